Background: an optimization exercise with open tools, aiming at small area, a short achievable clock period and few clock cycles per item. Do not read the settings as production practice. At most, simulation tests tie the RTL to the original design; equivalence was not proved. Order is by start time. A run may have started before the one above it ended, and the first run may already hold edits. Some runs may be left out. An edit can pass the tests and still lose a function that they never use. The RTL of run 4 was laid out without a check of its function. No activity file was given, so power comes from the tool's default toggle rates.

File: design/flow/design.v
`timescale 1ns / 1ps
`default_nettype none
package glu_pkg;
  localparam int unsigned DataW = 64;
  localparam int unsigned CntW  = $clog2(DataW);
  localparam int unsigned InDataW  = 2 * DataW;
  localparam int unsigned OutDataW = DataW;
  localparam logic OpGcd = 1'b0;
  localparam logic OpLcm = 1'b1;
  typedef enum logic [8:0] {
    StIdle = 9'b000000001,
    StAbsA = 9'b000000010,
    StAbsB = 9'b000000100,
    StChk  = 9'b000001000,
    StGcd  = 9'b000010000,
    StShl  = 9'b000100000,
    StDiv  = 9'b001000000,
    StMul  = 9'b010000000,
    StOut  = 9'b100000000
  } state_e;
endpackage : glu_pkg
`default_nettype wire
`timescale 1ns / 1ps
`default_nettype none
import glu_pkg::*;
module gcd_lcm_unit_core (
  input  wire logic                clk_i,
  input  wire logic                rst_ni,
  input  wire logic                s_axis_tvalid,
  output      logic                s_axis_tready,
  input  wire logic [glu_pkg::InDataW-1:0]  s_axis_tdata,   
  input  wire logic                s_axis_tuser,   
  output      logic                m_axis_tvalid,
  input  wire logic                m_axis_tready,
  output      logic [glu_pkg::OutDataW-1:0] m_axis_tdata,   
  output      logic                m_axis_tuser    
);
  glu_pkg::state_e   state_q, state_d;
  logic [DataW-1:0]  x_q, x_d;      
  logic [DataW-1:0]  y_q, y_d;      
  logic [DataW-1:0]  a_q, a_d;      
  logic [DataW-1:0]  b_q, b_d;      
  logic [CntW-1:0]   k_q, k_d;      
  logic [CntW-1:0]   cnt_q, cnt_d;  
  logic              op_q, op_d;
  logic              ovf_q, ovf_d;
  logic [DataW-1:0]  res_q, res_d;
  logic              rovf_q, rovf_d;
  logic [DataW-1:0]  add_a, add_b;
  logic              add_ci;
  logic [DataW:0]    sum;
  logic [DataW-1:0]  rem_sh;
  logic              ovf_step;
  logic in_xfer, out_xfer;
  assign in_xfer  = s_axis_tvalid && s_axis_tready;
  assign out_xfer = m_axis_tvalid && m_axis_tready;
  assign s_axis_tready = (state_q == StIdle);
  assign m_axis_tvalid = (state_q == StOut);
  assign m_axis_tdata  = res_q;
  assign m_axis_tuser  = rovf_q;
  assign rem_sh = {y_q[DataW-2:0], a_q[DataW-1]};
  always_comb begin
    add_a  = '0;
    add_b  = '0;
    add_ci = 1'b0;
    case (state_q)
      StAbsA: begin
        add_a  = ~x_q;
        add_ci = 1'b1;
      end
      StAbsB: begin
        add_a  = ~y_q;
        add_ci = 1'b1;
      end
      StGcd: begin
        add_a  = x_q;
        add_b  = ~y_q;
        add_ci = 1'b1;
      end
      StDiv: begin
        add_a  = rem_sh;
        add_b  = ~x_q;
        add_ci = 1'b1;
      end
      StMul: begin
        add_a  = {y_q[DataW-2:0], 1'b0};
        add_b  = a_q[DataW-1] ? b_q : '0;
      end
      default: ;
    endcase
  end
  assign sum = {1'b0, add_a} + {1'b0, add_b} + {{DataW{1'b0}}, add_ci};
  assign ovf_step = y_q[DataW-1] | sum[DataW];
  always_comb begin
    state_d = state_q;
    x_d     = x_q;
    y_d     = y_q;
    a_d     = a_q;
    b_d     = b_q;
    k_d     = k_q;
    cnt_d   = cnt_q;
    op_d    = op_q;
    ovf_d   = ovf_q;
    res_d   = res_q;
    rovf_d  = rovf_q;
    case (state_q)
      StIdle: begin
        if (in_xfer) begin
          x_d     = s_axis_tdata[DataW-1:0];
          y_d     = s_axis_tdata[InDataW-1:DataW];
          op_d    = s_axis_tuser;
          k_d     = '0;
          state_d = StAbsA;
        end
      end
      StAbsA: begin
        if (x_q[DataW-1]) x_d = sum[DataW-1:0];
        state_d = StAbsB;
      end
      StAbsB: begin
        if (y_q[DataW-1]) y_d = sum[DataW-1:0];
        state_d = StChk;
      end
      StChk: begin
        a_d = x_q;
        b_d = y_q;
        if (x_q == '0 || y_q == '0) begin
          res_d   = (op_q == OpGcd) ? (x_q | y_q) : '0;
          rovf_d  = 1'b0;
          state_d = StOut;
        end else begin
          state_d = StGcd;
        end
      end
      StGcd: begin
        if (x_q == y_q) begin
          state_d = StShl;
        end else if (!x_q[0] && !y_q[0]) begin
          x_d = x_q >> 1;
          y_d = y_q >> 1;
          k_d = k_q + CntW'(1);
        end else if (!x_q[0]) begin
          x_d = x_q >> 1;
        end else if (!y_q[0]) begin
          y_d = y_q >> 1;
        end else if (sum[DataW]) begin
          x_d = sum[DataW-1:0] >> 1;
        end else begin
          x_d = y_q;
          y_d = x_q;
        end
      end
      StShl: begin
        if (k_q != '0) begin
          x_d = x_q << 1;
          k_d = k_q - CntW'(1);
        end else if (op_q == OpGcd) begin
          res_d   = x_q;
          rovf_d  = 1'b0;
          state_d = StOut;
        end else begin
          y_d     = '0;
          cnt_d   = '1;
          state_d = StDiv;
        end
      end
      StDiv: begin
        y_d   = sum[DataW] ? sum[DataW-1:0] : rem_sh;
        a_d   = {a_q[DataW-2:0], sum[DataW]};
        cnt_d = cnt_q - CntW'(1);
        if (cnt_q == '0) begin
          y_d     = '0;
          cnt_d   = '1;
          ovf_d   = 1'b0;
          state_d = StMul;
        end
      end
      StMul: begin
        y_d   = sum[DataW-1:0];
        ovf_d = ovf_q | ovf_step;
        a_d   = a_q << 1;
        cnt_d = cnt_q - CntW'(1);
        if (cnt_q == '0) begin
          res_d   = (ovf_q | ovf_step) ? '1 : sum[DataW-1:0];
          rovf_d  = ovf_q | ovf_step;
          state_d = StOut;
        end
      end
      StOut: begin
        if (out_xfer) state_d = StIdle;
      end
      default: state_d = StIdle;
    endcase
  end
  always_ff @(posedge clk_i or negedge rst_ni) begin
    if (!rst_ni) begin
      state_q <= StIdle;
    end else begin
      state_q <= state_d;
    end
  end
  always_ff @(posedge clk_i) begin
    x_q    <= x_d;
    y_q    <= y_d;
    a_q    <= a_d;
    b_q    <= b_d;
    k_q    <= k_d;
    cnt_q  <= cnt_d;
    op_q   <= op_d;
    ovf_q  <= ovf_d;
    res_q  <= res_d;
    rovf_q <= rovf_d;
  end
endmodule
`default_nettype wire
File: design/flow/run.sh
#!/bin/bash
# synth_recipe.tcl (not shown) runs the flow's synth.tcl, then flattens the netlist and writes it again
# the make line also repeats each setting of config.mk as NAME=value (left out here)
make -C /OpenROAD-flow-scripts/flow DESIGN_CONFIG=/design/flow/config.mk WORK_HOME=/design/flow/orfs CLKGATE_MAP_FILE= SYNTH_SCRIPT=/design/flow/synth_recipe.tcl finish
File: design/flow/config.mk
export PLATFORM = sky130hd
export DESIGN_NAME = gcd_lcm_unit_core
export DESIGN_NICKNAME = gcd_lcm_unit_core
export VERILOG_FILES = /design/flow/design.v
export SDC_FILE = /design/flow/constraint.sdc
export NUM_CORES = 4
export LEC_CHECK = 0
export CAP_MARGIN = 20
export CORE_MARGIN = 2
export CORE_UTILIZATION = 40
export SLEW_MARGIN = 20
File: design/flow/constraint.sdc
create_clock -name core_clock -period 6.0 [get_ports {clk_i}]
set_input_delay 1.2000 -clock core_clock [delete_from_list [all_inputs] [get_ports {clk_i}]]
set_output_delay 1.2000 -clock core_clock [all_outputs]
set_load 0.01 [all_outputs]
==> notes.md, run 1 <==
Run status
The flow ran to the end and the layout has no timing, DRC or antenna violations.

Floorplanning
200 I/O pins were placed. The floorplan die area is 64,900 um^2. The height of the chip is around 250 um.

The region available for standard cell placement spans a little over 60,000 um^2. The initial standard-cell utilization of the core is 40.6%. The x dimension of the die is 255 um. The standard-cell row count is between 90 and 100.

Synthesis
The share of flip-flops with an asynchronous set or reset is 2.62%. The compound-cell area share of the yosys netlist is 27.6%. The largest area contributor in the netlist is edfxtp_1.

After Yosys synthesis, full adders, half adders and majority gates account for 6.91% of the synthesized area. After technology mapping, the gate count stands at roughly 2,900. The main combinational cell family by area after synthesis is compound AO/OA/AOI/OAI gates. The area fraction of the dominant cell type after synthesis is 40.0%. The commonest cells after synthesis are 459 x nand2_1, 335 x edfxtp_1, 300 x o21ai_0. The number of synthesized flops with an enable pin is 335.

Yosys attributes the largest share of cell area to edfxtp_1 40%, nand2_1 6.9%, ha_1 6.7%, o21ai_0 6.0%, a21oi_1 5.0%. The synthesized area per cell is 8.72 um^2. The post-synth net total is 3,153. The number of different library cells used by synthesis comes to 94. After Yosys synthesis, XOR and XNOR cells account for approximately 2.4% of the synthesized area. The total of flip-flops plus latches after synthesis is 344. The share of the yosys chip area belonging to registers is 40.9%. The most common cell in the netlist is nand2_1. Summing the areas of all and, or, nand and nor instances in the mapped netlist gives 14.5% of the synthesized area.

For this run, the number of Yosys warnings is 1. The share of cell area taken by muxes after synthesis is 1.36%. The most used flip-flop cell after synthesis is edfxtp_1. The post-synth design cell area is between 20,000 and 30,000 um^2.

Clock tree
The root buffer cell chosen for the clock tree is clkbuf_16. The number of clock sinks is around 340. The buffer depth of the longest clock path is 3. In this run the number of H-tree levels came out at 2.

Counting the buffers created by CTS gives 43. Clock-pin slew was measured on the worst setup and hold paths at 0.06 ns. For this design, the CTS-stage hold fixing added 0 buffers. The CTS tree is done. Clock latency on the worst-skew pair, taken at its later pin, is a little under 0.6 ns.

STA
The final clock period utilization by the worst path is 93.8%. The achievable frequency is between 0.15 and 0.2 GHz. The setup clock skew after layout is 0.0260 ns. The number of pins exceeding their max-slew limit in the final report is 0. The max-slew headroom at the worst pin is a little under an eighth. The total setup violations reported at the end of the flow is 0. Setup repair after global routing left no endpoint under its margin. For the finished layout, the period the worst path requires is 5.63 ns. For the pin with the worst max-slew slack, the measured transition is around 1.3 ns. The number of hold violations in the final report is 0.

The worst hold margin is around 0.52 ns.

Power and ir drop
The maximum vdd drop is between 0.2 and 0.3 mV. For this design the static power due to leakage is 11.0 nW. In this run the power density over the cells is 477 nW/um^2.

Place
The final RePlAce weighted congestion is 1.00. The final HPWL from detailed placement is 75,800 um. Port buffering added ~200 buffers.

The number of placed instances with taps included is 3,759.

Worst setup path
The worst setup path category is flip-flop to flip-flop. The kind of end point of the critical path is a flip-flop. The maximum fanout along the worst path is 34.

The worst setup path is launched from a flip-flop. The setup check on the worst reg-to-reg path leaves a slack of 0.37 ns. The required time of the critical path is 6.29 ns. Data arrives at the worst endpoint at between 5 and 6 ns.

Global routing
The pin count of the biggest net entering global routing is around 140. The wire length of the first global-routing pass is 155,000 um. The via count of the first global-routing pass is 24,000.

The remaining global-route overflow is 0. The global-route total usage across every layer is approximately a third. The initial antenna violation count is 2.

Routing
Using the TritonRoute via totals, the vias-per-cell ratio works out to 6.51. The number of remaining DRC errors is 0. The routed via count is approximately 25,000. The first TritonRoute pass finished after 7 iterations. In this run, the number of DRC markers left after iteration 0 of detailed routing was between 3,000 and 4,000. The routed length per instance is 27.4 um. The total length of routed wires is between 100,000 and 150,000 um.

The number of routed nets with antenna violations is 0.

Layout
After filler insertion, the fill cell instance count of the layout stands at 5,999. The final net count is 3,241. The share of cells above drive strength 1 is under 10%. Compared with the post-synthesis result, the final layout area differs by 17.7%. The post-layout instance count excluding filler cells is approximately 3,800.

Min path
The path type of the worst min-delay path is flip-flop to flip-flop.

Job
Max-cap violations in this run came to 0.
==> through the flow <==
step	setup TNS (ns)	setup WS, ns	power [mW]	utilization, %	cell area, um^2
3_5_place_dp	0	0.391	11.3	45.5	28200
2_1_floorplan	-6.42	-0.104	8.54	-	25300
4_1_cts	0	0.400	13.9	47.7	29500
6_report	0	0.370	14.1	47.8	29600
5_1_grt	0	0.0847	14.8	47.8	29600
3_3_place_gp	0	0.516	11.2	45.5	28200
==> routing by layer <==
layer / vias to the layer above / GRT usage (%) / part of all wire (%)
met1: 12000 / 42.6 / 40
met5: - / 0 / 0.026
met3: 257 / 6.11 / 10
li1: 11000 / - / -
met2: 1653 / 50.6 / 45
met4: 4 / 12.5 / 3.9
==> kinds of logic (layout without fill, tap and decap cells) <==
kind of cell	count (synthesis)	after routing
compound gates	1051	1051
xor+xnor	70	70
fa+ha+maj	137	137
buf+inv	402	515
flops	344	344
mux	34	34
other cells	0	1
simple gates	845	845
==> critical path: stages (launching register included) <==
cell and delay, ns:
dfrtp_2 0.48, nor3_2 0.23, nand2_1 0.08, or3_1 0.33
or3b_1 0.40, inv_2 0.13, buf_12 0.19, o21ai_0 0.10
o221ai_1 0.09, ha_1 0.33, a211oi_2 0.31, o211ai_1 0.21
a211oi_2 0.44, o21ai_4 0.12, a41oi_4 0.36, o21ai_4 0.08
buf_4 0.17, a31oi_4 0.38, o21ai_1 0.19, buf_4 0.25
a222oi_1 0.32, a21oi_1 0.12
==> layout by cell type, fill, tap and decap left out, drive strengths merged, types with 9 or more instances in the layout <==
cell / instances
nand2: 460
edfxtp: 335
o21ai: 309
a21oi: 250
nor2: 200
clkdlybuf4s50: 199
inv: 153
ha: 134
o221ai: 132
buf: 94
nor4: 58
clkbuf: 53
o211ai: 47
o21a: 46
a221oi: 46
xnor2: 37
nand4: 36
a21o: 35
xor2: 33
mux2i: 32
a222oi: 30
o22ai: 22
nor3: 20
nand3: 19
a22oi: 18
a211oi: 17
a31oi: 16
clkinv: 14
o21bai: 11
or3: 10
o2111ai: 9
o31ai: 9
==> where the power goes <==
part / internal, mW / switching, mW / total [mW] / leakage [nW]
combinational: 2.15 / 4.40 / 6.55 / 7.15
sequential: 3.75 / 1.26 / 5.01 / 3.22
clock: 1.45 / 1.09 / 2.54 / 0.650
total: 7.35 / 6.75 / 14.1 / 11.0
==> flip-flops by register name (all words and copies together) (netlist names) <==
name     count
rovf_q       1
b_q         64
cnt_q        6
res_q       64
k_q          6
y_q         64
ovf_q        1
op_q         1
a_q         64
state_q      9
x_q         64
==> path summary, 6_finish.rpt <==
| kind | start | endpoint | cells after the start |
|---|---|---|---|
| max reg2reg | state_q[4]$_DFFE_PN0P_ | y_q[36]$_DFFE_PP_ | 21 |
| min reg2reg | a_q[45]$_DFFE_PP_ | a_q[46]$_DFFE_PP_ | 2 |
| min | a_q[45]$_DFFE_PP_ | a_q[46]$_DFFE_PP_ | 2 |
| min in group asynchronous | rst_ni | state_q[5]$_DFFE_PN0P_ | 1 |
| max | state_q[4]$_DFFE_PN0P_ | y_q[36]$_DFFE_PP_ | 21 |
| max in group asynchronous | rst_ni | state_q[0]$_DFFE_PN1P_ | 1 |
==> layout make-up <==
cell class	count	area [um^2]	area share, %
tap	837	1050	3.54
sequential	344	10300	34.8
multi-input combinational	2137	13500	45.6
clock inverter	17	87.6	0.296
timing repair buffer	293	2850	9.63
clock buffer	53	1240	4.19
inverter	152	571	1.93
antenna	1	2.50	0.00846
==> timing repair <==
action	in CTS	in global routing
hold endpoints to repair	0	0
setup endpoints to repair	0	6
gates resized for setup	0	2
setup buffers	0	3
Testbench counts, summed over its fixed seeds: cycles 116,177, items 960.
==> run 2, diff against run 1 <==
==> design/flow/design.v (replaced) <==
`timescale 1ns / 1ps
`default_nettype none
package glu_pkg;
  localparam int unsigned DataW = 64;
  localparam int unsigned WorkW = DataW + 1;
  localparam int unsigned CntW  = 7;
  localparam int unsigned InDataW  = 2 * DataW;
  localparam int unsigned OutDataW = DataW;
  localparam logic OpGcd = 1'b0;
  localparam logic OpLcm = 1'b1;
  typedef enum logic [2:0] {
    StIdle = 3'd0,
    StSa   = 3'd1,   
    StGcd  = 3'd2,   
    StGfin = 3'd3,   
    StDiv  = 3'd4,   
    StMul  = 3'd5,   
    StFill = 3'd6,   
    StOut  = 3'd7
  } state_e;
endpackage : glu_pkg
`default_nettype wire
`timescale 1ns / 1ps
`default_nettype none
import glu_pkg::*;
module gcd_lcm_unit_core (
  input  wire logic                clk_i,
  input  wire logic                rst_ni,
  input  wire logic                s_axis_tvalid,
  output      logic                s_axis_tready,
  input  wire logic [glu_pkg::InDataW-1:0]  s_axis_tdata,   
  input  wire logic                s_axis_tuser,   
  output      logic                m_axis_tvalid,
  input  wire logic                m_axis_tready,
  output      logic [glu_pkg::OutDataW-1:0] m_axis_tdata,   
  output      logic                m_axis_tuser    
);
  glu_pkg::state_e   state_q, state_d;
  logic [WorkW-1:0]  u_q, u_d;      
  logic [WorkW-1:0]  v_q, v_d;      
  logic [CntW-1:0]   k_q, k_d;      
  logic [CntW-1:0]   c_q, c_d;      
  logic              sb_q, sb_d;    
  logic              ovf_q, ovf_d;
  logic [DataW-1:0]  op_a, op_b;
  logic              op_lcm, a_zero, b_zero;
  assign op_a   = s_axis_tdata[DataW-1:0];
  assign op_b   = s_axis_tdata[InDataW-1:DataW];
  assign op_lcm = s_axis_tuser;
  assign a_zero = (op_a == '0);
  assign b_zero = (op_b == '0);
  typedef enum logic [1:0] {ASelZero, ASelU, ASelV2} asel_e;
  typedef enum logic [1:0] {BSelZero, BSelV, BSelA, BSelB} bsel_e;
  asel_e             asel;
  bsel_e             bsel;
  logic              inv, cin;
  logic [WorkW-1:0]  add_a, add_b, s;
  logic              sh0;           
  logic              divmode;       
  logic              qbit;
  logic [1:0]        j;
  logic [2:0]        fill;
  logic [WorkW+2:0]  sh_ext;
  logic [WorkW-1:0]  sh;
  logic              r_zero;
  logic [WorkW-1:0]  rmask;
  logic              mbit, mul_ovf;
  logic [CntW-1:0]   c_dec;
  logic              mul_last;
  always_comb begin
    case (asel)
      ASelU:   add_a = u_q;
      ASelV2:  add_a = {v_q[WorkW-2:0], 1'b0};
      default: add_a = '0;
    endcase
    case (bsel)
      BSelV:   add_b = v_q;
      BSelA:   add_b = {op_a[DataW-1], op_a};
      BSelB:   add_b = {op_b[DataW-1], op_b};
      default: add_b = '0;
    endcase
  end
  assign s = add_a + (add_b ^ {WorkW{inv}}) + {{(WorkW-1){1'b0}}, cin};
  always_comb begin
    if (sh0 || s[0]) j = 2'd0;
    else if (s[1])   j = 2'd1;
    else if (s[2])   j = 2'd2;
    else             j = 2'd3;
  end
  assign fill   = divmode ? {2'b00, qbit} : {3{s[WorkW-1]}};
  assign sh_ext = {fill, s} >> j;
  assign sh     = sh_ext[WorkW-1:0];
  always_comb begin
    for (int i = 0; i < WorkW; i++) rmask[i] = (i + int'(c_q) <= DataW);
  end
  assign r_zero = ((u_q & rmask) == '0);
  assign mbit     = u_q[WorkW-1];
  assign mul_ovf  = v_q[DataW-1] | s[WorkW-1];
  assign c_dec    = c_q - CntW'(1);
  assign mul_last = (c_dec == k_q);
  assign m_axis_tvalid = (state_q == StOut);
  assign m_axis_tdata  = v_q[DataW-1:0];
  assign m_axis_tuser  = ovf_q;
  always_comb begin
    state_d = state_q;
    u_d     = u_q;
    v_d     = v_q;
    k_d     = k_q;
    c_d     = c_q;
    sb_d    = sb_q;
    ovf_d   = ovf_q;
    asel    = ASelZero;
    bsel    = BSelZero;
    inv     = 1'b0;
    cin     = 1'b0;
    sh0     = 1'b0;
    divmode = 1'b0;
    qbit    = 1'b0;
    s_axis_tready = 1'b0;
    case (state_q)
      StIdle, StOut: begin
        if (state_q == StIdle || m_axis_tready) begin
          state_d = StIdle;
          if (s_axis_tvalid) begin
            bsel    = BSelA;
            inv     = op_a[DataW-1];
            cin     = op_a[DataW-1];
            u_d     = sh;
            k_d     = CntW'(j);
            ovf_d   = 1'b0;
            state_d = StSa;
          end
        end
      end
      StSa: begin
        if (a_zero || b_zero) begin
          sh0 = 1'b1;
          if (op_lcm == OpGcd) begin
            bsel = a_zero ? BSelB : BSelA;
            inv  = a_zero ? op_b[DataW-1] : op_a[DataW-1];
            cin  = inv;
          end
          v_d           = sh;
          s_axis_tready = 1'b1;
          state_d       = StOut;
        end else if (!u_q[0]) begin
          asel = ASelU;
          u_d  = sh;
          k_d  = k_q + CntW'(j);
        end else begin
          bsel    = BSelB;
          v_d     = sh;
          c_d     = CntW'(j);
          sb_d    = 1'b1;
          state_d = StGcd;
        end
      end
      StGcd: begin
        if (u_q == '0) begin
          if (op_lcm == OpGcd) begin
            if (!v_q[WorkW-1] && k_q == '0) begin
              s_axis_tready = 1'b1;
              state_d       = StOut;
            end else begin
              state_d = StGfin;
            end
          end else begin
            bsel    = BSelA;
            inv     = op_a[DataW-1];
            cin     = op_a[DataW-1];
            divmode = 1'b1;
            u_d     = sh;
            c_d     = CntW'(j);
            state_d = StDiv;
          end
        end else if (!u_q[0]) begin
          asel = ASelU;
          u_d  = sh;
        end else if (!v_q[0]) begin
          bsel = BSelV;
          v_d  = sh;
          if (sb_q) c_d = c_q + CntW'(j);
        end else begin
          asel = ASelU;
          bsel = BSelV;
          inv  = !v_q[WorkW-1];
          cin  = !v_q[WorkW-1];
          if (s[WorkW-1]) v_d = sh;
          else            u_d = sh;
          if (sb_q) begin
            sb_d = 1'b0;
            if (c_q < k_q) k_d = c_q;
          end
        end
      end
      StGfin: begin
        sh0 = 1'b1;
        if (v_q[WorkW-1]) begin
          bsel = BSelV;
          inv  = 1'b1;
          cin  = 1'b1;
          if (k_q == '0) begin
            s_axis_tready = 1'b1;
            state_d       = StOut;
          end
        end else begin
          asel = ASelV2;
          k_d  = k_q - CntW'(1);
          if (k_q == CntW'(1)) begin
            s_axis_tready = 1'b1;
            state_d       = StOut;
          end
        end
        v_d = sh;
      end
      StDiv: begin
        divmode = 1'b1;
        if (r_zero) begin
          sh0 = 1'b1;
          bsel = mbit ? BSelB : BSelZero;
          inv  = mbit & op_b[DataW-1];
          cin  = inv;
          v_d  = sh;
          u_d  = {u_q[WorkW-2:0], 1'b0};
          c_d  = c_dec;
          if (mul_last) begin
            s_axis_tready = 1'b1;
            state_d       = StOut;
          end else begin
            state_d = StMul;
          end
        end else begin
          asel = ASelU;
          if (u_q[0]) begin
            bsel = BSelV;
            inv  = !v_q[WorkW-1];
            cin  = !v_q[WorkW-1];
            qbit = 1'b1;
          end
          u_d = sh;
          c_d = c_q + CntW'(j);
        end
      end
      StMul: begin
        sh0  = 1'b1;
        asel = ASelV2;
        bsel = mbit ? BSelB : BSelZero;
        inv  = mbit & op_b[DataW-1];
        cin  = inv;
        v_d  = sh;
        u_d  = {u_q[WorkW-2:0], 1'b0};
        c_d  = c_dec;
        if (mul_ovf) begin
          state_d = StFill;
        end else if (mul_last) begin
          s_axis_tready = 1'b1;
          state_d       = StOut;
        end
      end
      StFill: begin
        sh0           = 1'b1;
        inv           = 1'b1;
        v_d           = sh;
        ovf_d         = 1'b1;
        s_axis_tready = 1'b1;
        state_d       = StOut;
      end
      default: state_d = StIdle;
    endcase
  end
  always_ff @(posedge clk_i or negedge rst_ni) begin
    if (!rst_ni) begin
      state_q <= StIdle;
    end else begin
      state_q <= state_d;
    end
  end
  always_ff @(posedge clk_i) begin
    u_q   <= u_d;
    v_q   <= v_d;
    k_q   <= k_d;
    c_q   <= c_d;
    sb_q  <= sb_d;
    ovf_q <= ovf_d;
  end
endmodule
`default_nettype wire
==> notes.md, run 2 <==
Layout
The multi-input combinational cell area is 14,300 um^2. The sequential cell area is 4460 um^2. The area growth from synthesis to layout is 63.5%. The layout has 3,774 filler cells. Leaving out fill and tap cells, the most frequent cell in the layout is buf_4. The library cells used most frequently in the layout, excluding fill and tap cells, are 773 x buf_4, 302 x nand2_1, 198 x clkdlybuf4s50_1, 151 x nor2_1, 146 x edfxtp_1. The count of antenna diodes in the layout is 0. At the end of the flow, the number of nets in the layout was 3,487. The largest registers in the layout are u_q: 65 flops, v_q: 65 flops.

The share of cells above drive strength 1 is 37.3%. The post-layout instance count excluding filler cells is 3,880. Once layout is done, the placed cells without fillers occupy 30,200 um^2.

Global routing
Global routing finished with a remaining overflow of 0. The initial antenna violation count is 4. The pin count of the biggest net entering global routing is between 60 and 70.

The first global-routing pass estimated 145,000 um of wire. Across every metal layer, demand over resource in global routing totals 40.9%. The via count of the first global-routing pass was 22,700.

Worst setup path
The worst reg2reg path endpoint is v_q[60]$_DFFE_PP_. The slowest stage of the critical path belongs to the cell clkdlybuf4s50_1. The type of origin of the critical path is an input pin. The maximum fanout along the worst path is 25. The worst setup path category is input pin to output pin. STA puts the critical path data required time at between 4 and 5 ns.

The kind of end point of the critical path is an output pin. For the worst flop-to-flop path, the logic depth is slightly below 50. On the worst path, the slowest cell contributes a delay of 0.57 ns. The startpoint identified for the worst register-to-register timing path is c_q[1]$_DFFE_PP_. By instance count, the cell type seen most on the critical path is buf_4. The launch point of the worst path is s_axis_tdata[127]. The setup check on the worst reg-to-reg path leaves a slack of -3.39 ns. The data arrival time of the critical path is between 8 and 9 ns.

Routing
In the routed design, unresolved DRC markers number 0. The initial detailed-routing violation count is 2,677. The total length of routed wires is 102,000 um.

The routed length per instance is around 26 um. The number of routed nets with antenna violations is 0. In the routed layout, each cell is associated on average with a via count of 6.18.

The detailed router placed 24,000 vias in this run. The first detailed-routing pass ran for 7 iterations.

STA
The transition time at the pin with the least slew margin is 0.819 ns. Once routing completed, OpenROAD measured the worst setup slack at -3.74 ns. The number of pins exceeding their max-slew limit in the final report is 0. Setup repair after global routing could not meet its margin everywhere. The total setup violations reported at the end of the flow is around 280.

The final critical delay including setup and external delays is approximately 9.7 ns. For this run, the top clock speed supported by timing is 0.103 GHz. The clock arrives with 0.0162 ns of skew. In the finished design, the share of the clock period the worst path needs comes to 162%.

The number of hold violations in the final report is 0. Headroom to the max-slew limit came out at approximately 45%.

Clock tree
TritonCTS built the clock tree. The hold-fix buffer count after cts is 0. The clock latency of the later-clocked register in the worst-skew pair is ~0.49 ns. The clock passes through at most 2 buffers.

CTS placed an instance of clkbuf_16 at the clock tree root. The H-tree was split into 4 levels. In this run, CTS created clock tree buffers numbering 17. The number of clock sinks is 149. The clock slew seen by the registers of the worst setup and hold paths is 0.07 ns.

Floorplanning
The x dimension of the die is 219 um. The area of the core is ~45,000 um^2. The initial utilization of the core area, before any placement, comes to about two fifths. In this run the core area contains 78 standard-cell rows. The floorplan step set the die height to 219 um. Pin placement for this block handled 200 I/O pins.

The floorplan die area is approximately 48,000 um^2.

Min path
The startpoint of the tightest hold check path is u_q[25]$_DFFE_PP_. For hold timing, the worst endpoint is u_q[26]$_DFFE_PP_. The min-delay analysis places its worst path in the category flip-flop to flip-flop. The number of cells traversed by the worst hold path is 3.

Synthesis
The area fraction of the dominant cell type after synthesis is 23.8%. The share of flip-flops with an asynchronous set or reset is 2.01%. The total of flip-flops plus latches after synthesis is between 100 and 150. The post-synth net total is 2,602. The number of synthesized flops with an enable pin is 146. The most used flip-flop cell after synthesis is edfxtp_1. In the post-synthesis netlist, the biggest area contributors are edfxtp_1 24%, nand2_1 6.5%, mux2i_1 6.5%, o21ai_0 6.0%, xnor2_1 5.8%. Counting distinct cell types in the post-synthesis netlist gives 83. In the synthesized netlist, the cells that appear most often are 321 x nand2_1, 221 x o21ai_0, 173 x nor2_1. The post-synth design cell area is 18,400 um^2. The synthesized design spends more area on one cell type than any other, namely edfxtp_1. Dividing the synthesized area by the synthesized cell count gives 7.74 um^2. Counting every instance in the synthesized netlist gives 2,382.

The most common cell in the netlist is nand2_1. Sequential elements use about a quarter of the synthesized area. The number of warnings reported in the yosys synthesis log is 1.

Run status
In this run the layout check failures are negative setup slack. The flow ran to the end, but the layout failed its checks.

Place
The number of placed instances with taps included is ~3,700. After legalization and detailed placement, the total HPWL measured 78,700 um. The final RePlAce weighted congestion is 1.07. The pre-CTS worst setup slack is -4.53 ns. The cell area reported after detailed placement is 26,500 um^2. The count of buffers inserted at the top-level ports is 199.

Job
The number of violations of the max-capacitance limit is 0.
## run 2: layout make-up
cell class	instances	area share, %
tap	600	2.49
clock inverter	15	0.543
multi-input combinational	1950	47.6
timing repair buffer	1096	32.5
clock buffer	17	1.41
inverter	53	0.689
sequential	149	14.8
## run 2: repair_timing
action / CTS / global route
resized for setup: 301 / 170
setup buffers: 81 / 39
gates cloned: 6 / 15
pin swaps: 150 / 115
endpoints found under the setup margin: 276 / 276
## run 2: metal layers
layer	up-vias	track usage (%)	wire [um]
met5	-	0	27
met3	344	8.36	10700
met2	1642	64.1	44900
met4	4	21.3	6310
li1	10600	-	-
met1	11400	53.1	40000
## run 2: kinds of logic (layout without fill, tap and decap cells)
logic type	count (synthesis)	count (layout)	synth area share, %
AND/OR/NAND/NOR	833	834	21.2
AO/OA/AOI/OAI	740	740	26.1
buffers and inverters	284	1181	7.64
XOR/XNOR	151	151	7.21
flip-flops	149	149	24.2
multiplexers	137	137	7.55
adder cells (fa/ha/maj)	88	88	6.12
## run 2: through the flow
| step | TNS [ns] | util [%] | hold WS, ns |
|---|---|---|---|
| after floorplan | -524.01 | - | 0.544 |
| after global placement | -960.19 | 58.2 | 0.662 |
| after detailed placement | -977.87 | 58.2 | 0.680 |
| after CTS | -703.09 | 63.7 | 0.702 |
| after global routing | -777.57 | 66.3 | 0.738 |
| final | -757.44 | 66.3 | 0.695 |
## run 2: worst max-delay path by stage
stage                     cells past startpoint                end  slack (ns)
after floorplan                              39  v_q[10]$_DFFE_PP_       -2.96
after global placement                       31      s_axis_tready       -4.48
after detailed placement                     31      s_axis_tready       -4.53
after CTS                                    36      s_axis_tready       -3.57
after global routing                         29      s_axis_tready       -3.77
final                                        29      s_axis_tready       -3.74
## run 2: worst max-delay path, delay by kind of cell
kind	cells	cell delay (ns)
AOI/OAI and AO/OA	15	3.27
adders and majority gates	1	0.34
and+or+nand+nor	5	1.55
buffers and inverters	5	1.55
xor gates and xnor gates	3	0.57
Testbench counts for the RTL of run 2, summed over its fixed seeds: cycles 42,368, items 960.
Power of run 2 is not shown: default switching activity piles up to over one toggle a cycle in this logic, so the estimate is an artifact.
==> run 3, diff against run 2 <==
==> design/flow/design.v (replaced) <==
`timescale 1ns / 1ps
`default_nettype none
package glu_pkg;
  localparam int unsigned DataW = 64;
  localparam int unsigned WorkW = DataW + 1;
  localparam int unsigned CntW  = 7;
  localparam int unsigned InDataW  = 2 * DataW;
  localparam int unsigned OutDataW = DataW;
  localparam logic OpGcd = 1'b0;
  localparam logic OpLcm = 1'b1;
  localparam int unsigned NumSt = 10;
  localparam int unsigned SIdle = 0;
  localparam int unsigned SSa   = 1;   
  localparam int unsigned SGcd  = 2;   
  localparam int unsigned SGfin = 3;   
  localparam int unsigned SRld  = 4;   
  localparam int unsigned SDiv  = 5;   
  localparam int unsigned SMul  = 6;   
  localparam int unsigned SFill = 7;   
  localparam int unsigned SZero = 8;   
  localparam int unsigned SOut  = 9;
endpackage : glu_pkg
`default_nettype wire
`timescale 1ns / 1ps
`default_nettype none
import glu_pkg::*;
module gcd_lcm_unit_core (
  input  wire logic                clk_i,
  input  wire logic                rst_ni,
  input  wire logic                s_axis_tvalid,
  output      logic                s_axis_tready,
  input  wire logic [glu_pkg::InDataW-1:0]  s_axis_tdata,   
  input  wire logic                s_axis_tuser,   
  output      logic                m_axis_tvalid,
  input  wire logic                m_axis_tready,
  output      logic [glu_pkg::OutDataW-1:0] m_axis_tdata,   
  output      logic                m_axis_tuser    
);
  logic [NumSt-1:0]  st_q, st_d;
  logic [WorkW-1:0]  u_q, u_d;      
  logic [WorkW-1:0]  v_q, v_d;      
  logic [CntW-1:0]   k_q, k_d;      
  logic [CntW-1:0]   c_q, c_d;      
  logic              sb_q, sb_d;    
  logic              mf_q, mf_d;    
  logic              za_q, za_d;    
  logic              zb_q, zb_d;    
  logic              ovf_q, ovf_d;
  logic [DataW-1:0]  op_a, op_b;
  logic              op_lcm;
  assign op_a   = s_axis_tdata[DataW-1:0];
  assign op_b   = s_axis_tdata[InDataW-1:DataW];
  assign op_lcm = s_axis_tuser;
  logic              a_u, a_v2;               
  logic              b_v, b_a, b_b;           
  logic              inv, cin;
  logic [WorkW-1:0]  add_a, add_b, s;
  logic              sh0;           
  logic              divmode;       
  logic              qbit;
  logic [1:0]        j;
  logic [2:0]        fill;
  logic [WorkW+2:0]  sh_ext;
  logic [WorkW-1:0]  sh;
  logic              u_zero, r_zero;
  logic [WorkW-1:0]  rmask;
  logic              mbit, mul_ovf, mul_last;
  logic [CntW-1:0]   c_dec;
  logic              start;
  assign add_a = ({WorkW{a_u}} & u_q) | ({WorkW{a_v2}} & {v_q[WorkW-2:0], 1'b0});
  assign add_b = ({WorkW{b_v}} & v_q)
               | ({WorkW{b_a}} & {op_a[DataW-1], op_a})
               | ({WorkW{b_b}} & {op_b[DataW-1], op_b});
  assign s = add_a + (add_b ^ {WorkW{inv}}) + {{(WorkW-1){1'b0}}, cin};
  always_comb begin
    if (sh0 || s[0]) j = 2'd0;
    else if (s[1])   j = 2'd1;
    else if (s[2])   j = 2'd2;
    else             j = 2'd3;
  end
  assign fill   = divmode ? {2'b00, qbit} : {3{s[WorkW-1]}};
  assign sh_ext = {fill, s} >> j;
  assign sh     = sh_ext[WorkW-1:0];
  assign rmask  = {WorkW{1'b1}} >> c_q;
  assign r_zero = ((u_q & rmask) == '0);
  assign u_zero = (u_q == '0);
  assign mbit     = u_q[WorkW-1];
  assign mul_ovf  = (v_q[DataW-1] & !mf_q) | s[WorkW-1];
  assign c_dec    = c_q - CntW'(1);
  assign mul_last = (c_dec == k_q);
  assign m_axis_tvalid = st_q[SOut];
  assign m_axis_tdata  = v_q[DataW-1:0];
  assign m_axis_tuser  = ovf_q;
  assign start = s_axis_tvalid && (st_q[SIdle] || (st_q[SOut] && m_axis_tready));
  always_comb begin
    st_d    = st_q;
    u_d     = u_q;
    v_d     = v_q;
    k_d     = k_q;
    c_d     = c_q;
    sb_d    = sb_q;
    mf_d    = mf_q;
    za_d    = za_q;
    zb_d    = zb_q;
    ovf_d   = ovf_q;
    a_u     = 1'b0;
    a_v2    = 1'b0;
    b_v     = 1'b0;
    b_a     = 1'b0;
    b_b     = 1'b0;
    inv     = 1'b0;
    cin     = 1'b0;
    sh0     = 1'b0;
    divmode = 1'b0;
    qbit    = 1'b0;
    s_axis_tready = 1'b0;
    if (st_q[SIdle] || st_q[SOut] || st_q[SRld]) begin
      b_a = 1'b1;
      inv = op_a[DataW-1];
      cin = op_a[DataW-1];
    end
    if (st_q[SSa]) begin
      a_u = !u_q[0];
      b_b = u_q[0];
    end
    if (st_q[SGcd]) begin
      a_u = !u_q[0] | v_q[0];
      b_v = u_q[0];
      inv = u_q[0] & v_q[0] & !v_q[WorkW-1];
      cin = u_q[0] & v_q[0] & !v_q[WorkW-1];
    end
    if (st_q[SDiv]) begin
      a_u = 1'b1;
      b_v = u_q[0];
      inv = u_q[0] & !v_q[WorkW-1];
      cin = u_q[0] & !v_q[WorkW-1];
    end
    if (st_q[SGfin]) begin
      sh0  = 1'b1;
      b_v  = v_q[WorkW-1];
      a_v2 = !v_q[WorkW-1];
      inv  = v_q[WorkW-1];
      cin  = v_q[WorkW-1];
    end
    if (st_q[SMul]) begin
      sh0  = 1'b1;
      a_v2 = !mf_q;
      b_b  = mbit;
      inv  = mbit & op_b[DataW-1];
      cin  = mbit & op_b[DataW-1];
    end
    if (st_q[SFill]) begin
      sh0 = 1'b1;
      inv = 1'b1;
    end
    if (st_q[SZero]) begin
      sh0 = 1'b1;
      if (op_lcm == OpGcd) begin
        b_a = !za_q;
        b_b = za_q;
        inv = za_q ? op_b[DataW-1] : op_a[DataW-1];
        cin = inv;
      end
    end
    if (st_q[SRld] || st_q[SDiv]) begin
      divmode = 1'b1;
      qbit    = u_q[0] & st_q[SDiv];
    end
    if (st_q[SIdle] || st_q[SOut]) begin
      if (st_q[SIdle] || m_axis_tready) begin
        st_d = '0;
        st_d[SIdle] = 1'b1;
      end
      if (start) begin
        u_d   = sh;
        k_d   = CntW'(j);
        za_d  = (op_a == '0);
        zb_d  = (op_b == '0);
        ovf_d = 1'b0;
        st_d  = '0;
        st_d[SSa] = 1'b1;
      end
    end
    if (st_q[SSa]) begin
      if (za_q || zb_q) begin
        st_d = '0;
        st_d[SZero] = 1'b1;
      end else if (!u_q[0]) begin
        u_d = sh;
        k_d = k_q + CntW'(j);
      end else begin
        v_d  = sh;
        c_d  = CntW'(j);
        sb_d = 1'b1;
        st_d = '0;
        st_d[SGcd] = 1'b1;
      end
    end
    if (st_q[SZero]) begin
      v_d           = sh;
      s_axis_tready = 1'b1;
      st_d          = '0;
      st_d[SOut]    = 1'b1;
    end
    if (st_q[SGcd]) begin
      if (u_zero) begin
        st_d = '0;
        if (op_lcm == OpLcm) begin
          st_d[SRld] = 1'b1;
        end else if (!v_q[WorkW-1] && k_q == '0) begin
          s_axis_tready = 1'b1;
          st_d[SOut]    = 1'b1;
        end else begin
          st_d[SGfin] = 1'b1;
        end
      end else if (!u_q[0]) begin
        u_d = sh;
      end else if (!v_q[0]) begin
        v_d = sh;
        if (sb_q) c_d = c_q + CntW'(j);
      end else begin
        if (s[WorkW-1]) v_d = sh;
        else            u_d = sh;
        if (sb_q) begin
          sb_d = 1'b0;
          if (c_q < k_q) k_d = c_q;
        end
      end
    end
    if (st_q[SGfin]) begin
      v_d = sh;
      if (!v_q[WorkW-1]) k_d = k_q - CntW'(1);
      if (v_q[WorkW-1] ? (k_q == '0) : (k_q == CntW'(1))) begin
        s_axis_tready = 1'b1;
        st_d          = '0;
        st_d[SOut]    = 1'b1;
      end
    end
    if (st_q[SRld]) begin
      u_d  = sh;
      c_d  = CntW'(j);
      st_d = '0;
      st_d[SDiv] = 1'b1;
    end
    if (st_q[SDiv]) begin
      if (r_zero) begin
        mf_d = 1'b1;
        st_d = '0;
        st_d[SMul] = 1'b1;
      end else begin
        u_d = sh;
        c_d = c_q + CntW'(j);
      end
    end
    if (st_q[SMul]) begin
      v_d  = sh;
      u_d  = {u_q[WorkW-2:0], 1'b0};
      c_d  = c_dec;
      mf_d = 1'b0;
      if (mul_ovf) begin
        st_d = '0;
        st_d[SFill] = 1'b1;
      end else if (mul_last) begin
        s_axis_tready = 1'b1;
        st_d          = '0;
        st_d[SOut]    = 1'b1;
      end
    end
    if (st_q[SFill]) begin
      v_d           = sh;
      ovf_d         = 1'b1;
      s_axis_tready = 1'b1;
      st_d          = '0;
      st_d[SOut]    = 1'b1;
    end
  end
  always_ff @(posedge clk_i or negedge rst_ni) begin
    if (!rst_ni) begin
      st_q <= NumSt'(1) << SIdle;
    end else begin
      st_q <= st_d;
    end
  end
  always_ff @(posedge clk_i) begin
    u_q   <= u_d;
    v_q   <= v_d;
    k_q   <= k_d;
    c_q   <= c_d;
    sb_q  <= sb_d;
    mf_q  <= mf_d;
    za_q  <= za_d;
    zb_q  <= zb_d;
    ovf_q <= ovf_d;
  end
endmodule
`default_nettype wire
==> notes.md, run 3 <==
STA
The number of pins exceeding their max-slew limit in the final report is 0. The number of hold violations in the final report is 0. The tightest hold path in the finished design has a slack of 0.454 ns. The setup clock skew after layout is 0.0181 ns. Static timing analysis puts the maximum clock frequency at 0.163 GHz. The transition time at the pin with the least slew margin is approximately 0.94 ns. After layout, the minimum clock period comes to 6.13 ns. Setup repair after global routing could not meet its margin everywhere.

Setup slack on the critical path of the routed design comes to -0.133 ns. The max-slew headroom at the worst pin is 36.7%. The final clock period utilization by the worst path is 102%. The total setup violations reported at the end of the flow is 1.

Routing
The number of iterations in the first detailed-routing pass is 7. In this run, the number of DRC markers left after iteration 0 of detailed routing was ~2,900. For this run, design rule violations remaining after detail routing come to 0. The per-cell via count in the routed design is 6.29. The routed via count is 20,700.

The total length of routed wires is 84,200 um. The number of routed nets with antenna violations is 0. The routed length per instance is around 26 um.

Synthesis
By count the netlist is led by 208 x nand2_1, 165 x o21ai_0, 158 x a21oi_1. The synthesized design contains around 160 register bits. After synthesis, the share of cell area in mux cells is about 8%. For this run, the number of Yosys warnings is 1. Of all flip-flops after synthesis, the portion carrying an async set or reset was 6.29%. The post-synth net total is about 2,400. The synthesized netlist devotes 32.1% of its cell area to compound gates. Synthesis produced a netlist whose cell count is 2,218.

The main combinational cell family by area after synthesis is compound AO/OA/AOI/OAI gates. The fraction of the mapped netlist area in simple logic gates is 18.9%. The most used flip-flop cell after synthesis is dfxtp_1. Yosys attributes the largest share of cell area to dfxtp_1 17%, ha_1 5.9%, o21ai_0 4.9%, a21oi_1 4.7%, nand2_1 4.6%. The number of different library cells used by synthesis comes to 100. Dividing the synthesized area by the synthesized cell count gives roughly 7.6 um^2. The area share of fa/ha/maj cells after synthesis is under 10%. The cell area that synthesis handed to floorplanning was 16,900 um^2. The share of the synthesized netlist area taken by xor and xnor gates is 7.28%. The synthesized design contains 2 enable-type register cells. The share of the yosys chip area belonging to registers is between 10% and 20%.

Summed over its instances, the top area cell type makes up ~17% of the synthesized netlist area. Yosys instantiated no cell more often than nand2_1. The largest area contributor in the netlist is dfxtp_1.

Floorplanning
The floorplan step defined a die boundary enclosing 44,000 um^2. For this configuration, the core starts out at a cell density of 40.5%. The number of top-level pins is 200. In this run the horizontal extent of the chip is 210 um. The area of the core is around 42,000 um^2. The floorplan has 75 rows. The height of the chip is roughly 210 um.

Clock tree
Counting every sink on the clock net gives 159. Clock tree synthesis selected as its root buffer the cell clkbuf_16. The H-tree was split into 4 levels.

The hold-fix buffer count after cts is 0. The clock slew seen by the registers of the worst setup and hold paths is 0.07 ns. Buffers inserted during clock tree synthesis total 17.

The CTS tree is done. In this run the deepest clock path goes through 2 buffers. For the worst-skew pair, the clock arrives at the later sink with an insertion delay of 0.48 ns.

Run status
The run finished, with violations left. The checks that failed: negative setup slack.

Layout
The share of cells above drive strength 1 is about 27%. The library cells used most frequently in the layout, excluding fill and tap cells, are 502 x buf_4, 203 x nand2_1, 194 x clkdlybuf4s50_1, 157 x o21ai_0, 152 x a21oi_1. The final net count is 2,959.

The largest registers in the layout are u_q: 65 flops, v_q: 65 flops, st_q: 10 flops. The area growth from synthesis to layout is 41.3%. The layout has 3,942 filler cells.

The library cell used most frequently in the layout, excluding fill and tap cells, is buf_4. 0 antenna diodes ended up in the layout.

Worst setup path
The required time of the critical path is between 4 and 5 ns. STA classifies the critical path endpoint as an output pin. The worst setup path is launched from an input pin. The data arrival time of the critical path is a little under 5 ns. Along the worst path, the maximum fanout reaches 7. The length in cells of the worst reg-to-reg path is 25.

In this run the critical register-to-register path is launched from u_q[0]$_SDFF_PP0_. In this run the critical register-to-register path is captured at u_q[61]$_DFF_P_. The internal reg-to-reg setup slack is 0.25 ns. The setup path with the least slack is of type input pin to output pin.

Global routing
The pin count of the biggest net entering global routing is 80. For this run the aggregate overflow at the end of global routing stands at 0. The initial antenna violation count came to 0. The via count of the first global-routing pass came to 19,800. The wire length of the first global-routing pass is between 100,000 and 150,000 um. In the global route stage, overall resource usage came out at 37.3%.

Place
The count of buffers inserted at the top-level ports is 199. Once detailed placement completed, the half-perimeter wirelength came to 66,000 um. The final RePlAce weighted congestion is between 1 and 1.5.

Min path
The startpoint of the tightest hold check path is ovf_q$_SDFFE_PP1P_. The number of cells traversed by the worst hold path is 1. The min-delay analysis places its worst path in the category flip-flop to flip-flop. The worst hold path terminates at ovf_q$_SDFFE_PP1P_.

Job
The number of violations of the max-capacitance limit is 0.
==> run 3: critical path, stage by stage <==
cell and delay, ns:
buf_4 0.14, mux2i_2 0.18, nand3_2 0.15, o311ai_4 0.12, and2_4 0.22, buf_12 0.15, buf_16 0.15, buf_4 0.12
buf_8 0.10, xor2_1 0.16, ha_1 0.26, a211oi_2 0.09, o31ai_1 0.42, a311oi_2 0.19, o22ai_2 0.24, buf_4 0.17
nor3_1 0.05, mux2_4 0.28, nor3_4 0.25, nand3_2 0.13, nand2_2 0.08, buf_6 0.10
==> run 3: stage by stage <==
| step | TNS (ns) | setup WS (ns) | util [%] | instances | cell area (um^2) |
|---|---|---|---|---|---|
| after global placement | -70.04 | -1.22 | 53.6 | 3229 | 22400 |
| after CTS | -0.0579 | -0.0579 | 56.5 | 3283 | 23600 |
| after global routing | -0.265 | -0.215 | 57.2 | 3294 | 23900 |
| final | -0.133 | -0.133 | 57.2 | 3294 | 23900 |
| after detailed placement | -76.35 | -1.30 | 53.6 | 3229 | 22400 |
| after floorplan | 0 | 0.0233 | - | 2218 | 17000 |
==> run 3: cells by family after synthesis <==
family          count (synthesis)
compound gates                782
simple gates                  646
buf+inv                       279
flops                         159
xor+xnor                      140
mux                           125
fa+ha+maj                      87
==> run 3: metal layers <==
metal	global-route usage [%]	share of wire [%]
met1	51.0	43
met2	57.6	43
met3	6.28	9.0
met4	16.9	4.5
met5	0	0
==> run 3: what timing repair did <==
action | 4_1_cts | 5_1_grt
setup buffers | 17 | 12
resized for setup | 89 | 46
pin swaps | 55 | 41
cloned | 5 | 0
endpoints found under the setup margin | 92 | 28
==> run 3: layout make-up <==
| type | count | area (um^2) | area share [%] |
|---|---|---|---|
| clock buffer | 19 | 443 | 1.85 |
| tap | 539 | 674 | 2.82 |
| multi-input combinational | 1780 | 12800 | 53.6 |
| sequential | 159 | 3260 | 13.6 |
| timing repair buffer | 732 | 6370 | 26.6 |
| inverter | 52 | 195 | 0.815 |
| clock inverter | 13 | 153 | 0.638 |
==> run 3: worst max-delay path by stage <==
stage,startpoint,cells after the start,to,slack [ns]
global placement,s_axis_tuser,21,s_axis_tready,-1.22
floorplan,s_axis_tuser,18,s_axis_tready,0.02
global route,s_axis_tdata[63],22,s_axis_tready,-0.21
CTS,s_axis_tuser,20,s_axis_tready,-0.06
finish,s_axis_tdata[63],22,s_axis_tready,-0.13
detailed placement,s_axis_tuser,21,s_axis_tready,-1.30
Testbench counts for the RTL of run 3, summed over its fixed seeds: cycles 43,300, items 960.
Power of run 3 is left out for the same reason.
==> run 4, diff against run 3 <==
--- a/design/flow/design.v
+++ b/design/flow/design.v
@@ -46,11 +46,10 @@
   logic              za_q, za_d;    
   logic              zb_q, zb_d;    
   logic              ovf_q, ovf_d;
+  logic              lcm_q, lcm_d;  
   logic [DataW-1:0]  op_a, op_b;
-  logic              op_lcm;
   assign op_a   = s_axis_tdata[DataW-1:0];
   assign op_b   = s_axis_tdata[InDataW-1:DataW];
-  assign op_lcm = s_axis_tuser;
   logic              a_u, a_v2;               
   logic              b_v, b_a, b_b;           
   logic              inv, cin;
@@ -103,6 +102,7 @@
     za_d    = za_q;
     zb_d    = zb_q;
     ovf_d   = ovf_q;
+    lcm_d   = lcm_q;
     a_u     = 1'b0;
     a_v2    = 1'b0;
     b_v     = 1'b0;
@@ -149,13 +149,9 @@
       inv  = mbit & op_b[DataW-1];
       cin  = mbit & op_b[DataW-1];
     end
-    if (st_q[SFill]) begin
-      sh0 = 1'b1;
-      inv = 1'b1;
-    end
     if (st_q[SZero]) begin
       sh0 = 1'b1;
-      if (op_lcm == OpGcd) begin
+      if (lcm_q == OpGcd) begin
         b_a = !za_q;
         b_b = za_q;
         inv = za_q ? op_b[DataW-1] : op_a[DataW-1];
@@ -177,6 +173,7 @@
         za_d  = (op_a == '0);
         zb_d  = (op_b == '0);
         ovf_d = 1'b0;
+        lcm_d = s_axis_tuser;
         st_d  = '0;
         st_d[SSa] = 1'b1;
       end
@@ -205,7 +202,7 @@
     if (st_q[SGcd]) begin
       if (u_zero) begin
         st_d = '0;
-        if (op_lcm == OpLcm) begin
+        if (lcm_q == OpLcm) begin
           st_d[SRld] = 1'b1;
         end else if (!v_q[WorkW-1] && k_q == '0) begin
           s_axis_tready = 1'b1;
@@ -253,22 +250,21 @@
       end
     end
     if (st_q[SMul]) begin
-      v_d  = sh;
-      u_d  = {u_q[WorkW-2:0], 1'b0};
-      c_d  = c_dec;
-      mf_d = 1'b0;
-      if (mul_ovf) begin
-        st_d = '0;
-        st_d[SFill] = 1'b1;
-      end else if (mul_last) begin
+      v_d   = sh | {WorkW{mul_ovf}};
+      ovf_d = mul_ovf;
+      u_d   = {u_q[WorkW-2:0], 1'b0};
+      c_d   = c_dec;
+      mf_d  = 1'b0;
+      if (mul_last) begin
         s_axis_tready = 1'b1;
         st_d          = '0;
         st_d[SOut]    = 1'b1;
+      end else if (mul_ovf) begin
+        st_d = '0;
+        st_d[SFill] = 1'b1;
       end
     end
     if (st_q[SFill]) begin
-      v_d           = sh;
-      ovf_d         = 1'b1;
       s_axis_tready = 1'b1;
       st_d          = '0;
       st_d[SOut]    = 1'b1;
@@ -291,6 +287,7 @@
     za_q  <= za_d;
     zb_q  <= zb_d;
     ovf_q <= ovf_d;
+    lcm_q <= lcm_d;
   end
 endmodule
 `default_nettype wire
--- a/design/flow/config.mk
+++ b/design/flow/config.mk
@@ -8,4 +8,5 @@
 export CAP_MARGIN = 20
 export CORE_MARGIN = 2
 export CORE_UTILIZATION = 40
+export GPL_TIMING_DRIVEN = 0
 export SLEW_MARGIN = 20
==> notes.md, run 4 <==
Run status
The run finished, with violations left. The checks that failed: negative setup slack.

Worst setup path
The critical path's largest stage delay is 0.44 ns. The data arrival time of the critical path is 6.36 ns. Together, buffers and inverters on the worst path number 8. The setup path with the least slack is of type input pin to flip-flop. In this run the register-to-register setup slack is ~0.030 ns. The worst setup path is captured at a flip-flop. Traced cell by cell, the critical path runs through clkdlybuf4s18_2 -> inv_1 -> o41ai_2 -> o211ai_1 -> buf_4 -> clkbuf_16 -> clkbuf_16 -> xor2_4 -> ha_4 -> a21o_1 -> a22o_4 -> a211oi_4 -> buf_12 -> o311ai_1 -> o21ai_2 -> a31oi_4 -> o31a_1 -> or4_1 -> buf_6 -> buf_6 -> a31oi_4 -> o21ai_0. The maximum fanout along the worst path is 10. The gate family responsible for the most delay along the worst path is compound AO/OA/AOI/OAI gates. On the critical path, the stage with the largest delay is an instance of or4_1. The type of origin of the critical path is an input pin.

The required time of the critical path is 6.31 ns.

Floorplanning
The area of the core is around 42,000 um^2. The floorplan die area is 44,000 um^2. During I/O placement, the number of pins put on the boundary was 200. For this configuration, the core starts out at a cell density of around two fifths.

The height of the chip is 210 um. The standard-cell row count is 75. From left edge to right edge, the die measures 210 um.

Routing
The first detailed-routing pass ran for 10 iterations. The per-cell via count in the routed design is 6.90. In this run the remaining antenna-violating nets after routing total 0. After the first detailed-routing iteration, the DRC count stood at 3,219. The final layout contains routed wiring with a total length of 99,600 um. For this run, design rule violations remaining after detail routing come to 0.

The routed length per instance is about 32 um. The routed via count is 21,500.

Clock tree
The clock reaches the later pin of the worst-skew pair after 0.46 ns. The buffer depth of the longest clock path is 2. The CTS tree is done. The number of clock sinks is 160. The hold-fix buffer count after cts is 0. The number of clock buffers inserted by TritonCTS is 17.

The clock slew seen by the registers of the worst setup and hold paths is 0.07 ns. The master cell of the clock root buffer is clkbuf_16. The number of H-tree levels is 4.

Synthesis
The number of synthesized flops with an enable pin is 4. Summed over its instances, the top area cell type makes up 17.3% of the synthesized netlist area. The synthesized area per cell is 7.27 um^2.

The number of warnings reported in the yosys synthesis log is 1. The largest area contributor in the netlist is dfxtp_1. In the post-synthesis netlist, the biggest area contributors are dfxtp_1 17%, nand2_1 6.3%, ha_1 5.9%, a21oi_1 5.5%, xor2_1 4.9%. The post-synth design cell area is 16,900 um^2.

Counting instances in the post-synthesis netlist gives the leading cell types as 285 x nand2_1, 185 x a21oi_1, 173 x nor2_1. The post-synth net total is around 2,500. The total of flip-flops plus latches after synthesis is 160. The share of the yosys chip area belonging to registers is between 15 and 20%. Among all flip-flop cells after synthesis, the most frequent one is dfxtp_1.

Synthesis produced a netlist whose cell count is 2,330. The count of cell types in the netlist is between 90 and 100. nand2_1 is the most common cell in the netlist.

The share of flip-flops with an asynchronous set or reset is 6.25%.

Place
Buffers placed on the I/O ports in this run total between 150 and 200. The wire-length estimate of the detail-placed layout is 79,000 um. At the end of routability-driven placement, the weighted congestion stood at 1.05. Before CTS, the worst setup slack after placement is -3.89 ns.

Global routing
The remaining global-route overflow is 0. The initial antenna violation count is 5. Global routing used 12.0% of the available met3 tracks.

The highest-utilization routing layer at the global route stage is met2. The global-route total usage across every layer is between 40 and 50%. In the global route stage, met1 resource usage came out at around 59%. The first global-routing pass estimated 141,000 um of wire. In the global route stage, met2 resource usage came out at 62.4%.

The via count of the first global-routing pass came to 20,000. Entering global routing, the biggest net connects 17 pins.

STA
For the finished layout, the period the worst path requires is 6.05 ns. The number of pins exceeding their max-slew limit in the final report came to 0. The number of hold violations in the final report is 0. Static timing analysis puts the maximum clock frequency at 0.165 GHz. The final clock period utilization by the worst path is 101%.

At the pin with the least slew margin, the transition time is 1.16 ns. The worst pin sits at a relative slew slack of 22.7%. Setup violations remaining at the end of the flow were counted as 7. For the final database, setup skew stands at 0.0142 ns. Across all setup checks in the final design, the least slack found is -0.0531 ns. Hold is met by roughly 0.52 ns.

Layout
In the layout the commonest cells are 279 x nand2_1, 197 x clkdlybuf4s50_1, 170 x nor2_1, 169 x a21oi_1, 151 x o21ai_0. The number of fillers in the final layout is 4,177. In the final layout, flip-flops and latches occupy approximately 3300 um^2. The largest registers in the layout are u_q: 65 flops, v_q: 65 flops, st_q: 10 flops. The final net count is approximately 2,800. In the final layout, the share of cells above drive strength 1 is about 14%. The multi-input combinational cell area is 13,000 um^2.

Leaving out fill and tap cells, the most frequent cell in the layout is nand2_1. The area growth from synthesis to layout is 26.2%.

Min path
The path type of the worst min-delay path is flip-flop to flip-flop.

Job
The number of violations of the max-capacitance limit is 0.
[run 4: changes by cell type after synthesis, moves of 9 or more]
cell,previous run,this run
a31oi_1,20,32
a21oi_1,158,185
nor2_1,139,173
a22oi_1,16,6
o211ai_1,24,44
clkbuf_1,109,127
mux2_2,52,10
xnor2_1,53,44
nand4_1,42,57
nand2_1,208,285
mux2i_1,71,54
[run 4: logic make-up (layout without fill, tap and decap cells)]
group	Yosys count	in the layout	synth area share, %
AND/OR/NAND/NOR	773	773	21.4
other	0	3	0
buffers and inverters	289	530	8.15
adder cells (fa/ha/maj)	85	85	6.38
flip-flops	160	160	19.5
XOR/XNOR	139	139	7.27
multiplexers	65	65	3.94
AO/OA/AOI/OAI	819	819	33.4
[run 4: path summary, 6_finish.rpt]
path                                endpoint  depth (start not counted)         startpoint
min reg2reg                  v_q[23]$_DFF_P_                          2    v_q[23]$_DFF_P_
max in group asynchronous  st_q[0]$_DFF_PN1_                          1             rst_ni
max reg2reg                  u_q[16]$_DFF_P_                         20  st_q[5]$_DFF_PN0_
min                          v_q[23]$_DFF_P_                          2    v_q[23]$_DFF_P_
min in group asynchronous  st_q[2]$_DFF_PN0_                          1             rst_ni
max                          u_q[16]$_DFF_P_                         22   s_axis_tdata[63]
[run 4: area by class of cell]
class,instances,area share (%)
plain buffers,216,6.13
clock buffers,19,2.13
repair buffers,230,10.6
clock inverters,13,0.920
multi-input cells,1881,60.7
inverters,52,0.937
diodes,3,0.0351
flip-flops and latches,160,15.4
well taps,539,3.16
[run 4: worst register-to-register path, cell delays in order (launching register included)]
cell and delay (ns):
dfrtp_1 0.36, buf_2 0.20, o21ai_2 0.20, o21ai_4 0.22, buf_2 0.35, a222oi_1 0.73, xor2_4 0.31, ha_4 0.28
a21o_1 0.23, a22o_4 0.26, a211oi_4 0.26, buf_12 0.17, o311ai_1 0.14, o21ai_2 0.43, a31oi_4 0.23, o31a_1 0.33
or4_1 0.44, buf_6 0.18, buf_6 0.17, a31oi_4 0.23, o21ai_0 0.10
[run 4: timing repair]
action,CTS,global route
endpoints found under the setup margin,155,146
hold endpoints to repair,0,0
setup buffers,16,15
gates resized for setup,139,121
pin swaps,17,22
[run 4: per-layer routing]
metal	up-vias	share of wire, %
li1	9218	-
met1	10300	40
met2	1599	40
met3	340	12
met4	4	6.9
met5	-	0.026
[run 4: per-stage QoR]
stage	area, um^2	util (%)	instances	setup TNS, ns
4_1_cts	20900	49.9	3103	-0.0144
2_1_floorplan	16900	-	2330	0
3_3_place_gp	19600	46.8	3068	-531.80
5_1_grt	21400	51.0	3110	-0.208
6_report	21400	51.0	3113	-0.148
3_5_place_dp	19600	46.9	3068	-524.63
Power of run 4 is left out for the same reason.
==> run 5, diff against run 4 <==
--- a/design/flow/design.v
+++ b/design/flow/design.v
@@ -37,6 +37,7 @@
   output      logic                m_axis_tuser    
 );
   logic [NumSt-1:0]  st_q, st_d;
+  logic [NumSt-1:0]  sd_q;          
   logic [WorkW-1:0]  u_q, u_d;      
   logic [WorkW-1:0]  v_q, v_d;      
   logic [CntW-1:0]   k_q, k_d;      
@@ -71,11 +72,21 @@
                | ({WorkW{b_a}} & {op_a[DataW-1], op_a})
                | ({WorkW{b_b}} & {op_b[DataW-1], op_b});
   assign s = add_a + (add_b ^ {WorkW{inv}}) + {{(WorkW-1){1'b0}}, cin};
+  function automatic logic [1:0] tz3(input logic [2:0] x);
+    if (x[0])      tz3 = 2'd0;
+    else if (x[1]) tz3 = 2'd1;
+    else if (x[2]) tz3 = 2'd2;
+    else           tz3 = 2'd3;
+  endfunction
+  logic [2:0] v_mag3, d3;
+  assign v_mag3 = v_q[WorkW-1] ? (3'd0 - v_q[2:0]) : v_q[2:0];
+  assign d3     = u_q[2:0] - v_mag3;
   always_comb begin
-    if (sh0 || s[0]) j = 2'd0;
-    else if (s[1])   j = 2'd1;
-    else if (s[2])   j = 2'd2;
-    else             j = 2'd3;
+    j = 2'd0;
+    if (sd_q[SIdle] || sd_q[SOut] || sd_q[SRld]) j = tz3(op_a[2:0]);
+    if (sd_q[SSa])  j = u_q[0] ? tz3(op_b[2:0]) : tz3(u_q[2:0]);
+    if (sd_q[SGcd]) j = !u_q[0] ? tz3(u_q[2:0]) : !v_q[0] ? tz3(v_q[2:0]) : tz3(d3);
+    if (sd_q[SDiv]) j = u_q[0] ? tz3(d3) : tz3(u_q[2:0]);
   end
   assign fill   = divmode ? {2'b00, qbit} : {3{s[WorkW-1]}};
   assign sh_ext = {fill, s} >> j;
@@ -90,9 +101,9 @@
   assign m_axis_tvalid = st_q[SOut];
   assign m_axis_tdata  = v_q[DataW-1:0];
   assign m_axis_tuser  = ovf_q;
-  assign start = s_axis_tvalid && (st_q[SIdle] || (st_q[SOut] && m_axis_tready));
+  assign start = s_axis_tvalid && (sd_q[SIdle] || (sd_q[SOut] && m_axis_tready));
   always_comb begin
-    st_d    = st_q;
+    st_d    = sd_q;
     u_d     = u_q;
     v_d     = v_q;
     k_d     = k_q;
@@ -114,42 +125,42 @@
     divmode = 1'b0;
     qbit    = 1'b0;
     s_axis_tready = 1'b0;
-    if (st_q[SIdle] || st_q[SOut] || st_q[SRld]) begin
+    if (sd_q[SIdle] || sd_q[SOut] || sd_q[SRld]) begin
       b_a = 1'b1;
       inv = op_a[DataW-1];
       cin = op_a[DataW-1];
     end
-    if (st_q[SSa]) begin
+    if (sd_q[SSa]) begin
       a_u = !u_q[0];
       b_b = u_q[0];
     end
-    if (st_q[SGcd]) begin
+    if (sd_q[SGcd]) begin
       a_u = !u_q[0] | v_q[0];
       b_v = u_q[0];
       inv = u_q[0] & v_q[0] & !v_q[WorkW-1];
       cin = u_q[0] & v_q[0] & !v_q[WorkW-1];
     end
-    if (st_q[SDiv]) begin
+    if (sd_q[SDiv]) begin
       a_u = 1'b1;
       b_v = u_q[0];
       inv = u_q[0] & !v_q[WorkW-1];
       cin = u_q[0] & !v_q[WorkW-1];
     end
-    if (st_q[SGfin]) begin
+    if (sd_q[SGfin]) begin
       sh0  = 1'b1;
       b_v  = v_q[WorkW-1];
       a_v2 = !v_q[WorkW-1];
       inv  = v_q[WorkW-1];
       cin  = v_q[WorkW-1];
     end
-    if (st_q[SMul]) begin
+    if (sd_q[SMul]) begin
       sh0  = 1'b1;
       a_v2 = !mf_q;
       b_b  = mbit;
       inv  = mbit & op_b[DataW-1];
       cin  = mbit & op_b[DataW-1];
     end
-    if (st_q[SZero]) begin
+    if (sd_q[SZero]) begin
       sh0 = 1'b1;
       if (lcm_q == OpGcd) begin
         b_a = !za_q;
@@ -158,12 +169,12 @@
         cin = inv;
       end
     end
-    if (st_q[SRld] || st_q[SDiv]) begin
+    if (sd_q[SRld] || sd_q[SDiv]) begin
       divmode = 1'b1;
-      qbit    = u_q[0] & st_q[SDiv];
+      qbit    = u_q[0] & sd_q[SDiv];
     end
-    if (st_q[SIdle] || st_q[SOut]) begin
-      if (st_q[SIdle] || m_axis_tready) begin
+    if (sd_q[SIdle] || sd_q[SOut]) begin
+      if (sd_q[SIdle] || m_axis_tready) begin
         st_d = '0;
         st_d[SIdle] = 1'b1;
       end
@@ -178,7 +189,7 @@
         st_d[SSa] = 1'b1;
       end
     end
-    if (st_q[SSa]) begin
+    if (sd_q[SSa]) begin
       if (za_q || zb_q) begin
         st_d = '0;
         st_d[SZero] = 1'b1;
@@ -193,13 +204,13 @@
         st_d[SGcd] = 1'b1;
       end
     end
-    if (st_q[SZero]) begin
+    if (sd_q[SZero]) begin
       v_d           = sh;
       s_axis_tready = 1'b1;
       st_d          = '0;
       st_d[SOut]    = 1'b1;
     end
-    if (st_q[SGcd]) begin
+    if (sd_q[SGcd]) begin
       if (u_zero) begin
         st_d = '0;
         if (lcm_q == OpLcm) begin
@@ -224,7 +235,7 @@
         end
       end
     end
-    if (st_q[SGfin]) begin
+    if (sd_q[SGfin]) begin
       v_d = sh;
       if (!v_q[WorkW-1]) k_d = k_q - CntW'(1);
       if (v_q[WorkW-1] ? (k_q == '0) : (k_q == CntW'(1))) begin
@@ -233,13 +244,13 @@
         st_d[SOut]    = 1'b1;
       end
     end
-    if (st_q[SRld]) begin
+    if (sd_q[SRld]) begin
       u_d  = sh;
       c_d  = CntW'(j);
       st_d = '0;
       st_d[SDiv] = 1'b1;
     end
-    if (st_q[SDiv]) begin
+    if (sd_q[SDiv]) begin
       if (r_zero) begin
         mf_d = 1'b1;
         st_d = '0;
@@ -249,7 +260,7 @@
         c_d = c_q + CntW'(j);
       end
     end
-    if (st_q[SMul]) begin
+    if (sd_q[SMul]) begin
       v_d   = sh | {WorkW{mul_ovf}};
       ovf_d = mul_ovf;
       u_d   = {u_q[WorkW-2:0], 1'b0};
@@ -264,7 +275,7 @@
         st_d[SFill] = 1'b1;
       end
     end
-    if (st_q[SFill]) begin
+    if (sd_q[SFill]) begin
       s_axis_tready = 1'b1;
       st_d          = '0;
       st_d[SOut]    = 1'b1;
@@ -278,6 +289,10 @@
     end
   end
   always_ff @(posedge clk_i) begin
+    if (!rst_ni) sd_q <= NumSt'(1) << SIdle;
+    else         sd_q <= st_d;
+  end
+  always_ff @(posedge clk_i) begin
     u_q   <= u_d;
     v_q   <= v_d;
     k_q   <= k_d;
--- a/design/flow/config.mk
+++ b/design/flow/config.mk
@@ -7,6 +7,5 @@
 export LEC_CHECK = 0
 export CAP_MARGIN = 20
 export CORE_MARGIN = 2
-export CORE_UTILIZATION = 40
-export GPL_TIMING_DRIVEN = 0
+export CORE_UTILIZATION = 55
 export SLEW_MARGIN = 20
==> notes.md, run 5 <==
Run status
The flow ran to the end, but the layout failed its checks. The checks that failed: negative setup slack.

Worst setup path
The launch point of the worst path is s_axis_tdata[127]. By startpoint and endpoint, the worst setup path is classified as input pin to flip-flop. In this run the worst path has a maximum fanout of 18. At the worst endpoint, the required time is 6.34 ns. The startpoint identified for the worst register-to-register timing path is u_q[0]$_SDFF_PP0_. The data arrival time of the critical path is 6.35 ns. The kind of end point of the critical path is a flip-flop.

STA classifies the critical path startpoint as an input pin.

Synthesis
The post-synth net total is 2,470. Counting flops with a built-in enable in the synthesized netlist gives 4. The count of mapped cells out of synthesis is 2,249.

The share of flip-flops with an asynchronous set or reset is 0.621%. The area fraction of the dominant cell type after synthesis is 18.8%. The total of flip-flops plus latches after synthesis is 161. The share of the yosys chip area belonging to registers is 19.6%.

By area the synthesized netlist is led by dfxtp_1 19%, a21oi_1 7.3%, ha_1 6.3%, xnor2_1 6.1%, o21ai_0 5.5%. The synthesized area per cell is ~7.4 um^2. The number of different library cells used by synthesis comes to 89. The largest area contributor in the netlist is dfxtp_1. The most common cell in the netlist is a21oi_1. The number of warnings reported in the yosys synthesis log is 1. The commonest cells after synthesis are 242 x a21oi_1, 219 x nand2_1, 183 x o21ai_0. The post-synth design cell area is around 17,000 um^2. Among all flip-flop cells after synthesis, the most frequent one is dfxtp_1.

Min path
The path type of the worst min-delay path is flip-flop to flip-flop. The startpoint identified for the worst hold timing path is mf_q$_SDFFE_PP0P_.

Clock tree
After clock tree synthesis, the clock-pin slew on the worst setup and hold paths is around 0.060 ns. The number of clock sinks is 161. The master cell of the clock root buffer is clkbuf_16. The number of H-tree levels is 4. The clock latency of the later-clocked register in the worst-skew pair is roughly 0.44 ns. TritonCTS built the clock tree. After clock tree synthesis, the flow added hold-fix buffers numbering 0. The number of clock buffers inserted by TritonCTS is 17.

The buffer depth of the longest clock path is 2.

Place
At the end of routability-driven placement, the weighted congestion stood at 1.05. The final HPWL from detailed placement is 58,500 um. The number of placed instances with taps included is 2,990.

Input and output buffers added on the ports amount to 199.

Floorplanning
The die covers between 30,000 and 40,000 um^2. The total area inside the core boundary comes to 29,700 um^2. The initial standard-cell utilization of the core is 56.0%. After floorplanning, the core was divided into 63 placement rows. Pin placement for this block handled 200 I/O pins. The x dimension of the die is 178 um. The die is 178 um tall.

Routing
After detailed routing, the average wire length per cell comes to roughly 25 um. The detailed router finished its first iteration with approximately 3,200 violations. The routed via count is around 21,000.

The detail route stage leaves a number of antenna-violating nets equal to 0. The per-cell via count in the routed design is 6.89. After detailed routing, the number of remaining DRC violations is 0. For this run, the detailed router's first-pass iteration total came to 10.

The total length of routed wires is 74,500 um.

Power and ir drop
The total power is 9.13 mW. Across the VDD grid, the largest voltage drop is 0.329 mV. The leakage power figure is 9.06 nW. The power density normalized to cell area is 419 nW/um^2.

Layout
Once layout is complete, the cells apart from fillers number 3,027. After the last flow step, the layout net total stands at 2,843. The multi-input combinational cell area is ~12,000 um^2. The sequential cell area is 3270 um^2. In the final layout, the share of cells above drive strength 1 is 19.0%. The number of fillers in the final layout is 2,420. Leaving out fill and tap cells, the most frequent cells in the layout are 376 x buf_4, 236 x a21oi_1, 219 x nand2_1, 198 x clkdlybuf4s50_1, 181 x o21ai_0. The largest registers in the layout are u_q: 65 flops, v_q: 65 flops, sd_q: 10 flops. The most common cell after layout, fill and taps aside is buf_4.

The area growth from synthesis to layout is 30.7%.

STA
Setup repair after global routing could not meet its margin everywhere. The transition time at the pin with the least slew margin is 1.23 ns. In the finished design, the share of the clock period the worst path needs comes to 100%. For this run, the top clock speed supported by timing is 0.167 GHz. The max-slew headroom at the worst pin is 17.5%. Setup slack on the critical path of the routed design comes to -0.00209 ns. The number of pins exceeding their max-slew limit in the final report is 0. The number of hold violations in the final report is 0. The clock arrives with 0.0141 ns of skew. The worst hold margin is ~0.49 ns. Counting I/O delays and the setup requirement, the final critical path takes between 6 and 7 ns. The total setup violations reported at the end of the flow is 1.

Global routing
The via count of the first global-routing pass is 19,100. The first global-routing pass estimated 110,000 um of wire. Summed over all layers, the global routing overflow is 0. Entering global routing, the biggest net connects between 80 and 90 pins. The initial antenna violation count is 2. Global routing used 45.2% of the available tracks across all layers.

Job
Across the run, the number of max-cap violations was 0.
==> run 5: critical path, cell delays in order <==
cell	delay [ns]
clkdlybuf4s50_1	0.46
buf_4	0.19
a31oi_1	0.12
buf_4	0.19
a21oi_4	0.20
buf_4	0.24
buf_12	0.20
buf_4	0.17
xnor2_1	0.09
ha_1	0.38
nand2_1	0.17
buf_4	0.18
nor2_1	0.15
and4_1	0.36
o2111ai_1	0.28
nand3_1	0.17
buf_4	0.17
o21ai_1	0.12
buf_4	0.17
xnor2_1	0.35
nand2_1	0.12
o31ai_1	0.11
buf_4	0.18
a21oi_1	0.09
o21ai_0	0.25
==> run 5: metrics by stage <==
stage	cell area [um^2]	TNS [ns]	util [%]	worst slack [ns]
floorplan	16700	0	-	0.429
global placement	21000	-18.95	70.7	-0.277
detailed placement	21000	-27.66	70.7	-0.418
CTS	21600	0	72.6	0.0221
global route	21800	-0.213	73.3	-0.0440
finish	21800	-0.00209	73.3	-0.00209
==> run 5: final timing paths <==
check	cells past startpoint	slack, ns	to
setup / recovery	25	-0.002	v_q[53]$_DFF_P_
hold / removal	2	0.49	mf_q$_SDFFE_PP0P_
setup reg to reg	22	0.18	u_q[55]$_DFF_P_
hold reg to reg	2	0.49	mf_q$_SDFFE_PP0P_
max in group asynchronous	1	4.91	st_q[9]$_DFF_PN0_
min in group asynchronous	1	0.94	st_q[9]$_DFF_PN0_
==> run 5: logic make-up after synthesis <==
kind of cell	count (synthesis)	synth area share (%)
adder cells (fa/ha/maj)	89	6.85
AO/OA/AOI/OAI	845	34.2
flip-flops	161	19.6
multiplexers	80	4.94
buffers and inverters	289	8.26
XOR/XNOR	144	7.62
AND/OR/NAND/NOR	641	18.5
==> run 5: area by class of cell <==
cell class,count,share of cell area [%]
sequential,161,15.0
clock inverter,13,0.460
clock buffer,19,2.13
timing repair buffer,586,23.0
inverter,57,0.983
multi-input combinational,1799,56.1
antenna,2,0.0230
tap,390,2.24
==> run 5: repair_timing <==
| item | CTS | global route |
|---|---|---|
| setup buffers | 0 | 2 |
| endpoints found under the setup margin | 0 | 137 |
| gates resized for setup | 0 | 35 |
| hold endpoints to repair | 0 | 0 |
==> run 5: where the power goes <==
part	switching [mW]	internal, mW	leakage (nW)	total (mW)
sequential	0.921	1.55	1.36	2.47
combinational	2.97	2.62	7.42	5.59
clock	0.495	0.572	0.281	1.07
==> run 5: layer usage <==
| layer | routed length (um) | global-route usage [%] | share of wire [%] | vias up |
|---|---|---|---|---|
| met5 | 20 | 0 | 0.027 | - |
| met4 | 4500 | 23.7 | 6.0 | 4 |
| met3 | 9840 | 11.4 | 13 | 326 |
| met2 | 30600 | 66.5 | 41 | 1656 |
| met1 | 29500 | 60.8 | 40 | 9682 |
| li1 | - | - | - | 9188 |
Testbench counts for the RTL of run 5, summed over its fixed seeds: cycles 43,298, items 960.
==> run 6, diff against run 5 <==
--- a/design/flow/design.v
+++ b/design/flow/design.v
@@ -93,6 +93,21 @@
   assign sh     = sh_ext[WorkW-1:0];
   assign rmask  = {WorkW{1'b1}} >> c_q;
   assign r_zero = ((u_q & rmask) == '0);
+  function automatic logic [CntW-2:0] hipair(input logic [WorkW:0] x);
+    hipair = '0;
+    for (int i = 0; i < (WorkW + 1) / 2; i++) begin
+      if (x[2*i] | x[2*i+1]) hipair = (CntW-1)'(i);
+    end
+  endfunction
+  logic [CntW-2:0]   hp_a, hp_b, hp_u;
+  logic              nz_a, nz_b, gcd_ovf;
+  assign hp_a    = hipair({2'b00, op_a ^ {DataW{op_a[DataW-1]}}});
+  assign hp_b    = hipair({2'b00, op_b ^ {DataW{op_b[DataW-1]}}});
+  assign hp_u    = hipair({1'b0, u_q});
+  assign nz_a    = ((op_a ^ {DataW{op_a[DataW-1]}}) != '0);
+  assign nz_b    = ((op_b ^ {DataW{op_b[DataW-1]}}) != '0);
+  assign gcd_ovf = nz_a && nz_b &&
+                   ({hp_a, 1'b0} + {hp_b, 1'b0}) >= ({1'b0, hp_u, 1'b0} + {1'b0, k_q} + 8'd66);
   assign u_zero = (u_q == '0);
   assign mbit     = u_q[WorkW-1];
   assign mul_ovf  = (v_q[DataW-1] & !mf_q) | s[WorkW-1];
@@ -153,6 +168,10 @@
       inv  = v_q[WorkW-1];
       cin  = v_q[WorkW-1];
     end
+    if (sd_q[SFill]) begin
+      sh0 = 1'b1;
+      inv = 1'b1;
+    end
     if (sd_q[SMul]) begin
       sh0  = 1'b1;
       a_v2 = !mf_q;
@@ -235,6 +254,10 @@
         end
       end
     end
+    if (sd_q[SGcd] && !u_zero && lcm_q == OpLcm && gcd_ovf) begin
+      st_d = '0;
+      st_d[SFill] = 1'b1;
+    end
     if (sd_q[SGfin]) begin
       v_d = sh;
       if (!v_q[WorkW-1]) k_d = k_q - CntW'(1);
@@ -276,6 +299,8 @@
       end
     end
     if (sd_q[SFill]) begin
+      v_d           = sh;
+      ovf_d         = 1'b1;
       s_axis_tready = 1'b1;
       st_d          = '0;
       st_d[SOut]    = 1'b1;
--- a/design/flow/config.mk
+++ b/design/flow/config.mk
@@ -7,5 +7,5 @@
 export LEC_CHECK = 0
 export CAP_MARGIN = 20
 export CORE_MARGIN = 2
-export CORE_UTILIZATION = 55
+export CORE_UTILIZATION = 40
 export SLEW_MARGIN = 20
==> notes.md, run 6 <==
Floorplanning
Measured along the x axis, the die boundary spans 226 um. The area of the core is 48,700 um^2. The floorplan has 81 rows. 200 I/O pins were placed. Measured along the y axis, the die boundary spans between 200 and 250 um. The initial utilization of the core area, before any placement, comes to 40.3%. The die covers just over 50,000 um^2.

Power and ir drop
The total power is 10.8 mW. In this run the power density over the cells is 411 nW/um^2. The clock network is responsible for 10.9% of the overall power. Combinational logic burns approximately 66% of the power. The maximum vdd drop is roughly 0.27 mV. The fraction of power spent switching nets is 49.7%.

The analysis attributes to net switching a power of 5.36 mW. Summed over all cells, the static leakage comes to 11.1 nW. Cell internal power was estimated by the tool at 5.43 mW. The relative contribution of sequential cells to total power is a little under a quarter.

Clock tree
The tree built by TritonCTS fans out to 161 sinks. The hold-fix buffer count after cts is 0. The tree is rooted in a clkbuf_16. In this run, CTS created clock tree buffers numbering 17. The clock reaches the later pin of the worst-skew pair after 0.47 ns.

CTS built an H-tree with a depth of 4. The buffer depth of the longest clock path is 2. The CTS tree is done. After clock tree synthesis, the clock-pin slew on the worst setup and hold paths is 0.07 ns.

Synthesis
The total of flip-flops plus latches after synthesis is roughly 160. The post-synth net total is around 2,900. The number of warnings reported in the yosys synthesis log is 1. The number of synthesized flops with an enable pin is 3. Ranked by total cell area, the synthesized netlist is headed by dfxtp_1 16%, ha_1 6.9%, xnor2_1 5.1%, mux2i_1 4.9%, a21oi_1 4.8%. A synthesized cell averages between 7 and 8 um^2. The post-synth design cell area is 19,600 um^2. Sequential elements use 16.6% of the synthesized area. The most used flip-flop cell after synthesis is dfxtp_1.

After technology mapping, the gate count stands at around 2,700. The count of cell types in the netlist is 96. The area fraction of the dominant cell type after synthesis is 16.0%. The share of flip-flops with an asynchronous set or reset is less than 1%.

By instance count, the leading cell after synthesis is nand2_1. By count the netlist is led by 245 x nand2_1, 220 x nor2_1, 189 x a21oi_1. dfxtp_1 takes more of the synthesized area than any other cell.

Layout
In the final layout, the registers with the most flip-flops are u_q: 65 flops, v_q: 65 flops, sd_q: 10 flops. In the layout the commonest cells are 518 x buf_4, 245 x nand2_1, 217 x nor2_1, 197 x clkdlybuf4s50_1, 186 x a21oi_1. From synthesis to final layout, the design area changed by 33.4%. The most common cell after layout, fill and taps aside is buf_4. In the final layout, the share of cells above drive strength 1 is between 10% and 20%.

The utilization after layout is 53.8%. The post-layout instance count excluding filler cells is 3,885. The final net count is 3,455.

STA
Setup repair after global routing left no endpoint under its margin. The setup clock skew after layout is 0.0195 ns. The final clock period utilization by the worst path is between 90% and 100%. For this run, the top clock speed supported by timing is about 0.17 GHz. The least setup slack across all paths after layout is between 0.1 and 0.15 ns.

The number of hold violations in the final report is 0. The max-slew headroom at the worst pin is a little under a quarter. The total setup violations reported at the end of the flow is 0. For the pin with the worst max-slew slack, the measured transition is 1.14 ns. The number of pins exceeding their max-slew limit in the final report is 0. Counting I/O delays and the setup requirement, the final critical path takes approximately 5.9 ns.

Worst setup path
The worst path buffer plus inverter count is 6. STA classifies the critical path endpoint as a flip-flop. Setup slack on the worst reg-to-reg path comes out at 0.18 ns. The library cell appearing most often on the critical path is buf_4. The critical path crosses 21 cells after its start point.

The length in cells of the worst reg-to-reg path is 18. In this run the worst path has a maximum fanout of 10. At the worst endpoint, the required time is 6.34 ns. On the critical path, the stage with the largest delay is an instance of o21ai_1. The worst reg2reg path endpoint is u_q[55]$_DFF_P_. The worst register-to-register path begins at lcm_q$_DFFE_PP_.

Broken down by cell family, the worst path's largest delay share belongs to compound AO/OA/AOI/OAI gates. The critical path starts at s_axis_tdata[63]. Data on the critical path arrives at its endpoint at ~6.2 ns. The type of origin of the critical path is an input pin. The critical path's largest stage delay is 0.56 ns. The worst setup path category is input pin to flip-flop. The signal on the critical path passes through buf_2 -> inv_2 -> nor4_1 -> o31ai_1 -> buf_4 -> a21oi_4 -> buf_4 -> buf_4 -> xnor2_1 -> ha_1 -> a21oi_1 -> nand2_1 -> o21ai_1 -> nand4_1 -> a211oi_2 -> buf_4 -> o21bai_2 -> a211o_1 -> a31oi_1 -> a211oi_2 -> a221o_1.

Global routing
The pin count of the biggest net entering global routing is 77. The global routing usage on met1 is 54.0%. The highest-utilization routing layer at the global route stage is met2. The met2 demand-to-capacity share in global routing is 63.2%. The via count of the first global-routing pass is 23,800. The first global-routing pass estimated 154,000 um of wire. The global-route total usage across every layer is 40.5%. The met3 global-route usage is 7.79%.

The remaining global-route overflow is 0. The initial antenna violation count is 1.

Routing
The final layout contains routed wiring with a total length of 105,000 um. The routed length per instance is about 27 um. In this run the remaining antenna-violating nets after routing total 0. After detailed routing, the number of remaining DRC violations is 0. For this block, the initial DRC count from the detailed router was 3,340. Using the TritonRoute via totals, the vias-per-cell ratio works out to 6.48. The number of iterations in the first detailed-routing pass is 8.

The routed via count is 25,200.

Run status
The flow ran to the end and the layout has no timing, DRC or antenna violations.

Job
The number of violations of the max-capacitance limit is 0.

Min path
The path type of the worst min-delay path is flip-flop to flip-flop. The number of cells traversed by the worst hold path is 1. In this run the most critical hold path is launched from sb_q$_DFF_P_. The worst hold path terminates at sb_q$_DFF_P_.

Place
Buffers placed on the I/O ports in this run total 199. The pre-CTS worst setup slack is -0.482 ns. Including well taps, the total number of placed cells is 3,850.

The congestion estimate from routability-driven global placement came to 1.10. The final HPWL from detailed placement is 86,100 um.
-- run 6: cell count changes after synthesis, sizes merged, moves of 22 or more --
cell   before  now
nor2      148  220
nand3      33   89
a21oi     243  190
o22ai       8   47
mux2i      65   97
o22a       20   51
a31oi      14   40
nand2     219  245
nor3       42   67
or4         6   31
ha         84  108
or3         4   26
-- run 6: worst max path at each step --
stage               slack [ns]                  to
finish                    0.13     u_q[55]$_DFF_P_
global route             0.002     u_q[45]$_DFF_P_
detailed placement       -0.48  sd_q[1]$_SDFF_PN0_
CTS                        0.1  sd_q[1]$_SDFF_PN0_
floorplan                  0.1     u_q[56]$_DFF_P_
global placement         -0.38  sd_q[1]$_SDFF_PN0_
-- run 6: worst reg2reg max path: stages (launching register included) --
cell and delay, ns:
edfxtp_1 0.58, nand2b_2 0.35, mux2i_4 0.23, buf_4 0.28
a222oi_1 0.49, xnor2_1 0.12, ha_1 0.35, buf_4 0.15
o21ai_0 0.29, a211oi_1 0.13, o21ai_1 0.39, nand4_1 0.42
a211oi_2 0.45, buf_4 0.19, o21bai_2 0.10, a211o_1 0.30
a31oi_1 0.35, a211oi_2 0.18, a221o_1 0.35
-- run 6: per-stage QoR --
stage	cell area (um^2)	hold WS, ns	TNS [ns]
6_report	26200	0.506	0
5_1_grt	26200	0.511	0
4_1_cts	26100	0.497	0
3_5_place_dp	25500	0.485	-15.76
3_3_place_gp	25500	0.478	-5.40
2_1_floorplan	19600	0.457	0
-- run 6: per-layer routing --
metal	wire length, um	vias to the layer above
met5	0	-
met4	5330	0
met3	10400	225
met2	45000	1485
met1	44500	12200
li1	-	11300
-- run 6: area by class of cell --
cell class | count | area (um^2)
fill | 4779 | 22500
multi-input combinational | 2217 | 15000
timing repair buffer | 733 | 6180
sequential | 161 | 3260
tap | 664 | 831
clock buffer | 20 | 458
inverter | 77 | 289
clock inverter | 12 | 146
antenna | 1 | 2.50
-- run 6: power by group through the flow --
| stage | combinational (mW) | clock (mW) | sequential (mW) |
|---|---|---|---|
| after CTS | 6.93 | 1.18 | 2.43 |
| after detailed placement | 6.88 | 0 | 2.46 |
| after global routing | 7.59 | 1.22 | 2.51 |
| final | 7.10 | 1.18 | 2.51 |
| after global placement | 6.82 | 0 | 2.45 |
| after floorplan | 4.17 | 0 | 1.98 |
-- run 6: kinds of logic after synthesis --
logic type | Yosys count | synth area share (%)
and+or+nand+nor | 898 | 22.2
xor gates and xnor gates | 145 | 6.61
DFF | 161 | 16.6
AOI/OAI and AO/OA | 958 | 34.2
muxes | 100 | 5.13
adders and majority gates | 116 | 7.64
buffers and inverters | 309 | 7.62
-- run 6: repair_timing --
item,in CTS,in global routing
setup buffers,0,2
endpoints found under the setup margin,1,135
resized for setup,1,25
pin swaps,0,3
Testbench counts for the RTL of run 6, summed over its fixed seeds: cycles 25,869, items 960.
==> run 7, diff against run 6 <==
--- a/design/flow/design.v
+++ b/design/flow/design.v
@@ -4,11 +4,13 @@
   localparam int unsigned DataW = 64;
   localparam int unsigned WorkW = DataW + 1;
   localparam int unsigned CntW  = 7;
+  localparam int unsigned ShMax = 4;
+  localparam int unsigned ShW   = 3;
   localparam int unsigned InDataW  = 2 * DataW;
   localparam int unsigned OutDataW = DataW;
   localparam logic OpGcd = 1'b0;
   localparam logic OpLcm = 1'b1;
-  localparam int unsigned NumSt = 10;
+  localparam int unsigned NumSt = 11;
   localparam int unsigned SIdle = 0;
   localparam int unsigned SSa   = 1;   
   localparam int unsigned SGcd  = 2;   
@@ -19,6 +21,7 @@
   localparam int unsigned SFill = 7;   
   localparam int unsigned SZero = 8;   
   localparam int unsigned SOut  = 9;
+  localparam int unsigned SOne  = 10;  
 endpackage : glu_pkg
 `default_nettype wire
 `timescale 1ns / 1ps
@@ -58,9 +61,9 @@
   logic              sh0;           
   logic              divmode;       
   logic              qbit;
-  logic [1:0]        j;
-  logic [2:0]        fill;
-  logic [WorkW+2:0]  sh_ext;
+  logic [ShW-1:0]    j;
+  logic [ShMax-1:0]  fill;
+  logic [WorkW+ShMax-1:0] sh_ext;
   logic [WorkW-1:0]  sh;
   logic              u_zero, r_zero;
   logic [WorkW-1:0]  rmask;
@@ -72,23 +75,23 @@
                | ({WorkW{b_a}} & {op_a[DataW-1], op_a})
                | ({WorkW{b_b}} & {op_b[DataW-1], op_b});
   assign s = add_a + (add_b ^ {WorkW{inv}}) + {{(WorkW-1){1'b0}}, cin};
-  function automatic logic [1:0] tz3(input logic [2:0] x);
-    if (x[0])      tz3 = 2'd0;
-    else if (x[1]) tz3 = 2'd1;
-    else if (x[2]) tz3 = 2'd2;
-    else           tz3 = 2'd3;
+  function automatic logic [ShW-1:0] tz3(input logic [ShMax-1:0] x);
+    tz3 = ShW'(ShMax);
+    for (int i = ShMax - 1; i >= 0; i--) begin
+      if (x[i]) tz3 = ShW'(i);
+    end
   endfunction
-  logic [2:0] v_mag3, d3;
-  assign v_mag3 = v_q[WorkW-1] ? (3'd0 - v_q[2:0]) : v_q[2:0];
-  assign d3     = u_q[2:0] - v_mag3;
+  logic [ShMax-1:0] v_mag3, d3;
+  assign v_mag3 = v_q[WorkW-1] ? (ShMax'(0) - v_q[ShMax-1:0]) : v_q[ShMax-1:0];
+  assign d3     = u_q[ShMax-1:0] - v_mag3;
   always_comb begin
-    j = 2'd0;
-    if (sd_q[SIdle] || sd_q[SOut] || sd_q[SRld]) j = tz3(op_a[2:0]);
-    if (sd_q[SSa])  j = u_q[0] ? tz3(op_b[2:0]) : tz3(u_q[2:0]);
-    if (sd_q[SGcd]) j = !u_q[0] ? tz3(u_q[2:0]) : !v_q[0] ? tz3(v_q[2:0]) : tz3(d3);
-    if (sd_q[SDiv]) j = u_q[0] ? tz3(d3) : tz3(u_q[2:0]);
+    j = '0;
+    if (sd_q[SIdle] || sd_q[SOut] || sd_q[SRld]) j = tz3(op_a[ShMax-1:0]);
+    if (sd_q[SSa])  j = u_q[0] ? tz3(op_b[ShMax-1:0]) : tz3(u_q[ShMax-1:0]);
+    if (sd_q[SGcd]) j = !u_q[0] ? tz3(u_q[ShMax-1:0]) : !v_q[0] ? tz3(v_q[ShMax-1:0]) : tz3(d3);
+    if (sd_q[SDiv]) j = u_q[0] ? tz3(d3) : tz3(u_q[ShMax-1:0]);
   end
-  assign fill   = divmode ? {2'b00, qbit} : {3{s[WorkW-1]}};
+  assign fill   = divmode ? {{(ShMax-1){1'b0}}, qbit} : {ShMax{s[WorkW-1]}};
   assign sh_ext = {fill, s} >> j;
   assign sh     = sh_ext[WorkW-1:0];
   assign rmask  = {WorkW{1'b1}} >> c_q;
@@ -109,6 +112,10 @@
   assign gcd_ovf = nz_a && nz_b &&
                    ({hp_a, 1'b0} + {hp_b, 1'b0}) >= ({1'b0, hp_u, 1'b0} + {1'b0, k_q} + 8'd66);
   assign u_zero = (u_q == '0);
+  logic              g_done;
+  assign g_done = u_zero || (!sb_q && (v_q == WorkW'(1) || v_q == '1));
+  logic              u_one;
+  assign u_one  = !sb_q && (u_q == WorkW'(1));
   assign mbit     = u_q[WorkW-1];
   assign mul_ovf  = (v_q[DataW-1] & !mf_q) | s[WorkW-1];
   assign c_dec    = c_q - CntW'(1);
@@ -168,6 +175,10 @@
       inv  = v_q[WorkW-1];
       cin  = v_q[WorkW-1];
     end
+    if (sd_q[SOne]) begin
+      sh0 = 1'b1;
+      cin = 1'b1;
+    end
     if (sd_q[SFill]) begin
       sh0 = 1'b1;
       inv = 1'b1;
@@ -230,7 +241,7 @@
       st_d[SOut]    = 1'b1;
     end
     if (sd_q[SGcd]) begin
-      if (u_zero) begin
+      if (g_done) begin
         st_d = '0;
         if (lcm_q == OpLcm) begin
           st_d[SRld] = 1'b1;
@@ -254,6 +265,22 @@
         end
       end
     end
+    if (sd_q[SGcd] && !g_done && u_one) begin
+      st_d = '0;
+      st_d[SOne] = 1'b1;
+    end
+    if (sd_q[SOne]) begin
+      v_d  = sh;
+      st_d = '0;
+      if (lcm_q == OpLcm) begin
+        st_d[SRld] = 1'b1;
+      end else if (k_q == '0) begin
+        s_axis_tready = 1'b1;
+        st_d[SOut]    = 1'b1;
+      end else begin
+        st_d[SGfin] = 1'b1;
+      end
+    end
     if (sd_q[SGcd] && !u_zero && lcm_q == OpLcm && gcd_ovf) begin
       st_d = '0;
       st_d[SFill] = 1'b1;
==> notes.md, run 7 <==
Worst setup path
The startpoint identified for the worst register-to-register timing path is sd_q[3]$_SDFF_PN0_. Data on the critical path is required at its endpoint by 4.80 ns. The internal reg-to-reg setup slack is 0.23 ns. The worst setup path category is flip-flop to output pin. The kind of end point of the critical path is an output pin. The length in cells of the worst reg-to-reg path is 17.

The worst reg2reg path endpoint is u_q[21]$_DFF_P_. Along the worst path, the maximum fanout reaches 6. STA puts the critical path data arrival time at 4.91 ns. The type of origin of the critical path is a flip-flop.

Power and ir drop
The internal power contribution is 5.89 mW. Power spread over the standard cell area amounts to 453 nW/um^2. For this design the static power due to leakage is 11.3 nW. Per report_power, the clock group accounts for 9.2% of the total.

The reported net switching power is 6.50 mW. The fraction of power spent switching nets is around 52%. Sequential cells burn about 23% of the power. IR analysis of the VDD net gives a maximum drop of 0.338 mV. Combinational logic burns 68.2% of the power.

Floorplanning
The x dimension of the die is 230 um. The number of top-level pins is 200. The height of the chip is 230 um. Once the floorplan was initialized, standard cells occupied 40.7% of the core. The standard-cell row count is 82. The die covers 53,000 um^2.

The core region is 50,400 um^2.

Place
Port buffering added a little under 200 buffers. The final HPWL from detailed placement is 91,900 um. Timing analysis after detailed placement gives a worst setup slack of -0.598 ns.

At the end of routability-driven placement, the weighted congestion stood at ~1.1.

Layout
In the final layout, the registers with the most flip-flops are u_q: 65 flops, v_q: 65 flops, sd_q: 11 flops. The final net count is 3,674. Counting the fill cells in the layout gives between 4,000 and 5,000.

The share of cells above drive strength 1 is 20.1%. Leaving out fill and tap cells, the most frequent cells in the layout are 535 x buf_4, 297 x nand2_1, 265 x nor2_1, 250 x a21oi_1. The multi-input combinational cell area is 15,900 um^2.

The sequential cell area is approximately 3300 um^2. The area growth from synthesis to layout is 33.7%. The most common cell after layout, fill and taps aside is buf_4.

Global routing
Across every metal layer, demand over resource in global routing totals 41.2%. The remaining global-route overflow is 0. The initial antenna violation count is 5.

Entering global routing, the biggest net connects 118 pins. The first global-routing pass estimated 164,000 um of wire. The via count of the first global-routing pass was 24,900.

Routing
The routed length per instance is 27.8 um. The first detailed-routing pass ran for 13 iterations. The initial detailed-routing violation count is 4,245.

In this run the remaining antenna-violating nets after routing total 0. The total length of routed wires is approximately 110,000 um. The final route contains about 27,000 vias. After detailed routing, the number of vias per cell comes to 6.59. In the routed design, unresolved DRC markers number 0.

Clock tree
The clock latency of the later-clocked register in the worst-skew pair is 0.48 ns. The CTS tree is done. The master cell of the clock root buffer is clkbuf_16. The number of clock buffers inserted by TritonCTS is 17. The number of H-tree levels is 4.

The buffer depth of the longest clock path is 2. Clock-pin slew was measured on the worst setup and hold paths at about 0.070 ns. The clock drives roughly 160 sinks.

Synthesis
Summing the sequential cell areas from Yosys gives 16.0% of the chip area. Ranked by total cell area, the synthesized netlist is headed by dfxtp_1 15%, ha_1 7.0%, a21oi_1 6.1%, nand2_1 5.4%, o21ai_0 4.9%. The total of flip-flops plus latches after synthesis is approximately 160. By count the netlist is led by 297 x nand2_1, 269 x nor2_1, 251 x a21oi_1. Counting flops with an async set or reset pin after synthesis yields a share of less than 1%.

For this run, the number of Yosys warnings is 1. The area fraction of the dominant cell type after synthesis is 15.4%. The count of cell types in the netlist is 94. The count of mapped cells out of synthesis is around 2,900.

nand2_1 is the most common cell in the netlist. The number of synthesized flops with an enable pin is 3. The largest total area in the synthesized netlist belongs to dfxtp_1. The number of nets in the synthesized netlist is about 3,100. After synthesis the cells add up to 20,500 um^2. Dividing the synthesized area by the synthesized cell count gives 7.09 um^2. The most used flip-flop cell after synthesis is dfxtp_1.

STA
The total setup violations reported at the end of the flow is 1. For the final database, setup skew stands at 0.0232 ns. Headroom to the max-slew limit came out at 27.6%. Static timing analysis puts the maximum clock frequency at 0.164 GHz. For the pin with the worst max-slew slack, the measured transition is 1.07 ns. The least setup slack across all paths after layout is -0.111 ns. Summed over all failing endpoints, the final setup total negative slack is -0.111 ns. The worst hold margin is between 0.5 and 0.6 ns.

The smallest clock period supported by the final layout is computed as 6.11 ns. The final clock period utilization by the worst path is 102%. The number of pins exceeding their max-slew limit in the final report is 0. The number of hold violations in the final report is 0.

Min path
The end of the worst hold path is ovf_q$_SDFFE_PP1P_. The worst hold path belongs to the class flip-flop to flip-flop. The startpoint of the tightest hold check path is ovf_q$_SDFFE_PP1P_.

Counting instances, the worst hold path has a depth of 2.

Job
The number of violations of the max-capacitance limit is 0.

Run status
The run did not pass the layout checks because of negative setup slack. The flow ran to the end, but the layout failed its checks.
==> run 7: through the flow <==
| step | std cells | area, um^2 | util (%) | total power, mW |
|---|---|---|---|---|
| CTS | 4095 | 27100 | 53.9 | 12.0 |
| floorplan | 2888 | 20500 | - | 6.94 |
| global route | 4106 | 27400 | 54.4 | 13.0 |
| global placement | 4063 | 26500 | 52.7 | 10.7 |
| finish | 4107 | 27400 | 54.4 | 12.4 |
| detailed placement | 4063 | 26600 | 52.7 | 10.8 |
==> run 7: cells by family after synthesis <==
kind of cell	count (synthesis)	synth area share (%)
AO/OA/AOI/OAI	1041	34.8
AND/OR/NAND/NOR	1001	23.3
buffers and inverters	327	7.48
flip-flops	162	16.0
XOR/XNOR	142	6.07
adder cells (fa/ha/maj)	121	7.65
multiplexers	94	4.73
==> run 7: repair_timing <==
action                     in CTS  in global routing
setup buffers                   0                  8
hold buffers                    0                  0
resized for setup               3                 37
pin swaps                       0                 12
setup endpoints to repair       6                 95
cloned                          0                  1
==> run 7: final cells by class <==
cell class | count | area share (%)
multi-input combinational | 2400 | 58.2
timing repair buffer | 757 | 23.5
sequential | 162 | 12.0
tap | 672 | 3.07
clock buffer | 23 | 1.78
inverter | 82 | 1.12
clock inverter | 9 | 0.352
antenna | 2 | 0.0183
==> run 7: worst max path at each step <==
stage                       from            endpoint  slack (ns)  cells past startpoint
5_1_grt          s_axis_tdata[3]  sd_q[0]$_SDFF_PN1_      -0.009                     24
4_1_cts          s_axis_tdata[2]  sd_q[0]$_SDFF_PN1_       0.004                     24
2_1_floorplan  s_axis_tdata[127]     u_q[37]$_DFF_P_        0.06                     22
3_3_place_gp    s_axis_tdata[66]  sd_q[0]$_SDFF_PN1_       -0.60                     24
6_report         v_q[29]$_DFF_P_       s_axis_tready       -0.11                      8
3_5_place_dp    s_axis_tdata[66]  sd_q[0]$_SDFF_PN1_       -0.60                     24
==> run 7: routing by layer <==
| layer | vias up | share of wire [%] | GRT usage, % |
|---|---|---|---|
| met5 | - | 0.061 | 0 |
| met4 | 10 | 7.9 | 27.2 |
| met3 | 362 | 10 | 7.89 |
| met2 | 1824 | 42 | 63.0 |
| met1 | 12800 | 39 | 52.7 |
| li1 | 12100 | - | - |
==> run 7: worst max-delay path: stages, from the launching register on <==
cell and delay, ns:
dfxtp_1 0.52, nor4_2 0.90, nand4_1 0.38, or4_1 0.59
a21oi_1 0.48, o21ai_1 0.35, or4_1 0.54, nand2_1 0.10
clkdlybuf4s50_1 0.56
==> run 7: power groups by stage <==
stage	sequential, mW	clock (mW)	combinational, mW
CTS	2.71	1.14	8.15
global placement	2.73	0	8.02
floorplan	2.15	0	4.78
finish	2.81	1.14	8.45
global route	2.79	1.17	9.02
detailed placement	2.74	0	8.09
Testbench counts for the RTL of run 7, summed over its fixed seeds: cycles 23,294, items 960.
==> run 8, diff against run 7 <==
--- a/design/flow/design.v
+++ b/design/flow/design.v
@@ -4,13 +4,11 @@
   localparam int unsigned DataW = 64;
   localparam int unsigned WorkW = DataW + 1;
   localparam int unsigned CntW  = 7;
-  localparam int unsigned ShMax = 4;
-  localparam int unsigned ShW   = 3;
   localparam int unsigned InDataW  = 2 * DataW;
   localparam int unsigned OutDataW = DataW;
   localparam logic OpGcd = 1'b0;
   localparam logic OpLcm = 1'b1;
-  localparam int unsigned NumSt = 11;
+  localparam int unsigned NumSt = 10;
   localparam int unsigned SIdle = 0;
   localparam int unsigned SSa   = 1;   
   localparam int unsigned SGcd  = 2;   
@@ -21,7 +19,6 @@
   localparam int unsigned SFill = 7;   
   localparam int unsigned SZero = 8;   
   localparam int unsigned SOut  = 9;
-  localparam int unsigned SOne  = 10;  
 endpackage : glu_pkg
 `default_nettype wire
 `timescale 1ns / 1ps
@@ -51,6 +48,7 @@
   logic              zb_q, zb_d;    
   logic              ovf_q, ovf_d;
   logic              lcm_q, lcm_d;  
+  logic              sw_q, sw_d;    
   logic [DataW-1:0]  op_a, op_b;
   assign op_a   = s_axis_tdata[DataW-1:0];
   assign op_b   = s_axis_tdata[InDataW-1:DataW];
@@ -61,9 +59,9 @@
   logic              sh0;           
   logic              divmode;       
   logic              qbit;
-  logic [ShW-1:0]    j;
-  logic [ShMax-1:0]  fill;
-  logic [WorkW+ShMax-1:0] sh_ext;
+  logic [1:0]        j;
+  logic [2:0]        fill;
+  logic [WorkW+2:0]  sh_ext;
   logic [WorkW-1:0]  sh;
   logic              u_zero, r_zero;
   logic [WorkW-1:0]  rmask;
@@ -75,23 +73,24 @@
                | ({WorkW{b_a}} & {op_a[DataW-1], op_a})
                | ({WorkW{b_b}} & {op_b[DataW-1], op_b});
   assign s = add_a + (add_b ^ {WorkW{inv}}) + {{(WorkW-1){1'b0}}, cin};
-  function automatic logic [ShW-1:0] tz3(input logic [ShMax-1:0] x);
-    tz3 = ShW'(ShMax);
-    for (int i = ShMax - 1; i >= 0; i--) begin
-      if (x[i]) tz3 = ShW'(i);
-    end
+  function automatic logic [1:0] tz3(input logic [2:0] x);
+    if (x[0])      tz3 = 2'd0;
+    else if (x[1]) tz3 = 2'd1;
+    else if (x[2]) tz3 = 2'd2;
+    else           tz3 = 2'd3;
   endfunction
-  logic [ShMax-1:0] v_mag3, d3;
-  assign v_mag3 = v_q[WorkW-1] ? (ShMax'(0) - v_q[ShMax-1:0]) : v_q[ShMax-1:0];
-  assign d3     = u_q[ShMax-1:0] - v_mag3;
+  logic [2:0] v_mag3, d3;
+  assign v_mag3 = v_q[WorkW-1] ? (3'd0 - v_q[2:0]) : v_q[2:0];
+  assign d3     = u_q[2:0] - v_mag3;
   always_comb begin
-    j = '0;
-    if (sd_q[SIdle] || sd_q[SOut] || sd_q[SRld]) j = tz3(op_a[ShMax-1:0]);
-    if (sd_q[SSa])  j = u_q[0] ? tz3(op_b[ShMax-1:0]) : tz3(u_q[ShMax-1:0]);
-    if (sd_q[SGcd]) j = !u_q[0] ? tz3(u_q[ShMax-1:0]) : !v_q[0] ? tz3(v_q[ShMax-1:0]) : tz3(d3);
-    if (sd_q[SDiv]) j = u_q[0] ? tz3(d3) : tz3(u_q[ShMax-1:0]);
+    j = 2'd0;
+    if (sd_q[SIdle] || sd_q[SOut]) j = tz3(op_a[2:0]);
+    if (sd_q[SRld])  j = sw_q ? tz3(op_b[2:0]) : tz3(op_a[2:0]);
+    if (sd_q[SSa])  j = u_q[0] ? tz3(op_b[2:0]) : tz3(u_q[2:0]);
+    if (sd_q[SGcd]) j = !u_q[0] ? tz3(u_q[2:0]) : !v_q[0] ? tz3(v_q[2:0]) : tz3(d3);
+    if (sd_q[SDiv]) j = u_q[0] ? tz3(d3) : tz3(u_q[2:0]);
   end
-  assign fill   = divmode ? {{(ShMax-1){1'b0}}, qbit} : {ShMax{s[WorkW-1]}};
+  assign fill   = divmode ? {2'b00, qbit} : {3{s[WorkW-1]}};
   assign sh_ext = {fill, s} >> j;
   assign sh     = sh_ext[WorkW-1:0];
   assign rmask  = {WorkW{1'b1}} >> c_q;
@@ -104,6 +103,7 @@
   endfunction
   logic [CntW-2:0]   hp_a, hp_b, hp_u;
   logic              nz_a, nz_b, gcd_ovf;
+  logic              go_q, go_d;
   assign hp_a    = hipair({2'b00, op_a ^ {DataW{op_a[DataW-1]}}});
   assign hp_b    = hipair({2'b00, op_b ^ {DataW{op_b[DataW-1]}}});
   assign hp_u    = hipair({1'b0, u_q});
@@ -112,10 +112,6 @@
   assign gcd_ovf = nz_a && nz_b &&
                    ({hp_a, 1'b0} + {hp_b, 1'b0}) >= ({1'b0, hp_u, 1'b0} + {1'b0, k_q} + 8'd66);
   assign u_zero = (u_q == '0);
-  logic              g_done;
-  assign g_done = u_zero || (!sb_q && (v_q == WorkW'(1) || v_q == '1));
-  logic              u_one;
-  assign u_one  = !sb_q && (u_q == WorkW'(1));
   assign mbit     = u_q[WorkW-1];
   assign mul_ovf  = (v_q[DataW-1] & !mf_q) | s[WorkW-1];
   assign c_dec    = c_q - CntW'(1);
@@ -136,6 +132,7 @@
     zb_d    = zb_q;
     ovf_d   = ovf_q;
     lcm_d   = lcm_q;
+    sw_d    = sw_q;
     a_u     = 1'b0;
     a_v2    = 1'b0;
     b_v     = 1'b0;
@@ -147,11 +144,17 @@
     divmode = 1'b0;
     qbit    = 1'b0;
     s_axis_tready = 1'b0;
-    if (sd_q[SIdle] || sd_q[SOut] || sd_q[SRld]) begin
+    if (sd_q[SIdle] || sd_q[SOut]) begin
       b_a = 1'b1;
       inv = op_a[DataW-1];
       cin = op_a[DataW-1];
     end
+    if (sd_q[SRld]) begin
+      b_a = !sw_q;
+      b_b = sw_q;
+      inv = sw_q ? op_b[DataW-1] : op_a[DataW-1];
+      cin = sw_q ? op_b[DataW-1] : op_a[DataW-1];
+    end
     if (sd_q[SSa]) begin
       a_u = !u_q[0];
       b_b = u_q[0];
@@ -175,10 +178,6 @@
       inv  = v_q[WorkW-1];
       cin  = v_q[WorkW-1];
     end
-    if (sd_q[SOne]) begin
-      sh0 = 1'b1;
-      cin = 1'b1;
-    end
     if (sd_q[SFill]) begin
       sh0 = 1'b1;
       inv = 1'b1;
@@ -186,9 +185,10 @@
     if (sd_q[SMul]) begin
       sh0  = 1'b1;
       a_v2 = !mf_q;
-      b_b  = mbit;
-      inv  = mbit & op_b[DataW-1];
-      cin  = mbit & op_b[DataW-1];
+      b_b  = mbit & !sw_q;
+      b_a  = mbit & sw_q;
+      inv  = mbit & (sw_q ? op_a[DataW-1] : op_b[DataW-1]);
+      cin  = mbit & (sw_q ? op_a[DataW-1] : op_b[DataW-1]);
     end
     if (sd_q[SZero]) begin
       sh0 = 1'b1;
@@ -215,6 +215,7 @@
         zb_d  = (op_b == '0);
         ovf_d = 1'b0;
         lcm_d = s_axis_tuser;
+        sw_d  = (hp_b < hp_a);
         st_d  = '0;
         st_d[SSa] = 1'b1;
       end
@@ -241,7 +242,7 @@
       st_d[SOut]    = 1'b1;
     end
     if (sd_q[SGcd]) begin
-      if (g_done) begin
+      if (u_zero) begin
         st_d = '0;
         if (lcm_q == OpLcm) begin
           st_d[SRld] = 1'b1;
@@ -265,23 +266,8 @@
         end
       end
     end
-    if (sd_q[SGcd] && !g_done && u_one) begin
-      st_d = '0;
-      st_d[SOne] = 1'b1;
-    end
-    if (sd_q[SOne]) begin
-      v_d  = sh;
-      st_d = '0;
-      if (lcm_q == OpLcm) begin
-        st_d[SRld] = 1'b1;
-      end else if (k_q == '0) begin
-        s_axis_tready = 1'b1;
-        st_d[SOut]    = 1'b1;
-      end else begin
-        st_d[SGfin] = 1'b1;
-      end
-    end
-    if (sd_q[SGcd] && !u_zero && lcm_q == OpLcm && gcd_ovf) begin
+    go_d = sd_q[SGcd] && !u_zero && lcm_q == OpLcm && gcd_ovf;
+    if (sd_q[SGcd] && go_q) begin
       st_d = '0;
       st_d[SFill] = 1'b1;
     end
@@ -355,6 +341,8 @@
     zb_q  <= zb_d;
     ovf_q <= ovf_d;
     lcm_q <= lcm_d;
+    sw_q  <= sw_d;
+    go_q  <= go_d;
   end
 endmodule
 `default_nettype wire
==> notes.md, run 8 <==
Clock tree
TritonCTS built the clock tree. Hold repair after CTS inserted 0 buffers. The clock latency of the later-clocked register in the worst-skew pair is 0.45 ns. The H-tree was split into 4 levels. Counting along the longest clock path gives a buffer depth of 2.

The clock slew seen by the registers of the worst setup and hold paths is 0.07 ns. Counting the buffers created by CTS gives 17. The master cell of the clock root buffer is clkbuf_16. Counting every sink on the clock net gives 163.

Synthesis
After technology mapping, the gate count stands at 2,691. The post-synth net total is 2,944. After synthesis the cells add up to 19,500 um^2. In this run, distinct cell masters in the synthesized netlist total 88. The share of flip-flops with an asynchronous set or reset is 0.613%. After synthesis, the largest area contributor takes up between 10% and 20% of total cell area. The most common cell in the netlist is nand2_1. After synthesis the netlist holds a flip-flop and latch count of around 160. After synthesis, flip-flops and latches occupy 17.0% of the total area. By area the synthesized netlist is led by dfxtp_1 16%, ha_1 7.3%, nand2_1 5.6%, mux2i_1 5.5%, a21oi_1 5.4%. The largest area contributor in the netlist is dfxtp_1. The number of warnings reported in the yosys synthesis log is 1. The most used flip-flop cell after synthesis is dfxtp_1.

The synthesized area per cell is 7.24 um^2. The commonest cells after synthesis are 289 x nand2_1, 240 x nor2_1, 210 x a21oi_1. The number of synthesized flops with an enable pin is 4.

STA
The final-layout setup total negative slack is 0 ns. The setup clock skew after layout is 0.0127 ns. For the finished layout, the period the worst path requires is roughly 5.9 ns. Measured against its own limit, the worst slew margin works out to between 10% and 20%. The transition time at the pin with the least slew margin is 1.31 ns.

The number of hold violations in the final report is 0. The least setup slack across all paths after layout is 0.123 ns. The number of pins exceeding their max-slew limit in the final report is 0.

Setup repair after global routing could not meet its margin everywhere. Setup violations remaining at the end of the flow were counted as 0. For this run, the top clock speed supported by timing is 0.170 GHz.

The final critical path takes up 97.9% of the cycle.

Routing
After detailed routing, the number of remaining DRC violations is 0. The detail route stage leaves a number of antenna-violating nets equal to 0. The per-cell via count in the routed design is 6.43. The pre-antenna-repair detailed-routing pass consisted of 13 iterations. The detailed router finished its first iteration with 3,316 violations. The routed length per instance is 25.8 um.

Summed over all layers, the routed wires come to 99,000 um. Across all layers, the routed design uses about 25,000 vias.

Floorplanning
The core region is approximately 48,000 um^2. The die is 225 um wide. Once the floorplan was initialized, standard cells occupied 40.7% of the core.

The number of top-level pins is 200. The standard-cell row count is 80. From bottom edge to top edge, the die measures 225 um.

The floorplan die area is 50,500 um^2.

Worst setup path
The critical path crosses 20 cells after its start point. The startpoint identified for the worst register-to-register timing path is sd_q[8]$_SDFF_PN0_. STA classifies the critical path startpoint as an input pin.

The library cell appearing most often on the critical path is a221o_1. The data arrival time of the critical path is 6.25 ns. The worst setup path is captured at a flip-flop.

The maximum fanout along the worst path is 17. The length in cells of the worst reg-to-reg path is 19. The required time of the critical path is roughly 6.4 ns. Setup slack on the worst reg-to-reg path comes out at between 0.4 and 0.5 ns.

The most critical setup path has its endpoint at u_q[44]$_DFF_P_. The critical path is of the input pin to flip-flop type. The worst path buffer plus inverter count is 3. The worst reg2reg path endpoint is u_q[44]$_DFF_P_. The library cell contributing the largest single delay on the critical path is or4_4. The signal on the critical path passes through buf_2 -> mux2_4 -> a221o_1 -> a221o_1 -> a21o_4 -> buf_12 -> xnor2_2 -> ha_1 -> a21oi_2 -> o21ai_1 -> a221o_1 -> o311ai_4 -> nand3_2 -> o31ai_4 -> and4_1 -> o31ai_1 -> buf_4 -> and2_4 -> or4_4 -> a31oi_4. The gate family responsible for the most delay along the worst path is compound AO/OA/AOI/OAI gates. The launch point of the worst path is s_axis_tdata[63].

For this run, the slowest stage of the critical path takes 0.55 ns.

Power and ir drop
IR analysis of the VDD net gives a maximum drop of 0.257 mV. Dividing total power by cell area gives a power density of approximately 410 nW/um^2. The leakage power figure is 11.2 nW.

Place
The cell area reported after detailed placement is approximately 25,000 um^2. The final RePlAce weighted congestion is 1.05. The pre-CTS worst setup slack is -0.735 ns. The count of buffers inserted at the top-level ports is 199. The final HPWL from detailed placement is 79,500 um.

The number of placed instances with taps included is 3,777.

Min path
The tightest min-delay check is of the flip-flop to flip-flop type.

Layout
Summing all non-filler instances in the final layout gives an area of 26,600 um^2. For this run, the post-layout net count is about 3,500. In the layout the commonest cells are 516 x buf_4, 287 x nand2_1, 238 x nor2_1, 197 x clkdlybuf4s50_1, 190 x a21oi_1.

The count of antenna diodes in the layout is 0. Cells fill 55.5% of the core in the end. The share of cells above drive strength 1 is 21.7%. The finished layout holds 3,835 standard cells, fillers aside.

Relative to the synthesized area, the layout overhead comes to 36.6%. In the final layout, the registers with the most flip-flops are u_q: 65 flops, v_q: 65 flops, sd_q: 10 flops. The most common cell after layout, fill and taps aside is buf_4.

Global routing
The initial antenna violation count came to 3. The total overflow left after global routing is 0. The via count of the first global-routing pass is 23,100. The global-route total usage across every layer is between 30% and 40%. The wire length of the first global-routing pass is 143,000 um. The pin count of the biggest net entering global routing is 75.

Run status
The flow ran to the end and the layout has no timing, DRC or antenna violations.

Job
The number of violations of the max-capacitance limit is 0.
==> run 8: changes by cell type in the layout (fill, tap and decap cells not counted), sizes merged, moves of 31 or more <==
cell / change
xor2: -66
nor4: -32
a21oi: -41
xnor2: +73
o21ai: -38
mux2i: +31
==> run 8: what timing repair did <==
action / 4_1_cts / 5_1_grt
pin swaps: 3 / 28
resized for setup: 12 / 108
cloned: 0 / 5
setup endpoints to repair: 74 / 133
setup buffers: 0 / 22
==> run 8: final cells by class <==
type / instances / area, um^2
clock buffers: 19 / 443
clock inverters: 12 / 121
fillers: 4635 / 21300
inverters: 70 / 263
multi-input cells: 2219 / 15400
flip-flops and latches: 163 / 3310
well taps: 615 / 769
repair buffers: 737 / 6280
==> run 8: logic make-up after synthesis <==
| logic type | after synthesis | synth area share, % |
|---|---|---|
| and+or+nand+nor | 888 | 21.3 |
| xor gates and xnor gates | 151 | 6.93 |
| muxes | 114 | 5.90 |
| DFF | 163 | 17.0 |
| buffers and inverters | 309 | 7.31 |
| adders and majority gates | 120 | 7.97 |
| AOI/OAI and AO/OA | 946 | 33.6 |
==> run 8: worst reg2reg max path, cell delays in order, from the launching register on <==
cell and delay, ns:
dfxtp_1 0.48, nor2b_1 0.34, a31oi_1 0.09, a22oi_2 0.31, buf_4 0.42, a222oi_1 0.26
xnor2_2 0.19, ha_1 0.34, a21oi_2 0.17, o21ai_1 0.12, a221o_1 0.44, o311ai_4 0.36
nand3_2 0.17, o31ai_4 0.40, and4_1 0.27, o31ai_1 0.08, buf_4 0.15, and2_4 0.17
or4_4 0.55, a31oi_4 0.19
==> run 8: where the power goes <==
| part | internal [mW] | switching (mW) |
|---|---|---|
| Clock | 0.589 | 0.527 |
| Sequential | 1.60 | 1.05 |
| Combinational | 3.35 | 3.76 |
| Total | 5.53 | 5.34 |
==> run 8: how the worst min path moves through the flow <==
stage                  startpoint                 end  slack (ns)  cells after the start
2_1_floorplan     u_q[23]$_DFF_P_     u_q[24]$_DFF_P_        0.46                      2
3_3_place_gp         sb_q$_DFF_P_        sb_q$_DFF_P_        0.51                      1
3_5_place_dp   ovf_q$_SDFFE_PP1P_  ovf_q$_SDFFE_PP1P_        0.52                      1
4_1_cts           u_q[22]$_DFF_P_     u_q[23]$_DFF_P_        0.54                      2
5_1_grt        ovf_q$_SDFFE_PP1P_  ovf_q$_SDFFE_PP1P_        0.57                      1
6_report          u_q[22]$_DFF_P_     u_q[23]$_DFF_P_        0.54                      2
==> run 8: metal layers <==
metal / track usage [%] / vias to the layer above / share of wire [%]
met5: 0 / - / 0.013
met4: 17.5 / 2 / 5.4
met3: 6.96 / 249 / 9.7
met2: 57.1 / 1431 / 42
met1: 50.3 / 11800 / 42
li1: - / 11200 / -
==> run 8: metrics by stage <==
step	hold WS (ns)	total power [mW]
final	0.536	10.9
after global routing	0.565	11.5
after CTS	0.538	10.5
after detailed placement	0.517	9.31
after global placement	0.512	9.23
after floorplan	0.462	6.35
Testbench counts for the RTL of run 8, summed over its fixed seeds: cycles 24,370, items 960.
==> run 9, diff against run 8 <==
--- a/design/flow/design.v
+++ b/design/flow/design.v
@@ -109,8 +109,9 @@
   assign hp_u    = hipair({1'b0, u_q});
   assign nz_a    = ((op_a ^ {DataW{op_a[DataW-1]}}) != '0);
   assign nz_b    = ((op_b ^ {DataW{op_b[DataW-1]}}) != '0);
-  assign gcd_ovf = nz_a && nz_b &&
-                   ({hp_a, 1'b0} + {hp_b, 1'b0}) >= ({1'b0, hp_u, 1'b0} + {1'b0, k_q} + 8'd66);
+  logic [CntW:0]     lab_q, lab_d;
+  assign lab_d   = (nz_a && nz_b) ? ({1'b0, hp_a, 1'b0} + {1'b0, hp_b, 1'b0}) : '0;
+  assign gcd_ovf = lab_q >= ({1'b0, hp_u, 1'b0} + {1'b0, k_q} + 8'd66);
   assign u_zero = (u_q == '0);
   assign mbit     = u_q[WorkW-1];
   assign mul_ovf  = (v_q[DataW-1] & !mf_q) | s[WorkW-1];
@@ -341,6 +342,7 @@
     zb_q  <= zb_d;
     ovf_q <= ovf_d;
     lcm_q <= lcm_d;
+    if (start) lab_q <= lab_d;
     sw_q  <= sw_d;
     go_q  <= go_d;
   end
==> notes.md, run 9 <==
Worst setup path
In this design, the stage delay of the slowest critical-path cell is 0.40 ns. At the worst endpoint, the required time is 6.32 ns. The worst setup path is captured at a flip-flop. The maximum fanout along the worst path is 7. The most critical setup path has its startpoint at s_axis_tdata[63]. The most numerous cell type found on the critical path is buf_12. The data arrival time of the critical path is 6.26 ns. The setup path with the least slack is of type input pin to flip-flop.

The type of origin of the critical path is an input pin. The source of the worst register-to-register timing path is sw_q$_DFFE_PP_. The library cell contributing the largest single delay on the critical path is fa_2.

Global routing
The wire length of the first global-routing pass is 145,000 um. The initial antenna violation count was 2. The via count of the first global-routing pass is 22,700. Entering global routing, the biggest net connects 99 pins. The remaining global-route overflow is 0. Global routing used about two fifths of the available tracks across all layers.

STA
Adding up every negative setup slack in the final design gives 0 ns. The routed design could run at a clock period as short as between 5 and 6 ns. The worst path uses between 90% and 100% of the clock period. The setup clock skew after layout is 0.0115 ns. In the post-route analysis, the smallest setup slack over all paths is 0.0675 ns. The number of hold violations in the final report is 0.

Setup repair after global routing could not meet its margin everywhere. The achievable frequency is 0.169 GHz. The worst hold margin is 0.514 ns. The total setup violations reported at the end of the flow is 0. At the pin with the least slew margin, the transition time is 1.09 ns.

The number of pins exceeding their max-slew limit in the final report is 0. Measured against its own limit, the worst slew margin works out to 27.6%.

Layout
Cells fill ~54% of the core in the end. The net count of the finished layout is roughly 3,400. The count of antenna diodes in the layout is 0. The multi-input combinational cell area is 15,000 um^2. In the final layout, the registers with the most flip-flops are u_q: 65 flops, v_q: 65 flops, sd_q: 10 flops. The sequential cell area is 3490 um^2. After filler insertion, the fill cell instance count of the layout stands at 4,728.

The area growth from synthesis to layout is 33.0%. The share of cells above drive strength 1 is 19.7%. The most common cell after layout, fill and taps aside is buf_4. In the layout the commonest cells are 451 x buf_4, 274 x nand2_1, 208 x nor2_1, 197 x clkdlybuf4s50_1, 186 x a21oi_1.

Synthesis
Yosys instantiated no cell more often than nand2_1. The commonest cells after synthesis are 275 x nand2_1, 209 x nor2_1, 198 x a21oi_1. The share of flip-flops with an asynchronous set or reset is 0.592%. The synthesized area per cell is 7.35 um^2. The count of mapped cells out of synthesis is roughly 2,700.

The synthesized netlist occupies a cell area of 19,600 um^2. In this run, distinct cell masters in the synthesized netlist total 94. The number of synthesized flops with an enable pin is 10. The total of flip-flops plus latches after synthesis is 169.

The post-synth net total is 2,917. Of the post-synthesis cell area, the dominant cell type holds 16.2%. The biggest area contributor in the post-synthesis netlist is dfxtp_1. Yosys attributes the largest share of cell area to dfxtp_1 16%, ha_1 7.2%, mux2i_1 6.0%, nand2_1 5.3%, a21oi_1 5.1%. In the synthesized netlist the dominant register cell turns out to be dfxtp_1. For this run, the number of Yosys warnings is 1. Sequential elements use 17.8% of the synthesized area.

Floorplanning
The floorplan die area is 50,700 um^2. The area of the core is 48,600 um^2. Row generation in the floorplan step produced 81 rows. The die is 225 um wide. During I/O placement, the number of pins put on the boundary was 200. The height of the chip is 225 um. For this configuration, the core starts out at a cell density of between 40% and 50%.

Power and ir drop
In this run the static leakage power is 11.1 nW. Power comes to between 10 and 15 mW. The power density normalized to cell area is slightly above 400 nW/um^2. The maximum vdd drop is 0.329 mV.

Routing
The detailed router finished its first iteration with about 2,800 violations. The number of iterations in the first detailed-routing pass is 12. The detail route stage leaves a number of antenna-violating nets equal to 0. Using the TritonRoute via totals, the vias-per-cell ratio works out to 6.37.

After detailed routing, the average wire length per cell comes to 26.7 um. The total length of routed wires is 100,000 um. In the routed design, unresolved DRC markers number 0. The routed via count is 23,900.

Clock tree
Clock tree synthesis selected as its root buffer the cell clkbuf_16. TritonCTS created 17 clock buffers. The clock slew seen by the registers of the worst setup and hold paths is around 0.08 ns. TritonCTS built the clock tree.

The H-tree was split into 4 levels. The clock latency of the later-clocked register in the worst-skew pair is 0.46 ns. The buffer depth of the longest clock path is 2. The number of clock sinks is between 150 and 200. For this design, the CTS-stage hold fixing added 0 buffers.

Min path
The path type of the worst min-delay path is flip-flop to flip-flop. The worst hold path begins at mf_q$_SDFFE_PP0P_.

Place
The pre-CTS worst setup slack is -1.28 ns. Input and output buffers added on the ports amount to between 150 and 200. The final RePlAce weighted congestion is 1.07. The final HPWL from detailed placement is between 80,000 and 90,000 um.

Job
Across the run, the number of max-cap violations was 0.

Run status
The run finished with no timing, DRC or antenna violations.
## run 9: cells by family (layout without fill, tap and decap cells)
| group | after synthesis | count (layout) | share of synthesized area [%] |
|---|---|---|---|
| AOI/OAI and AO/OA | 886 | 886 | 31.2 |
| xor gates and xnor gates | 153 | 153 | 6.85 |
| adders and majority gates | 120 | 120 | 7.94 |
| buffers and inverters | 305 | 778 | 7.36 |
| DFF | 169 | 169 | 17.8 |
| muxes | 133 | 133 | 6.96 |
| and+or+nand+nor | 898 | 898 | 21.8 |
## run 9: worst max-delay path: cells and delay by family
| kind | cells | cell delay [ns] |
|---|---|---|
| AOI/OAI and AO/OA | 10 | 2.03 |
| and+or+nand+nor | 4 | 0.90 |
| buffers and inverters | 6 | 0.82 |
| adders and majority gates | 2 | 0.78 |
| muxes | 2 | 0.44 |
| xor gates and xnor gates | 1 | 0.07 |
## run 9: power breakdown
group / total (mW) / switching, mW / internal, mW / leakage, nW
Clock: 1.26 / 0.556 / 0.699 / 0.315
Sequential: 2.78 / 1.14 / 1.64 / 1.43
Combinational: 6.51 / 3.45 / 3.06 / 9.31
## run 9: area by class of cell
class	count	area share [%]
clock buffer	18	1.73
clock inverter	14	0.750
inverter	72	1.04
multi-input combinational	2190	57.7
sequential	169	13.4
tap	622	2.99
timing repair buffer	674	22.4
## run 9: worst paths after layout
kind,cells after the start,slack [ns],end
min in group asynchronous,1,0.95,st_q[9]$_DFF_PN0_
max,25,0.07,v_q[16]$_DFF_P_
min,2,0.51,mf_q$_SDFFE_PP0P_
min reg2reg,2,0.51,mf_q$_SDFFE_PP0P_
max in group asynchronous,1,4.85,st_q[9]$_DFF_PN0_
max reg2reg,24,0.13,v_q[16]$_DFF_P_
## run 9: through the flow
stage               instances  instance area, um^2
floorplan                2664                19600
global placement         3713                24900
detailed placement       3713                24900
CTS                      3749                25700
global route             3759                26000
finish                   3759                26000
## run 9: repair_timing
item / 4_1_cts / 5_1_grt
pin swaps: 8 / 23
setup buffers: 3 / 8
endpoints found under the setup margin: 137 / 137
endpoints found under the hold margin: 0 / 0
cloned: 1 / 2
gates resized for setup: 26 / 55
## run 9: routing by layer
| metal | global-route usage [%] | vias to the layer above | share of wire, % |
|---|---|---|---|
| met4 | 28.1 | 2 | 8.6 |
| li1 | - | 10900 | - |
| met1 | 47.1 | 11500 | 40 |
| met2 | 61.4 | 1235 | 44 |
| met5 | 0 | - | 0.044 |
| met3 | 5.11 | 285 | 7.1 |
Testbench counts for the RTL of run 9, summed over its fixed seeds: cycles 24,370, items 960.
==> run 10, diff against run 9 <==
--- a/design/flow/design.v
+++ b/design/flow/design.v
@@ -113,6 +113,8 @@
   assign lab_d   = (nz_a && nz_b) ? ({1'b0, hp_a, 1'b0} + {1'b0, hp_b, 1'b0}) : '0;
   assign gcd_ovf = lab_q >= ({1'b0, hp_u, 1'b0} + {1'b0, k_q} + 8'd66);
   assign u_zero = (u_q == '0);
+  logic              g_done;
+  assign g_done = u_zero || (!sb_q && (v_q == WorkW'(1) || v_q == '1));
   assign mbit     = u_q[WorkW-1];
   assign mul_ovf  = (v_q[DataW-1] & !mf_q) | s[WorkW-1];
   assign c_dec    = c_q - CntW'(1);
@@ -243,16 +245,10 @@
       st_d[SOut]    = 1'b1;
     end
     if (sd_q[SGcd]) begin
-      if (u_zero) begin
+      if (g_done) begin
         st_d = '0;
-        if (lcm_q == OpLcm) begin
-          st_d[SRld] = 1'b1;
-        end else if (!v_q[WorkW-1] && k_q == '0) begin
-          s_axis_tready = 1'b1;
-          st_d[SOut]    = 1'b1;
-        end else begin
-          st_d[SGfin] = 1'b1;
-        end
+        if (lcm_q == OpLcm) st_d[SRld]  = 1'b1;
+        else                st_d[SGfin] = 1'b1;
       end else if (!u_q[0]) begin
         u_d = sh;
       end else if (!v_q[0]) begin
@@ -273,9 +269,9 @@
       st_d[SFill] = 1'b1;
     end
     if (sd_q[SGfin]) begin
-      v_d = sh;
+      if (v_q[WorkW-1] || k_q != '0) v_d = sh;
       if (!v_q[WorkW-1]) k_d = k_q - CntW'(1);
-      if (v_q[WorkW-1] ? (k_q == '0) : (k_q == CntW'(1))) begin
+      if (v_q[WorkW-1] ? (k_q == '0) : (k_q <= CntW'(1))) begin
         s_axis_tready = 1'b1;
         st_d          = '0;
         st_d[SOut]    = 1'b1;
==> notes.md, run 10 <==
Layout
The multi-input combinational cell area is ~16,000 um^2. The library cell used most frequently in the layout, excluding fill and tap cells, is buf_4. The number of fillers in the final layout is 4,868. The utilization after layout is 50.2%. In the layout the commonest cells are 300 x buf_4, 258 x nand2_1, 252 x nor2_1, 244 x a21oi_1, 197 x clkdlybuf4s50_1.

The share of cells above drive strength 1 is 12.8%. The largest registers in the layout are u_q: 65 flops, v_q: 65 flops, sd_q: 10 flops. The area of all placed cells without fillers is 25,200 um^2.

For this run, the post-layout net count is 3,348. Across the whole layout, storage elements account for 3490 um^2. Compared with the post-synthesis result, the final layout area differs by 23.8%. The post-layout instance count excluding filler cells is 3,779.

STA
The number of hold violations in the final report is 0. The total setup violations reported at the end of the flow is 0. The setup clock skew after layout is between 0.01 and 0.015 ns. The number of pins exceeding their max-slew limit in the final report came to 0.

After layout, the minimum clock period comes to 5.85 ns. In this run the tightest slew margin relative to its limit is 19.8%. Setup repair after global routing left no endpoint under its margin. Hold is met by 0.468 ns.

The transition time at the pin with the least slew margin is 1.19 ns. The achievable frequency is roughly 0.17 GHz. The final critical path takes up 97.5% of the cycle.

Routing
Using the TritonRoute via totals, the vias-per-cell ratio works out to between 6 and 7. The routed design has 105,000 um of wire. The routed via count is 25,200. The initial detailed-routing violation count is 4,023. The number of routed nets with antenna violations is 0. After detailed routing, the average wire length per cell comes to approximately 28 um. The number of iterations in the first detailed-routing pass is 14. The number of remaining DRC errors is 0.

Synthesis
The synthesized area per cell is slightly above 7 um^2. In the post-synthesis netlist, the biggest area contributors are dfxtp_1 16%, ha_1 7.1%, a21oi_1 6.0%, nand2_1 4.8%, nor2_1 4.7%. After technology mapping, the gate count stands at about 2,800. The share of flip-flops with an asynchronous set or reset is less than 1%. The number of synthesized flops with an enable pin is 10. The post-synth net total is 3,056. After synthesis the cells add up to 20,300 um^2.

Among all cell types in the netlist, the one instantiated most often is nand2_1. The total of flip-flops plus latches after synthesis is 169. In this run, distinct cell masters in the synthesized netlist total 89. The most used flip-flop cell after synthesis is dfxtp_1.

By count the netlist is led by 258 x nand2_1, 252 x nor2_1, 245 x a21oi_1. The share of the yosys chip area belonging to registers is between 10% and 20%. For this run, the number of Yosys warnings is 1. The area fraction of the dominant cell type after synthesis is between 10% and 20%. The largest area contributor in the netlist is dfxtp_1.

Clock tree
The clock passes through at most 2 buffers. The tree built by TritonCTS fans out to 169 sinks. The CTS tree is done. The master cell of the clock root buffer is clkbuf_16. The clock latency of the later-clocked register in the worst-skew pair is 0.46 ns. After clock tree synthesis, the clock-pin slew on the worst setup and hold paths is ~0.070 ns. The number of clock buffers inserted by TritonCTS is 17. The number of H-tree levels is 4. Buffers inserted to repair hold after CTS numbered 0.

Min path
The worst hold path terminates at ovf_q$_SDFFE_PP1P_. Counting instances, the worst hold path has a depth of 2. The min-delay analysis places its worst path in the category flip-flop to flip-flop. The startpoint identified for the worst hold timing path is ovf_q$_SDFFE_PP1P_.

Global routing
The initial antenna violation count was 3. The wire length of the first global-routing pass is roughly 150,000 um. The remaining global-route overflow is 0.

The pin count of the biggest net entering global routing is 87. Global routing used about two fifths of the available tracks across all layers. The via count of the first global-routing pass is 23,300.

Place
In this run, placement finished with an instance count of 3,743. Routability-driven placement finished with a final weighted congestion of 1.07. Once detailed placement completed, the half-perimeter wirelength came to 84,600 um. The cell area reported after detailed placement is 24,500 um^2. Input and output buffers added on the ports amount to ~200.

Worst setup path
The worst setup path category is input pin to flip-flop. For the worst setup path, the data required time is 6.39 ns. The launch point of the worst path is s_axis_tdata[127]. The length in cells of the worst reg-to-reg path is 22.

The type of origin of the critical path is an input pin. The endpoint identified for the worst register-to-register timing path is u_q[48]$_DFF_P_. Data arrives at the worst endpoint at 6.24 ns. The startpoint identified for the worst register-to-register timing path is sd_q[4]$_SDFF_PN0_. The kind of end point of the critical path is a flip-flop. The maximum fanout along the worst path is 36. The worst register-to-register path has a setup slack of 0.27 ns.

Floorplanning
The area of the core is 50,200 um^2. The x dimension of the die is 229 um. The die covers 52,700 um^2.

The initialized floorplan defines between 80 and 90 standard-cell rows. For this configuration, the core starts out at a cell density of 40.5%. In this run the vertical extent of the chip is 229 um. 200 I/O pins were placed.

Job
The number of violations of the max-capacitance limit is 0.

Run status
The run finished with no timing, DRC or antenna violations.

Power and ir drop
The maximum vdd drop is 0.319 mV. In this run the static leakage power is around 10 nW. For this design the ratio of total power to cell area is 426 nW/um^2.
==> run 10: cell count changes in the layout (fill, tap and decap cells not counted), sizes merged, moves of 20 or more <==
cell and delta:
inv -20, o21ai -37, xor2 -64, nor2 +42, a21oi +45, mux2i -47, buf -161, nand4 +20
xnor2 +49
==> run 10: cell type report <==
cell class / instances / area share, %
multi-input cells: 2334 / 61.8
repair buffers: 510 / 17.7
flip-flops and latches: 169 / 13.9
well taps: 672 / 3.34
clock buffers: 17 / 1.69
inverters: 60 / 0.895
clock inverters: 14 / 0.696
diodes: 3 / 0.0298
==> run 10: worst max path at each step <==
| stage | slack [ns] | cells after the start | endpoint |
|---|---|---|---|
| final | 0.15 | 22 | u_q[48]$_DFF_P_ |
| after global routing | 0.01 | 19 | u_q[48]$_DFF_P_ |
| after CTS | 0.24 | 20 | u_q[48]$_DFF_P_ |
| after detailed placement | -0.15 | 21 | u_q[31]$_DFF_P_ |
| after global placement | -0.05 | 22 | v_q[47]$_DFF_P_ |
| after floorplan | 0.05 | 20 | u_q[34]$_DFF_P_ |
==> run 10: layer usage <==
metal / up-vias / routed length (um) / global-route usage, %
met5: - / 13 / 0
met4: 2 / 8420 / 26.3
met3: 327 / 10000 / 6.56
met2: 1567 / 44400 / 57.9
met1: 12000 / 42300 / 49.8
li1: 11300 / - / -
==> run 10: cells by family (layout without fill, tap and decap cells) <==
family / Yosys count / after routing / synth area share (%)
AOI/OAI and AO/OA: 986 / 986 / 34.1
xor gates and xnor gates: 140 / 140 / 6.17
buffers and inverters: 297 / 601 / 6.78
muxes: 78 / 78 / 3.88
adders and majority gates: 123 / 123 / 7.83
DFF: 169 / 169 / 17.2
and+or+nand+nor: 1007 / 1007 / 24.1
other: 0 / 3 / 0
==> run 10: worst max-delay path, stage by stage <==
cell	delay, ns
buf_2	0.12
and3_1	0.14
a311o_1	0.34
o2111ai_1	0.22
a2bb2oi_4	0.15
buf_12	0.23
xnor2_1	0.16
buf_4	0.17
ha_1	0.33
a21oi_1	0.20
o21ai_0	0.19
a221oi_1	0.45
buf_4	0.20
o2111ai_1	0.17
nor2_1	0.22
buf_4	0.16
a21oi_1	0.11
o211a_2	0.30
o211a_4	0.36
buf_12	0.18
a2111oi_1	0.39
a311o_1	0.20
==> run 10: repair_timing <==
action | 4_1_cts | 5_1_grt
gates resized for setup | 0 | 2
endpoints found under the setup margin | 0 | 16
setup buffers | 0 | 2
==> run 10: stage by stage <==
stage | power (mW) | TNS, ns | setup slack [ns]
6_report | 10.7 | 0 | 0.147
3_5_place_dp | 9.27 | -1.97 | -0.146
3_3_place_gp | 9.19 | -0.124 | -0.0483
5_1_grt | 11.2 | 0 | 0.0116
4_1_cts | 10.5 | 0 | 0.235
2_1_floorplan | 6.24 | 0 | 0.0461
==> run 10: power by group <==
part           internal, mW  switching (mW)  total (mW)
sequential             1.62            1.15        2.77
clock                 0.656           0.523        1.18
combinational          2.98            3.78        6.76
Testbench counts for the RTL of run 10, summed over its fixed seeds: cycles 23,514, items 960.

## port drivers added, routing unchanged
The results above use ideal ports. As a check the final layouts listed here were re-extracted and re-timed, cells and wires unchanged.
Step 1 (the two cells are an assumption about what drives the block):
set clk [get_ports {clk_i}]
set_driving_cell -lib_cell sky130_fd_sc_hd__clkbuf_16 $clk
set_driving_cell -lib_cell sky130_fd_sc_hd__buf_2 [delete_from_list [all_inputs] $clk]
Step 2 times the ports against the registers' clock, not the clock port: input delays grow and output delays shrink by t, the midpoint of the rising clock arrivals with the driver on.
a / b / c = ideal / step 1 / step 2; a / b = the first two.
| run | t, ns | slack for setup (ns) | hold slack, ns | latest minus earliest clock arrival (ns) | worst slew at a driven data input, ns |
|---|---|---|---|---|---|
| run 1 | 0.636 | 0.370 / 0.370 / 0.370 | 0.523 / 0.523 / 0.523 | 0.026 / 0.026 | 0.06 |
| run 2 | 0.544 | -3.745 / -3.770 / -3.770 | 0.695 / 0.695 / 0.695 | 0.016 / 0.016 | 0.06 |
| run 3 | 0.524 | -0.133 / -0.171 / -0.438 | 0.454 / 0.454 / 0.454 | 0.019 / 0.018 | 0.06 |
| run 4 | 0.510 | -0.053 / -0.026 / -0.537 | 0.520 / 0.520 / 0.520 | 0.014 / 0.015 | 0.08 |
| run 5 | 0.482 | -0.002 / 0.022 / -0.460 | 0.494 / 0.494 / 0.494 | 0.014 / 0.014 | 0.05 |
| run 6 | 0.515 | 0.135 / 0.164 / -0.351 | 0.506 / 0.506 / 0.506 | 0.020 / 0.020 | 0.05 |
| run 7 | 0.528 | -0.111 / -0.167 / -0.391 | 0.513 / 0.513 / 0.513 | 0.023 / 0.024 | 0.08 |
| run 8 | 0.502 | 0.123 / 0.164 / -0.338 | 0.536 / 0.536 / 0.536 | 0.013 / 0.013 | 0.07 |
| run 9 | 0.516 | 0.067 / 0.080 / -0.436 | 0.514 / 0.514 / 0.514 | 0.012 / 0.012 | 0.06 |
| run 10 | 0.500 | 0.147 / 0.161 / -0.340 | 0.468 / 0.468 / 0.468 | 0.013 / 0.013 | 0.09 |
With both steps, setup timing fails in run 6, run 8, run 9 and run 10, where it was met with ideal ports. For run 9, which loses most, drivers alone change the setup slack by +0.013 ns; drivers and shift together by -0.503 ns.
